This design comes from an exercise in tuning for small area and a short achievable clock period on the open sky130 flow, not from production work. RTL that was checked went through simulation tests only; none was proved equivalent to the original. Runs are listed by start time; runs that overlapped did not see each other's results, and the first one shown may already differ from the original design. Not every run is shown, and edits may drop behaviour that the tests do not exercise. For run 4, only the layout was checked, not whether the RTL still works. No activity file was given, so power comes from the tool's default toggle rates.

**flow/run.sh**
```bash
#!/bin/bash
# synth_recipe.tcl (not shown) runs the flow's synth.tcl, then flattens the netlist and writes it again
# the make line also repeats each setting of config.mk as NAME=value (left out here)
make -C /OpenROAD-flow-scripts/flow DESIGN_CONFIG=/design/flow/config.mk WORK_HOME=/design/flow/orfs CLKGATE_MAP_FILE= SYNTH_SCRIPT=/design/flow/synth_recipe.tcl finish
```
**flow/config.mk**
```make
export PLATFORM = sky130hd
export DESIGN_NAME = tcp_rx_top
export DESIGN_NICKNAME = tcp_rx_top
export VERILOG_FILES = /design/flow/design.v
export SDC_FILE = /design/flow/constraint.sdc
export NUM_CORES = 4
export LEC_CHECK = 0
export CAP_MARGIN = 20
export CORE_MARGIN = 2
export CORE_UTILIZATION = 40
export SLEW_MARGIN = 20
```
**flow/constraint.sdc**
```tcl
create_clock -name core_clock -period 10.5 [get_ports {aclk}]
set_input_delay 2.1000 -clock core_clock [delete_from_list [all_inputs] [get_ports {aclk}]]
set_output_delay 2.1000 -clock core_clock [all_outputs]
set_load 0.01 [all_outputs]
```
**flow/design.v**
```verilog
`default_nettype none
package tcp_rx_pkg;
    localparam int data_bytes = 8;
    typedef logic [8*data_bytes-1:0] beat_t;
    localparam logic [15:0] ethertype_ipv4    = 16'h0800;
    localparam logic [7:0]  ip_proto_tcp      = 8'd6;
    localparam logic [3:0]  ipv4_ihl          = 4'd5;
    localparam int          eth_hdr_bytes     = 14;
    localparam int          ip_hdr_bytes      = 20;
    localparam int          tcp_min_hdr_bytes = 20;
    localparam int flag_fin = 0;
    localparam int flag_syn = 1;
    localparam int flag_rst = 2;
    localparam int flag_ack = 4;
    typedef struct packed {
        logic [31:0] src_mac_tail;
        logic [15:0] ethertype;
        logic [3:0]  version;
        logic [3:0]  ihl;
        logic [7:0]  tos;
    } hdr_b1_t;
    typedef struct packed {
        logic [15:0] total_len;
        logic [15:0] ident;
        logic [15:0] frag;
        logic [7:0]  ttl;
        logic [7:0]  protocol;
    } hdr_b2_t;
    typedef struct packed {
        logic [15:0] ip_csum;
        logic [31:0] src_ip;
        logic [15:0] dst_ip_head;
    } hdr_b3_t;
    typedef struct packed {
        logic [15:0] dst_ip_tail;
        logic [15:0] src_port;
        logic [15:0] dst_port;
        logic [15:0] seq_head;
    } hdr_b4_t;
    typedef struct packed {
        logic [15:0] seq_tail;
        logic [31:0] ack_num;
        logic [3:0]  data_off;
        logic [3:0]  rsvd;
        logic [7:0]  flags;
    } hdr_b5_t;
    typedef union packed {
        hdr_b1_t b1;
        hdr_b2_t b2;
        hdr_b3_t b3;
        hdr_b4_t b4;
        hdr_b5_t b5;
    } hdr_beat_t;
endpackage
`default_nettype wire
`default_nettype none
module tcp_header_parser #(
    parameter logic [47:0] board_mac  = 48'h02_00_c0_a8_0a_0a,
    parameter logic [15:0] local_port = 16'h0024
) (
    input  wire                                 aclk,
    input  wire                                 areset,
    input  wire tcp_rx_pkg::beat_t              in_tdata,
    input  wire [tcp_rx_pkg::data_bytes-1:0]    in_tkeep,
    input  wire                                 in_tlast,
    input  wire                                 beat_fire,
    input  wire                                 established,
    input  wire [31:0]                          expected_seq,
    output logic                                win_valid,
    output logic                                win_accept,
    output logic [15:0]                         win_start,
    output logic [15:0]                         win_len,
    output logic                                seg_valid,
    output logic                                seg_syn,
    output logic                                seg_fin,
    output logic                                seg_ack,
    output logic                                seg_rst,
    output logic [31:0]                         seg_seq,
    output logic [31:0]                         seg_ack_num,
    output logic [47:0]                         peer_mac,
    output logic [31:0]                         peer_ip,
    output logic [15:0]                         peer_port,
    output logic [15:0]                         peer_window,
    output logic [15:0]                         seg_payload_len
);
    logic [2:0]  beat_cnt;
    logic        hdr_fire;
    tcp_rx_pkg::beat_t       net;
    tcp_rx_pkg::hdr_beat_t   hdr;
    logic        mac_ok;
    logic        type_ok;
    logic        proto_ok;
    logic        port_ok;
    logic        frame_match;
    logic        reached_win;
    logic [15:0] total_len;
    logic [15:0] seq_head;
    logic [31:0] seq_num;
    logic [7:0]  flags;
    logic [15:0] tcp_hdr_len;
    logic [15:0] payload_len;
    logic        accept;
    always_comb begin
        for (int i = 0; i < tcp_rx_pkg::data_bytes; i++) begin
            net[8*i +: 8] = in_tdata[8*(tcp_rx_pkg::data_bytes-1-i) +: 8];
        end
    end
    assign hdr = net;
    assign hdr_fire = beat_fire && in_tkeep[0];
    assign frame_match = mac_ok && type_ok && proto_ok && port_ok;
    assign reached_win = beat_cnt[2] && beat_cnt[1];
    assign flags       = hdr.b5.flags;
    assign seq_num     = {seq_head, hdr.b5.seq_tail};
    assign tcp_hdr_len = {10'd0, hdr.b5.data_off, 2'b00};
    assign payload_len = total_len - 16'(tcp_rx_pkg::ip_hdr_bytes) - tcp_hdr_len;
    assign accept = frame_match && established
                    && flags[tcp_rx_pkg::flag_ack] && !flags[tcp_rx_pkg::flag_fin]
                    && payload_len != 16'd0
                    && seq_num == expected_seq
                    && tcp_hdr_len >= 16'(tcp_rx_pkg::tcp_min_hdr_bytes);
    always_ff @(posedge aclk) begin
        if (areset) begin
            beat_cnt  <= '0;
            win_valid <= 1'b0;
            seg_valid <= 1'b0;
        end else begin
            win_valid <= beat_fire && beat_cnt == 3'd5 && !in_tlast;
            seg_valid <= beat_fire && in_tlast && reached_win && frame_match;
            if (beat_fire) begin
                if (in_tlast) begin
                    beat_cnt <= '0;
                end else if (beat_cnt != 3'd7) begin
                    beat_cnt <= beat_cnt + 3'd1;
                end
            end
        end
    end
    always_ff @(posedge aclk) begin
        if (hdr_fire) begin
            case (beat_cnt)
                3'd0: begin
                    mac_ok          <= net[63:16] == board_mac;
                    peer_mac[47:32] <= net[15:0];
                end
                3'd1: begin
                    peer_mac[31:0] <= hdr.b1.src_mac_tail;
                    type_ok        <= hdr.b1.ethertype == tcp_rx_pkg::ethertype_ipv4
                                      && hdr.b1.ihl == tcp_rx_pkg::ipv4_ihl;
                end
                3'd2: begin
                    total_len <= hdr.b2.total_len;
                    proto_ok  <= hdr.b2.protocol == tcp_rx_pkg::ip_proto_tcp;
                end
                3'd3: begin
                    peer_ip <= hdr.b3.src_ip;
                end
                3'd4: begin
                    peer_port <= hdr.b4.src_port;
                    port_ok   <= hdr.b4.dst_port == local_port;
                    seq_head  <= hdr.b4.seq_head;
                end
                3'd5: begin
                    seg_seq         <= seq_num;
                    seg_ack_num     <= hdr.b5.ack_num;
                    seg_fin         <= flags[tcp_rx_pkg::flag_fin];
                    seg_syn         <= flags[tcp_rx_pkg::flag_syn];
                    seg_rst         <= flags[tcp_rx_pkg::flag_rst];
                    seg_ack         <= flags[tcp_rx_pkg::flag_ack];
                    seg_payload_len <= payload_len;
                    win_len         <= payload_len;
                    win_start       <= 16'(tcp_rx_pkg::eth_hdr_bytes + tcp_rx_pkg::ip_hdr_bytes) + tcp_hdr_len;
                    win_accept      <= accept;
                end
                3'd6: begin
                    peer_window <= net[63:48];
                end
                default: begin
                end
            endcase
        end
    end
endmodule
`default_nettype wire
`default_nettype none
module tcp_payload_aligner (
    input  wire                                 aclk,
    input  wire                                 areset,
    input  wire tcp_rx_pkg::beat_t              in_tdata,
    input  wire [tcp_rx_pkg::data_bytes-1:0]    in_tkeep,
    input  wire                                 in_tvalid,
    input  wire                                 in_tlast,
    output logic                                in_tready,
    input  wire                                 win_valid,
    input  wire                                 win_accept,
    input  wire [15:0]                          win_start,
    input  wire [15:0]                          win_len,
    output tcp_rx_pkg::beat_t                   out_tdata,
    output logic [tcp_rx_pkg::data_bytes-1:0]   out_tkeep,
    output logic                                out_tlast,
    output logic                                out_tvalid,
    input  wire                                 out_tready
);
    localparam int lane_w = $clog2(tcp_rx_pkg::data_bytes);
    localparam int word_w = 8 * tcp_rx_pkg::data_bytes;
    logic                  can_load;
    logic                  fire;
    logic [15:0]           pos;
    logic                  acc_q;
    logic [15:0]           start_q;
    logic [15:0]           len_q;
    logic                  acc;
    logic [15:0]           w_start;
    logic [15:0]           w_end;
    logic [tcp_rx_pkg::data_bytes-1:0] sel;
    logic [lane_w-1:0]     lo;
    logic [lane_w:0]       n;
    tcp_rx_pkg::beat_t                 picked;
    tcp_rx_pkg::beat_t                 shifted;
    tcp_rx_pkg::beat_t                 carry;
    tcp_rx_pkg::beat_t                 carry_m;
    tcp_rx_pkg::beat_t                 carry_eff;
    logic [lane_w-1:0]     carry_cnt;
    logic [lane_w-1:0]     c_eff;
    logic [2*word_w-1:0]   joined;
    logic [lane_w:0]       total;
    logic                  full;
    logic                  spill;
    logic                  seg_end;
    logic                  flush_q;
    logic                  load_flush;
    logic                  load_word;
    function automatic logic [tcp_rx_pkg::data_bytes-1:0] keep_of(input logic [lane_w:0] cnt);
        logic [tcp_rx_pkg::data_bytes-1:0] k;
        k = '0;
        for (int i = 0; i < tcp_rx_pkg::data_bytes; i++) begin
            k[i] = i < cnt;
        end
        keep_of = k;
    endfunction
    assign can_load  = !out_tvalid || out_tready;
    assign in_tready = can_load;
    assign fire      = in_tvalid && can_load;
    assign acc     = win_valid ? win_accept : acc_q;
    assign w_start = win_valid ? win_start : start_q;
    assign w_end   = w_start + (win_valid ? win_len : len_q);
    always_comb begin
        sel    = '0;
        picked = '0;
        lo     = '0;
        n      = '0;
        for (int i = tcp_rx_pkg::data_bytes - 1; i >= 0; i--) begin
            if (acc && in_tkeep[i] && pos + 16'(i) >= w_start && pos + 16'(i) < w_end) begin
                sel[i]           = 1'b1;
                picked[8*i +: 8] = in_tdata[8*i +: 8];
                lo               = lane_w'(i);
                n                = n + 1'b1;
            end
        end
    end
    always_comb begin
        carry_m = '0;
        for (int i = 0; i < tcp_rx_pkg::data_bytes; i++) begin
            if (i < carry_cnt) begin
                carry_m[8*i +: 8] = carry[8*i +: 8];
            end
        end
    end
    assign shifted   = picked >> {lo, 3'b000};
    assign carry_eff = flush_q ? '0 : carry_m;
    assign c_eff     = flush_q ? '0 : carry_cnt;
    assign joined    = {{word_w{1'b0}}, carry_eff}
                       | ({{word_w{1'b0}}, shifted} << {c_eff, 3'b000});
    assign total     = {1'b0, c_eff} + n;
    assign full      = total[lane_w];
    assign spill     = full && total[lane_w-1:0] != '0;
    assign seg_end = (|sel && pos + 16'(tcp_rx_pkg::data_bytes) >= w_end) || (in_tlast && total != '0);
    assign load_flush = flush_q && can_load;
    assign load_word  = fire && (full || (seg_end && total != '0));
    always_ff @(posedge aclk) begin
        if (areset) begin
            out_tvalid <= 1'b0;
            flush_q    <= 1'b0;
            carry_cnt  <= '0;
            acc_q      <= 1'b0;
            pos        <= '0;
        end else begin
            if (out_tready) begin
                out_tvalid <= 1'b0;
            end
            if (load_flush || load_word) begin
                out_tvalid <= 1'b1;
            end
            if (win_valid) begin
                acc_q <= win_accept;
            end
            if (fire) begin
                pos       <= in_tlast ? '0 : pos + 16'(tcp_rx_pkg::data_bytes);
                flush_q   <= seg_end && spill;
                carry_cnt <= (seg_end && !spill) ? '0 : total[lane_w-1:0];
                if (in_tlast) begin
                    acc_q <= 1'b0;
                end
            end else if (load_flush) begin
                flush_q   <= 1'b0;
                carry_cnt <= '0;
            end
        end
    end
    always_ff @(posedge aclk) begin
        if (win_valid) begin
            start_q <= win_start;
            len_q   <= win_len;
        end
        if (load_flush) begin
            out_tdata <= carry_m;
            out_tkeep <= keep_of({1'b0, carry_cnt});
            out_tlast <= 1'b1;
        end else if (load_word) begin
            out_tdata <= joined[word_w-1:0];
            out_tkeep <= full ? '1 : keep_of(total);
            out_tlast <= seg_end && !spill;
        end
        if (fire) begin
            carry <= full ? joined[2*word_w-1:word_w] : joined[word_w-1:0];
        end
    end
endmodule
`default_nettype wire
`default_nettype none
module tcp_rx_top #(
    parameter logic [47:0] board_mac  = 48'h02_00_c0_a8_0a_0a,
    parameter logic [15:0] local_port = 16'h0024
) (
    input  wire                                 aclk,
    input  wire                                 areset,
    input  wire tcp_rx_pkg::beat_t              in_tdata,
    input  wire [tcp_rx_pkg::data_bytes-1:0]    in_tkeep,
    input  wire                                 in_tvalid,
    input  wire                                 in_tlast,
    output logic                                in_tready,
    input  wire                                 established,
    input  wire [31:0]                          expected_seq,
    output tcp_rx_pkg::beat_t                   out_tdata,
    output logic [tcp_rx_pkg::data_bytes-1:0]   out_tkeep,
    output logic                                out_tlast,
    output logic                                out_tvalid,
    input  wire                                 out_tready,
    output logic                                seg_valid,
    output logic                                seg_syn,
    output logic                                seg_fin,
    output logic                                seg_ack,
    output logic                                seg_rst,
    output logic [31:0]                         seg_seq,
    output logic [31:0]                         seg_ack_num,
    output logic [47:0]                         peer_mac,
    output logic [31:0]                         peer_ip,
    output logic [15:0]                         peer_port,
    output logic [15:0]                         peer_window,
    output logic [15:0]                         seg_payload_len
);
    logic        beat_fire;
    logic        win_valid;
    logic        win_accept;
    logic [15:0] win_start;
    logic [15:0] win_len;
    assign beat_fire = in_tvalid && in_tready;
    tcp_header_parser #(
        .board_mac (board_mac),
        .local_port(local_port)
    ) parser_i (
        .aclk           (aclk),
        .areset         (areset),
        .in_tdata       (in_tdata),
        .in_tkeep       (in_tkeep),
        .in_tlast       (in_tlast),
        .beat_fire      (beat_fire),
        .established    (established),
        .expected_seq   (expected_seq),
        .win_valid      (win_valid),
        .win_accept     (win_accept),
        .win_start      (win_start),
        .win_len        (win_len),
        .seg_valid      (seg_valid),
        .seg_syn        (seg_syn),
        .seg_fin        (seg_fin),
        .seg_ack        (seg_ack),
        .seg_rst        (seg_rst),
        .seg_seq        (seg_seq),
        .seg_ack_num    (seg_ack_num),
        .peer_mac       (peer_mac),
        .peer_ip        (peer_ip),
        .peer_port      (peer_port),
        .peer_window    (peer_window),
        .seg_payload_len(seg_payload_len)
    );
    tcp_payload_aligner aligner_i (
        .aclk      (aclk),
        .areset    (areset),
        .in_tdata  (in_tdata),
        .in_tkeep  (in_tkeep),
        .in_tvalid (in_tvalid),
        .in_tlast  (in_tlast),
        .in_tready (in_tready),
        .win_valid (win_valid),
        .win_accept(win_accept),
        .win_start (win_start),
        .win_len   (win_len),
        .out_tdata (out_tdata),
        .out_tkeep (out_tkeep),
        .out_tlast (out_tlast),
        .out_tvalid(out_tvalid),
        .out_tready(out_tready)
    );
endmodule
`default_nettype wire
```
==> results of run 1 <==
cell usage after synthesis, types with 15 or more instances:
cell type  count  area, um^2
a211oi_1      41         308
a21o_1        33         248
a21oi_1      152         761
a22o_1        42         368
a22oi_1       27         203
a31oi_1       25         156
and2_1        20         125
and3_1        35         219
buf_1         15        56.3
buf_2         19        95.1
clkbuf_1     113         424
dfxtp_1       57        1140
edfxtp_1     366       11000
ha_1         124        1550
inv_1         73         274
mux2_2        28         315
mux2i_1       63         631
nand2_1      218         818
nand2b_1      21         131
nand3_1       90         450
nand4_1       35         219
nor2_1       157         589
nor3_1        40         200
nor4_1        19         119
o211ai_1      38         285
o21a_1        18         135
o21ai_0      129         646
o21ai_1       32         160
o221ai_1      18         158
o22ai_1       26         163
o31ai_1       17         128
xnor2_1       41         359
xor2_1        38         333
sequential cells by signal, summed over array words and instances, names as in the netlist, 3 cells and up:
| register | flops |
|---|---|
| aligner_i.out_tdata | 64 |
| aligner_i.carry | 56 |
| parser_i.peer_mac | 48 |
| parser_i.peer_ip | 32 |
| parser_i.seg_ack_num | 32 |
| parser_i.seg_seq | 32 |
| aligner_i.len_q | 16 |
| aligner_i.start_q | 16 |
| parser_i.peer_port | 16 |
| parser_i.peer_window | 16 |
| parser_i.seg_payload_len | 16 |
| parser_i.seq_head | 16 |
| parser_i.total_len | 16 |
| aligner_i.pos | 13 |
| aligner_i.out_tkeep | 8 |
| parser_i.win_start | 5 |
| aligner_i.carry_cnt | 3 |
| parser_i.beat_cnt | 3 |
worst paths after layout:
| path | slack (ns) | cells after the start | end |
|---|---|---|---|
| setup reg to reg | 0.44 | 51 | aligner_i.out_tlast |
| hold reg to reg | 0.45 | 0 | parser_i.seg_payload_len[0] |
| setup / recovery | 0.44 | 51 | aligner_i.out_tlast |
| hold / removal | 0.45 | 0 | parser_i.seg_payload_len[0] |
critical path, delay by kind of cell (launching register included):
kind / cells / cell delay (ns)
buf+inv: 6 / 0.81
compound gates: 13 / 2.43
fa+ha+maj: 9 / 2.67
mux: 2 / 0.65
xor+xnor: 6 / 0.95
flops: 1 / 0.39
simple gates: 15 / 2.04
layout make-up:
class | count | area [um^2]
Inverter | 75 | 282
Sequential cell | 423 | 12100
Tap cell | 837 | 1050
Multi-Input combinational cell | 1743 | 12000
Fill cell | 5518 | 29900
Clock buffer | 58 | 1280
Timing Repair Buffer | 483 | 4680
Clock inverter | 28 | 364
routing by layer:
layer / track usage, % / up-vias
li1: - / 9966
met1: 40.4 / 11100
met2: 53.7 / 1258
met3: 4.94 / 243
met4: 12.3 / 2
met5: 0 / -
cells by family (layout without fill, tap and decap cells):
| kind of cell | after synthesis | count (layout) | share of synthesized area, % |
|---|---|---|---|
| mux | 94 | 94 | 3.94 |
| buf+inv | 228 | 644 | 3.71 |
| flops | 423 | 423 | 48.8 |
| xor+xnor | 84 | 84 | 3.18 |
| simple gates | 695 | 697 | 13.4 |
| compound gates | 742 | 742 | 20.5 |
| fa+ha+maj | 126 | 126 | 6.41 |
stage by stage:
stage / setup TNS (ns) / util (%) / std cells / hold slack (ns) / area, um^2
after floorplan: 0 / - / 2392 / 0.418 / 24900
after detailed placement: 0 / 48.4 / 3542 / 0.436 / 29800
final: 0 / 51.5 / 3647 / 0.452 / 31700
after global placement: 0 / 48.4 / 3542 / 0.438 / 29800
after CTS: 0 / 51.1 / 3628 / 0.452 / 31500
after global routing: -2.95 / 51.5 / 3647 / 0.462 / 31700
power by group through the flow:
stage	Combinational (mW)	Clock [mW]	Sequential, mW
after floorplan	0.0774	0	1.88
after global placement	0.215	0	1.88
after detailed placement	0.217	0	1.88
after CTS	0.217	1.80	1.84
after global routing	0.233	1.85	1.85
final	0.222	1.77	1.84
what timing repair did:
item / CTS / global route
gates resized for setup: 0 / 22
setup buffers: 0 / 13
endpoints found under the setup margin: 0 / 142
==> run summary, run 1 <==
share of cells above drive strength 1=10.2%; outcome=no timing/DRC/antenna violations; clk latency of the worst-skew pair=0.60 ns; Worst Path Required=10.98 ns; H-tree levels=2; clk_skew=0.0173 ns; P_leak=11.6 nW; Comb power frac=5.8%; drt initial violations=2,294; metal3 WL=8090 um; Area Overhead vs Synth=27.7%; CP Class=reg2reg; hold_buf cts=0; Worst-Margin Slew=1.13 ns; DIE AREA=0.0641 mm^2; Power Density=121 mW/mm^2; crit-path max FO=14; WL met1=41,600 um; most common cell after layout, fill and taps aside=clkdlybuf4s50_1; Hold Violations, Final=0; crit path capture type=flip-flop; Mean Syn Cell Area=10.4 um^2; initial core utilization=40.3%; asr flop ratio synth=0%; Most common cell on crit path=ha_1; Int Power=2.97 mW; #FFs+latches synth=423; CP startpoint=parser_i.win_valid; Switch Pwr=871 uW; GP Congestion=0.995; slowest stage delay, CP=0.39 ns; Seq pwr share=48.0%; fin. max-slew vios=0; Tmin final=10.06 ns; Cells after Synth=2,392; Via density=6.20; Most used DFF post-synth=edfxtp_1; Peak VDD IR=0.130 mV; routed wl met2=50,800 um; Clock power frac=46.2%; Setup violations, final=0; final worst setup slack=0.438 ns; Detailed Routing Iterations Pass 1=6; Seq/Total Area, Yosys=48.8%; Sw Ratio=22.7%; largest net degree at the start of global routing=116; CTS Buf Count=47; chip height=253 um; Hold Crit Class=reg2reg; EDFF count, synth=366; post-DP HPWL=77,100 um; synthesized cell area=0.0248 mm^2; drt total wl=105,000 um; clock-pin slew on the worst setup and hold paths=0.06 ns; first-pass GRT wire length=149,000 um; Min-Delay Startpoint=parser_i.total_len[0]; gr ovfl total=0; total power=3.84 mW; total number of vias=22,600; Crit Reg-Reg Startpoint=parser_i.win_valid; clk root buf=clkbuf_16; number of port buffers=381; final net count=3,009; standard-cell rows=91; uppermost routed layer=met5; overall routing resource usage=31.6%; DRC Markers=0; Longest Clk Path Bufs=3; Antenna Cells=0; CP max-delay cell=dfxtp_2; WL/cell=28.7 um; Synth Warn #=2; overall die width=253 um; Final ANT Viol Nets=0; CP arrival=10.54 ns; Tcrit/Tclk final=95.8%; max-cap violations=0; # IOs=382; CTS tree=built; initial antenna violation count=3; CP Launch Type=flip-flop; post-synthesis net count=2,628; pre-CTS setup slack=0.153 ns; Max-slew headroom=24.2%; total core area=0.0616 mm^2; Max Freq=0.0994 GHz; most frequent cells in the layout=clkdlybuf4s50_1, edfxtp_1, nand2_1; vias in the first global route=21,800; clock sink count=423; Netlist cell types=102
==> inputs of run 2 (changes only) <==
==> flow/design.v (replaced) <==
`default_nettype none
package tcp_rx_pkg;
    localparam int data_bytes = 8;
    typedef logic [8*data_bytes-1:0] beat_t;
    localparam logic [15:0] ethertype_ipv4    = 16'h0800;
    localparam logic [7:0]  ip_proto_tcp      = 8'd6;
    localparam logic [3:0]  ipv4_ihl          = 4'd5;
    localparam int          eth_hdr_bytes     = 14;
    localparam int          ip_hdr_bytes      = 20;
    localparam int          tcp_min_hdr_bytes = 20;
    localparam int flag_fin = 0;
    localparam int flag_syn = 1;
    localparam int flag_rst = 2;
    localparam int flag_ack = 4;
    typedef struct packed {
        logic [31:0] src_mac_tail;
        logic [15:0] ethertype;
        logic [3:0]  version;
        logic [3:0]  ihl;
        logic [7:0]  tos;
    } hdr_b1_t;
    typedef struct packed {
        logic [15:0] total_len;
        logic [15:0] ident;
        logic [15:0] frag;
        logic [7:0]  ttl;
        logic [7:0]  protocol;
    } hdr_b2_t;
    typedef struct packed {
        logic [15:0] ip_csum;
        logic [31:0] src_ip;
        logic [15:0] dst_ip_head;
    } hdr_b3_t;
    typedef struct packed {
        logic [15:0] dst_ip_tail;
        logic [15:0] src_port;
        logic [15:0] dst_port;
        logic [15:0] seq_head;
    } hdr_b4_t;
    typedef struct packed {
        logic [15:0] seq_tail;
        logic [31:0] ack_num;
        logic [3:0]  data_off;
        logic [3:0]  rsvd;
        logic [7:0]  flags;
    } hdr_b5_t;
    typedef union packed {
        hdr_b1_t b1;
        hdr_b2_t b2;
        hdr_b3_t b3;
        hdr_b4_t b4;
        hdr_b5_t b5;
    } hdr_beat_t;
endpackage
`default_nettype wire
`default_nettype none
module tcp_rx_top #(
    parameter logic [47:0] board_mac  = 48'h02_00_c0_a8_0a_0a,
    parameter logic [15:0] local_port = 16'h0024
) (
    input  wire                                 aclk,
    input  wire                                 areset,
    input  wire tcp_rx_pkg::beat_t              in_tdata,
    input  wire [tcp_rx_pkg::data_bytes-1:0]    in_tkeep,
    input  wire                                 in_tvalid,
    input  wire                                 in_tlast,
    output logic                                in_tready,
    input  wire                                 established,
    input  wire [31:0]                          expected_seq,
    output tcp_rx_pkg::beat_t                   out_tdata,
    output logic [tcp_rx_pkg::data_bytes-1:0]   out_tkeep,
    output logic                                out_tlast,
    output logic                                out_tvalid,
    input  wire                                 out_tready,
    output logic                                seg_valid,
    output logic                                seg_syn,
    output logic                                seg_fin,
    output logic                                seg_ack,
    output logic                                seg_rst,
    output logic [31:0]                         seg_seq,
    output logic [31:0]                         seg_ack_num,
    output logic [47:0]                         peer_mac,
    output logic [31:0]                         peer_ip,
    output logic [15:0]                         peer_port,
    output logic [15:0]                         peer_window,
    output logic [15:0]                         seg_payload_len
);
    function automatic logic [7:0] lane(input logic [63:0] d, input int i);
        lane = d[8*i +: 8];
    endfunction
    logic        can_load;
    logic        fire;
    logic [2:0]  bc;         
    logic        hdr_ok;     
    logic [15:0] len_q;      
    logic [12:0] q;          
    logic        act;        
    logic        pre;        
    logic [2:0]  sc;         
    logic        m0;         
    logic        flush_q;
    logic [47:0] prev_q;     
    logic [2:0]  kc;         
    assign can_load  = !out_tvalid || out_tready;
    assign in_tready = can_load;
    assign fire      = in_tvalid && can_load;
    logic [3:0]  doff;
    logic [7:0]  flags;
    logic        mac_ok, type_ok, proto_ok, port_ok;
    logic        seq_ok, len_ok;
    logic        accept;
    logic [15:0] tl_in;
    assign doff  = in_tdata[55:52];
    assign tl_in = {lane(in_tdata, 0), lane(in_tdata, 1)};
    assign flags = lane(in_tdata, 7);
    assign mac_ok   = {lane(in_tdata, 0), lane(in_tdata, 1), lane(in_tdata, 2),
                       lane(in_tdata, 3), lane(in_tdata, 4), lane(in_tdata, 5)} == board_mac;
    assign type_ok  = {lane(in_tdata, 4), lane(in_tdata, 5)} == tcp_rx_pkg::ethertype_ipv4
                      && in_tdata[51:48] == tcp_rx_pkg::ipv4_ihl;
    assign proto_ok = lane(in_tdata, 7) == tcp_rx_pkg::ip_proto_tcp;
    assign port_ok  = {lane(in_tdata, 4), lane(in_tdata, 5)} == local_port;
    assign seq_ok   = {seg_seq[31:16], lane(in_tdata, 0), lane(in_tdata, 1)} == expected_seq;
    assign len_ok   = ({2'b00, len_q} > {12'd0, doff, 2'b00} + 18'd20) && len_q < 16'd65522;
    assign accept = hdr_ok && established && flags[tcp_rx_pkg::flag_ack]
                    && !flags[tcp_rx_pkg::flag_fin] && doff >= 4'd5 && seq_ok && len_ok;
    logic [2:0]  t_lo;       
    logic [2:0]  ll;         
    logic        wend;       
    logic [7:0]  hmask;
    logic [7:0]  v;          
    logic [2:0]  e;          
    logic [2:0]  diff;       
    logic        sp;         
    logic        fl;         
    logic        skip;
    logic        seg_end;
    logic        lw;
    assign t_lo  = {len_q[2] ^ ~m0, len_q[1:0]};
    assign ll    = t_lo + 3'd5;
    assign wend  = q[12:2] == '0 && q[1:0] == ((t_lo >= 3'd3) ? 2'd1 : 2'd2);
    always_comb begin
        for (int i = 0; i < 8; i++) begin
            hmask[i] = !wend || (3'(i) <= ll);
        end
    end
    assign v = in_tkeep & hmask;
    assign e[0] = (v[0] & ~v[1]) | (v[2] & ~v[3]) | (v[4] & ~v[5]) | (v[6] & ~v[7]);
    assign e[1] = (v[1] & ~v[3]) | (v[5] & ~v[7]);
    assign e[2] = v[3] & ~v[7];
    assign diff = e + {~m0, 2'b10};
    assign sp   = m0 ? v[6] : v[2];
    assign fl   = m0 ? v[5] : v[1];
    assign skip = pre && sc != 3'd0;
    assign seg_end = pre ? (sp && (wend || in_tlast)) : (wend || in_tlast);
    assign lw      = act && !skip && (seg_end || (!pre && fl));
    always_ff @(posedge aclk) begin
        if (areset) begin
            bc         <= '0;
            seg_valid  <= 1'b0;
            out_tvalid <= 1'b0;
            flush_q    <= 1'b0;
            act        <= 1'b0;
        end else begin
            seg_valid  <= fire && in_tlast && bc[2] && bc[1] && hdr_ok;
            out_tvalid <= !can_load || flush_q || (in_tvalid && lw);
            if (can_load) begin
                flush_q <= in_tvalid && act && !pre && seg_end && sp;
            end
            if (fire) begin
                if (in_tlast) begin
                    bc <= '0;
                end else if (bc != 3'd7) begin
                    bc <= bc + 3'd1;
                end
                if (bc == 3'd5) begin
                    act <= accept && !in_tlast;
                end else if (in_tlast || (!skip && seg_end)) begin
                    act <= 1'b0;
                end
            end
        end
    end
    always_ff @(posedge aclk) begin
        if (fire) begin
            prev_q <= in_tdata[63:16];
            q      <= (bc == 3'd2) ? tl_in[15:3] : q - 13'd1;
            if (bc == 3'd5) begin
                pre <= 1'b1;
                sc  <= doff[3:1] - 3'd2;
                m0  <= doff[0];
            end else if (act && pre) begin
                if (sc == 3'd0) begin
                    pre <= 1'b0;
                end else begin
                    sc <= sc - 3'd1;
                end
            end else if (act && seg_end && sp) begin
                sc <= diff;
            end
        end
        if (can_load) begin
            if (pre) begin
                out_tdata <= m0 ? {in_tdata[47:0], in_tdata[63:48]} : {in_tdata[15:0], in_tdata[63:16]};
            end else begin
                out_tdata <= m0 ? {in_tdata[47:0], prev_q[47:32]} : {in_tdata[15:0], prev_q};
            end
            out_tlast <= flush_q || (seg_end && !(!pre && sp));
            kc        <= flush_q ? sc : ((!pre && fl) ? 3'd0 : diff);
        end
    end
    always_comb begin
        for (int i = 0; i < 8; i++) begin
            out_tkeep[i] = kc == 3'd0 || 3'(i) < kc;
        end
    end
    always_ff @(posedge aclk) begin
        if (fire) begin
            case (bc)
                3'd0: begin
                    hdr_ok          <= mac_ok;
                    peer_mac[47:32] <= {lane(in_tdata, 6), lane(in_tdata, 7)};
                end
                3'd1: begin
                    hdr_ok         <= hdr_ok && type_ok;
                    peer_mac[31:0] <= {lane(in_tdata, 0), lane(in_tdata, 1),
                                       lane(in_tdata, 2), lane(in_tdata, 3)};
                end
                3'd2: begin
                    hdr_ok <= hdr_ok && proto_ok;
                    len_q  <= tl_in;
                end
                3'd3: begin
                    peer_ip <= {lane(in_tdata, 2), lane(in_tdata, 3),
                                lane(in_tdata, 4), lane(in_tdata, 5)};
                end
                3'd4: begin
                    hdr_ok          <= hdr_ok && port_ok;
                    peer_port       <= {lane(in_tdata, 2), lane(in_tdata, 3)};
                    seg_seq[31:16]  <= {lane(in_tdata, 6), lane(in_tdata, 7)};
                end
                3'd5: begin
                    seg_seq[15:0] <= {lane(in_tdata, 0), lane(in_tdata, 1)};
                    seg_ack_num   <= {lane(in_tdata, 2), lane(in_tdata, 3),
                                      lane(in_tdata, 4), lane(in_tdata, 5)};
                    seg_fin       <= flags[tcp_rx_pkg::flag_fin];
                    seg_syn       <= flags[tcp_rx_pkg::flag_syn];
                    seg_rst       <= flags[tcp_rx_pkg::flag_rst];
                    seg_ack       <= flags[tcp_rx_pkg::flag_ack];
                    len_q         <= len_q - 16'd20 - {10'd0, doff, 2'b00};
                end
                3'd6: begin
                    peer_window <= {lane(in_tdata, 0), lane(in_tdata, 1)};
                end
                default: begin
                end
            endcase
        end
    end
    assign seg_payload_len = len_q;
endmodule
`default_nettype wire
==> run summary, run 2 <==
outcome=no timing/DRC/antenna violations; hold_buf cts=0 (unchanged); Mean Syn Cell Area=15.3 um^2 (+47%); Power Density=153 mW/mm^2 (+26%); Synth Warn #=1 (-1); Peak VDD IR=0.0875 mV (-32%); Area Overhead vs Synth=39.7%; fin. max-slew vios=0 (unchanged); Comb power frac=8.1% (+2.3 points); mux contribution to synthesized area=6.35% (+2.4 points); largest net degree at the start of global routing=66 (-43%); largest family of logic cells by synthesized area=simple AND/OR/NAND/NOR gates; asr flop ratio synth=0% (unchanged); H-tree levels=2 (unchanged); Hold Crit Class=reg2reg; Tmin final=5.57 ns (-4.49 ns); clock sink count=338 (-20%); share of cells above drive strength 1=9.73% (-0.52 points); number of port buffers=380 (-0.26%); max-cap violations=0 (unchanged); Max-slew headroom=34.1% (+9.9 points); Longest Clk Path Bufs=3 (unchanged); hold path depth=2 (+2); final net count=1,476 (-51%); Worst-Margin Slew=0.988 ns (-0.145 ns); # IOs=382 (unchanged); Post-CTS Setup Repair Bufs=0 (unchanged); total core area=0.0345 mm^2 (-44%); CP max-delay cell=clkdlybuf4s50_1; gr ovfl total=0 (unchanged); post-synth top area share=70.9% (+27 points); synthesized cell area=0.0140 mm^2 (-44%); number of cells on the worst reg-to-reg path=6 (-88%); Final ANT Viol Nets=0 (unchanged); Max Freq=0.180 GHz (+81%); Top delay family on crit path=buffers and inverters; Clock power frac=40.2% (-6.0 points); drt initial violations=604 (-74%); post-synthesis xor/xnor area fraction=3.31% (+0.13 points); #FFs+latches synth=338 (-20%); crit-path cells=clkdlybuf4s50_1, nand2b_4, clkdlybuf4s50_1; Min-Delay Startpoint=bc[1]; post-DP HPWL=30,700 um (-60%); initial antenna violation count=1 (-2); vias in the first global route=8,870 (-59%); # resized after CTS=0 (unchanged); final instance area=0.0196 mm^2 (-38%); crit-path max FO=15 (+1); Detailed Routing Iterations Pass 1=5 (-1); slowest stage delay, CP=0.61 ns (+0.22 ns); Most common cell on crit path=clkdlybuf4s50_1; drt total wl=42,900 um (-59%); WL/cell=23.6 um (-18%); total power=2.99 mW (-22%); Top Registers=out_tdata x64, peer_mac x48, prev_q x48; CP arrival=3.47 ns (-7.07 ns); clock-pin slew on the worst setup and hold paths=0.06 ns (about the same); EDFF count, synth=331 (-9.6%); post-synthesis compound-gate area fraction=6.11% (-14 points); RSZ-0062 raised after global routing=false; Worst Path Buf+Inv=2 (-4); CP Class=in2out; Biggest register=out_tdata; Seq/Total Area, Yosys=71.9% (+23 points); total number of vias=9,407 (-58%); Seq pwr share=51.7% (+3.7 points); chip height=191 um (-24%); CTS tree=built; Netlist cell types=65 (-36%); setup TNS=0 ns (unchanged); post-synthesis net count=1,065 (-59%); reg2reg end=hdr_ok; count leader, synth=edfxtp_1; initial core utilization=40.6% (+0.27 points); storage element area=0.0101 mm^2 (-17%); Hold Violations, Final=0 (unchanged); CP Launch Type=input port; Crit Reg-Reg Startpoint=out_tvalid; Worst Path Required=8.40 ns (-2.58 ns); Most used DFF post-synth=edfxtp_1; GP Congestion=0.855 (-14%); Yosys top cell by area=edfxtp_1; Cells after Synth=919 (-62%); Setup violations, final=0 (unchanged); clk latency of the worst-skew pair=0.51 ns (-0.09 ns); filler instances=2,815 (-49%); DRC Markers=0 (unchanged); clk_skew=0.0157 ns (-0.00163 ns); CP startpoint=out_tready; Multi-input gate area=0.00372 mm^2 (-69%); Adder-Cell Fraction of Synth Area=3.28% (-3.1 points); Int Power=2.34 mW (-21%); Switch Pwr=653 uW (-25%); Via density=5.19 (-16%); Tcrit/Tclk final=53.0% (-43 points); Largest register FFs=64 (unchanged); most common cell after layout, fill and taps aside=clkdlybuf4s50_1; CTS Buf Count=37 (-21%); simple-gate portion of the synthesized area=7.23% (-6.2 points); DIE AREA=0.0366 mm^2 (-43%); Sw Ratio=21.8% (-0.87 points); overall die width=191 um (-24%); first-pass GRT wire length=60,100 um (-60%); clk root buf=clkbuf_16; overall routing resource usage=22.8% (-8.8 points); most frequent cells in the layout=clkdlybuf4s50_1, edfxtp_1, nand2_1; P_leak=6.94 nW (-40%); standard-cell rows=68 (-25%); Post-synth top cells=edfxtp_1, nand2_1, o21ai_0; synth top area cells=edfxtp_1, mux2_2, ha_1, mux2i_1, nand2_1; DP Area=0.0185 mm^2 (-38%); Worst Hold Path EP=seg_valid; crit path capture type=output pin; R2R setup slack=7.15 ns (+6.71 ns)
run 2: worst max path at each step:
stage                            to  slack, ns  cells after the start
after floorplan                  m0       3.24                      4
after global placement       hdr_ok       4.89                      7
after detailed placement     hdr_ok       4.78                      7
after CTS                 in_tready       4.90                      3
after global routing      in_tready       4.90                      3
final                     in_tready       4.93                      3
run 2: layout make-up:
type,instances,share of cell area (%)
flip-flops and latches,338,51.4
repair buffers,398,20.2
multi-input cells,514,19.0
clock buffers,48,5.04
well taps,455,2.90
inverters,41,0.792
clock inverters,18,0.638
diodes,2,0.0255
run 2: worst min-delay path: cells and delay by family (launching register included):
| family | cells | cell delay, ns |
|---|---|---|
| flops | 1 | 0.35 |
| simple gates | 2 | 0.15 |
run 2: per-stage QoR:
stage / hold WS [ns] / utilization (%) / std cells / setup slack (ns)
3_3_place_gp: 0.529 / 53.4 / 1745 / 4.89
4_1_cts: 0.548 / 56.6 / 1811 / 4.90
5_1_grt: 0.578 / 56.7 / 1813 / 4.90
6_report: 0.550 / 56.7 / 1814 / 4.93
2_1_floorplan: 0.498 / - / 919 / 3.24
3_5_place_dp: 0.541 / 53.4 / 1745 / 4.78
run 2: metal layers:
metal | share of wire [%] | vias up | GRT usage (%)
met5 | 0 | - | 0
li1 | - | 4322 | -
met1 | 43 | 4626 | 31.0
met2 | 48 | 406 | 38.0
met3 | 7.0 | 53 | 4.24
met4 | 2.0 | 0 | 5.53
run 2: power groups by stage:
stage          logic (mW)  registers (mW)  clock network [mW]
5_1_grt             0.260            1.55                1.27
4_1_cts             0.244            1.55                1.23
2_1_floorplan      0.0746            1.58                   0
3_5_place_dp        0.243            1.58                   0
3_3_place_gp        0.241            1.57                   0
6_report            0.242            1.55                1.20
run 2: cells by family (layout without fill, tap and decap cells):
family,count (synthesis),count (layout)
AOI/OAI and AO/OA,138,138
xor gates and xnor gates,53,53
adders and majority gates,37,37
buffers and inverters,67,505
DFF,338,338
muxes,83,83
other,1,3
and+or+nand+nor,202,202
==> inputs of run 3 (changes only) <==
==> flow/flow/run.sh (new file) <==
#!/bin/bash
set -euo pipefail
export BUFFER_PORTS_ARGS="-buffer_cell sky130_fd_sc_hd__buf_1"
export SETUP_SLACK_MARGIN=6.0
bash standard.sh > standard_flow.log 2>&1
==> flow/standard.sh (new file) <==
#!/bin/bash
# synth_recipe.tcl (not shown) runs the flow's synth.tcl, then flattens the netlist and writes it again
# the make line also repeats each setting of config.mk as NAME=value (left out here)
make -C /OpenROAD-flow-scripts/flow DESIGN_CONFIG=/design/flow/config.mk WORK_HOME=/design/flow/orfs CLKGATE_MAP_FILE= SYNTH_SCRIPT=/design/flow/synth_recipe.tcl "${@:-finish}"
removed: flow/run.sh
==> run summary, run 3 <==
Post-synth top cells=edfxtp_1, nand2_1, o21ai_0; crit-path max FO=2 (-13); crit path capture type=output pin; # IOs=382 (unchanged); Int Power=2.42 mW (+3.6%); Synth Warn #=1 (unchanged); CP Class=in2out; CP max-delay cell=nand2b_4; clock sink count=338 (unchanged); Peak VDD IR=0.105 mV (+20%); hold_buf cts=0 (unchanged); Worst-Margin Slew=1.08 ns (+0.0934 ns); first-pass GRT wire length=58,900 um (-1.9%); drt initial violations=774 (+28%); Max Freq=0.217 GHz (+21%); fin. max-slew vios=0 (unchanged); total number of vias=9,436 (+0.31%); vias in the first global route=9,003 (+1.5%); filler instances=3,053 (+8.5%); post-synthesis net count=1,065 (unchanged); GP Congestion=0.829 (-3.1%); Seq/Total Area, Yosys=71.9% (unchanged); drt total wl=41,400 um (-3.4%); Worst Path Required=8.40 ns (about the same); Longest Clk Path Bufs=3 (unchanged); overall die width=191 um (unchanged); post-DP HPWL=29,000 um (-5.6%); gr ovfl total=0 (unchanged); Layout Cells excl Fill=1,823 (+0.50%); CP Launch Type=input port; #FFs+latches synth=338 (unchanged); Yosys top cell by area=edfxtp_1; initial core utilization=40.6% (unchanged); max-cap violations=0 (unchanged); Netlist cell types=65 (unchanged); count leader, synth=edfxtp_1; Mean Syn Cell Area=15.3 um^2 (unchanged); post-synth top area share=70.9% (unchanged); H-tree levels=2 (unchanged); DIE AREA=0.0366 mm^2 (unchanged); Cells after Synth=919 (unchanged); slowest stage delay, CP=0.18 ns (-0.43 ns); Comb power frac=6.1% (-2.0 points); Biggest register=out_tdata; clk latency of the worst-skew pair=0.52 ns (about the same); Final ANT Viol Nets=0 (unchanged); Power Density=177 mW/mm^2 (+16%); Hold Violations, Final=0 (unchanged); WHS=0.555 ns (+0.00479 ns); crit-path cells=buf_1, nand2b_4, buf_6; Most used DFF post-synth=edfxtp_1; clk_skew=0.0161 ns (+0.000378 ns); Largest register FFs=64 (unchanged); chip height=191 um (unchanged); clock-pin slew on the worst setup and hold paths=0.05 ns (about the same); Detailed Routing Iterations Pass 1=7 (+2); P_leak=6.01 nW (-13%); CTS Buf Count=37 (unchanged); Max-slew headroom=27.9% (-6.2 points); largest net degree at the start of global routing=95 (+44%); Clock power frac=44.0% (+3.8 points); Tmin final=4.61 ns (-0.958 ns); total power=3.10 mW (+3.6%); share of cells above drive strength 1=11.2% (+1.5 points); final net count=1,481 (+0.34%); Top Registers=out_tdata x64, peer_mac x48, prev_q x48; WL/cell=22.7 um (-3.9%); Tcrit/Tclk final=43.9% (-9.1 points); CP arrival=2.51 ns (-0.96 ns); placed instance count=1,750 (+0.29%); standard-cell rows=68 (unchanged); outcome=no timing/DRC/antenna violations; Hold Crit Class=reg2reg; initial antenna violation count=4 (+3); setup TNS=0 ns (unchanged); number of port buffers=380 (unchanged); Switch Pwr=676 uW (+3.7%); DRC Markers=0 (unchanged); Seq pwr share=49.9% (-1.8 points); Via density=5.18 (-0.19%); Area Overhead vs Synth=24.5%; Setup violations, final=0 (unchanged); Sw Ratio=21.8% (about the same); synthesized cell area=0.0140 mm^2 (unchanged); asr flop ratio synth=0% (unchanged); CTS tree=built; synth top area cells=edfxtp_1, mux2_2, ha_1, mux2i_1, nand2_1; Worst Path Buf+Inv=2 (unchanged); RSZ-0062 raised after global routing=true; EDFF count, synth=331 (unchanged); total core area=0.0345 mm^2 (unchanged); Top delay family on crit path=buffers and inverters; most frequent cells in the layout=buf_1, edfxtp_1, nand2_1; overall routing resource usage=22.2% (-0.60 points); Layout Utilization=50.5% (-6.2 points); clk root buf=clkbuf_16; most common cell after layout, fill and taps aside=buf_1
run 3: cell types whose count changed in the layout (fill, tap and decap cells not counted), sizes merged, moves of 2 or more:
cell / change
clkbuf: -6
bufinv: +5
buf: +384
clkdlybuf4s50: -380
diode: +2
clkinvlp: +4
run 3: what timing repair did:
action                     4_1_cts  5_1_grt
pin swaps                        0        0
gates resized for setup          4        1
setup endpoints to repair        2        3
gates cloned                     0        0
setup buffers                    1        0
run 3: power groups by stage:
| stage | Clock, mW | Sequential [mW] | Combinational (mW) |
|---|---|---|---|
| 2_1_floorplan | 0 | 1.58 | 0.0757 |
| 3_3_place_gp | 0 | 1.57 | 0.187 |
| 3_5_place_dp | 0 | 1.57 | 0.190 |
| 4_1_cts | 1.39 | 1.55 | 0.191 |
| 5_1_grt | 1.44 | 1.55 | 0.207 |
| 6_report | 1.36 | 1.55 | 0.188 |
run 3: final cells by class:
type                            instances  area [um^2]  area share [%]
Sequential cell                       338        10100            57.7
Multi-Input combinational cell        514         3740            21.4
Timing Repair Buffer                  403         1610            9.21
Clock buffer                           41          983            5.63
Tap cell                              455          569            3.26
Clock inverter                         27          310            1.78
Inverter                               41          158           0.903
Antenna cell                            4         10.0          0.0573
run 3: cells by family after synthesis:
group | count (synthesis) | synth area share (%)
AOI/OAI and AO/OA | 138 | 6.11
xor gates and xnor gates | 53 | 3.31
DFF | 338 | 71.9
other | 1 | 0.0267
buffers and inverters | 67 | 1.83
and+or+nand+nor | 202 | 7.23
adders and majority gates | 37 | 3.28
muxes | 83 | 6.35
run 3: per-stage QoR:
step	worst slack, ns	area [um^2]
detailed placement	5.42	16100
global placement	5.60	16100
finish	5.89	17500
global route	5.88	17500
floorplan	5.71	14100
CTS	5.88	17400
run 3: path summary, 6_finish.rpt:
kind	cells past startpoint	startpoint	slack, ns	to
max	3	out_tready	5.89	in_tready
min	2	bc[1]	0.55	seg_valid
max reg2reg	9	m0	7.37	sc[0]
min reg2reg	2	bc[1]	0.55	seg_valid
run 3: worst reg2reg max path, cell delays in order (launching register included):
cell	delay, ns
edfxtp_1	0.65
xor2_1	0.32
ha_1	0.20
a21oi_1	0.06
a211o_1	0.38
a2111oi_2	0.55
or2b_1	0.28
nand3_1	0.07
and4_1	0.24
a31oi_1	0.09
run 3: per-layer routing:
layer | share of wire, % | global-route usage [%]
met1 | 40 | 28.8
met2 | 49 | 37.3
met3 | 8.2 | 5.23
met4 | 2.3 | 6.51
met5 | 0 | 0
==> inputs of run 4 (changes only) <==
--- a/flow/design.v
+++ b/flow/design.v
@@ -95,3 +95,5 @@
     logic [15:0] len_q;      
+    logic [2:0]  t_lo;       
     logic [12:0] q;          
+    logic [15:0] tq;         
     logic        act;        
@@ -122,6 +124,6 @@
     assign seq_ok   = {seg_seq[31:16], lane(in_tdata, 0), lane(in_tdata, 1)} == expected_seq;
-    assign len_ok   = ({2'b00, len_q} > {12'd0, doff, 2'b00} + 18'd20) && len_q < 16'd65522;
+    assign tq       = {q, t_lo};
+    assign len_ok   = ({1'b0, tq} > {11'd0, doff, 2'b00} + 17'd4) && tq < 16'd65506;
     assign accept = hdr_ok && established && flags[tcp_rx_pkg::flag_ack]
                     && !flags[tcp_rx_pkg::flag_fin] && doff >= 4'd5 && seq_ok && len_ok;
-    logic [2:0]  t_lo;       
     logic [2:0]  ll;         
@@ -137,3 +139,2 @@
     logic        lw;
-    assign t_lo  = {len_q[2] ^ ~m0, len_q[1:0]};
     assign ll    = t_lo + 3'd5;
@@ -183,5 +184,9 @@
     always_ff @(posedge aclk) begin
+        if (bc == 3'd2) begin
+            q <= tl_in[15:3];
+        end else if (fire) begin
+            q <= q - 13'd1;
+        end
         if (fire) begin
             prev_q <= in_tdata[63:16];
-            q      <= (bc == 3'd2) ? tl_in[15:3] : q - 13'd1;
             if (bc == 3'd5) begin
@@ -189,3 +194,2 @@
                 sc  <= doff[3:1] - 3'd2;
-                m0  <= doff[0];
             end else if (act && pre) begin
@@ -216,39 +220,8 @@
     always_ff @(posedge aclk) begin
-        if (fire) begin
+        if (in_tvalid) begin
             case (bc)
-                3'd0: begin
-                    hdr_ok          <= mac_ok;
-                    peer_mac[47:32] <= {lane(in_tdata, 6), lane(in_tdata, 7)};
-                end
-                3'd1: begin
-                    hdr_ok         <= hdr_ok && type_ok;
-                    peer_mac[31:0] <= {lane(in_tdata, 0), lane(in_tdata, 1),
-                                       lane(in_tdata, 2), lane(in_tdata, 3)};
-                end
-                3'd2: begin
-                    hdr_ok <= hdr_ok && proto_ok;
-                    len_q  <= tl_in;
-                end
-                3'd3: begin
-                    peer_ip <= {lane(in_tdata, 2), lane(in_tdata, 3),
-                                lane(in_tdata, 4), lane(in_tdata, 5)};
-                end
-                3'd4: begin
-                    hdr_ok          <= hdr_ok && port_ok;
-                    peer_port       <= {lane(in_tdata, 2), lane(in_tdata, 3)};
-                    seg_seq[31:16]  <= {lane(in_tdata, 6), lane(in_tdata, 7)};
-                end
-                3'd5: begin
-                    seg_seq[15:0] <= {lane(in_tdata, 0), lane(in_tdata, 1)};
-                    seg_ack_num   <= {lane(in_tdata, 2), lane(in_tdata, 3),
-                                      lane(in_tdata, 4), lane(in_tdata, 5)};
-                    seg_fin       <= flags[tcp_rx_pkg::flag_fin];
-                    seg_syn       <= flags[tcp_rx_pkg::flag_syn];
-                    seg_rst       <= flags[tcp_rx_pkg::flag_rst];
-                    seg_ack       <= flags[tcp_rx_pkg::flag_ack];
-                    len_q         <= len_q - 16'd20 - {10'd0, doff, 2'b00};
-                end
-                3'd6: begin
-                    peer_window <= {lane(in_tdata, 0), lane(in_tdata, 1)};
-                end
+                3'd0: hdr_ok <= mac_ok;
+                3'd1: hdr_ok <= hdr_ok && type_ok;
+                3'd2: hdr_ok <= hdr_ok && proto_ok;
+                3'd4: hdr_ok <= hdr_ok && port_ok;
                 default: begin
@@ -257,2 +230,38 @@
         end
+        case (bc)
+            3'd0: begin
+                peer_mac[47:32] <= {lane(in_tdata, 6), lane(in_tdata, 7)};
+            end
+            3'd1: begin
+                peer_mac[31:0] <= {lane(in_tdata, 0), lane(in_tdata, 1),
+                                   lane(in_tdata, 2), lane(in_tdata, 3)};
+            end
+            3'd2: begin
+                t_lo <= tl_in[2:0];
+            end
+            3'd3: begin
+                peer_ip <= {lane(in_tdata, 2), lane(in_tdata, 3),
+                            lane(in_tdata, 4), lane(in_tdata, 5)};
+            end
+            3'd4: begin
+                peer_port      <= {lane(in_tdata, 2), lane(in_tdata, 3)};
+                seg_seq[31:16] <= {lane(in_tdata, 6), lane(in_tdata, 7)};
+            end
+            3'd5: begin
+                seg_seq[15:0] <= {lane(in_tdata, 0), lane(in_tdata, 1)};
+                seg_ack_num   <= {lane(in_tdata, 2), lane(in_tdata, 3),
+                                  lane(in_tdata, 4), lane(in_tdata, 5)};
+                seg_fin       <= flags[tcp_rx_pkg::flag_fin];
+                seg_syn       <= flags[tcp_rx_pkg::flag_syn];
+                seg_rst       <= flags[tcp_rx_pkg::flag_rst];
+                seg_ack       <= flags[tcp_rx_pkg::flag_ack];
+                len_q         <= tq - 16'd4 - {10'd0, doff, 2'b00};
+                m0            <= doff[0];
+            end
+            3'd6: begin
+                peer_window <= {lane(in_tdata, 0), lane(in_tdata, 1)};
+            end
+            default: begin
+            end
+        endcase
     end
==> run summary, run 4 <==
Worst Path Required=8.40 ns (about the same); setup TNS=0 ns (unchanged); share of cells above drive strength 1=11.0% (-0.18 points); crit-path max FO=2 (unchanged); gr ovfl total=0 (unchanged); Max Freq=0.211 GHz (-2.6%); WHS=0.520 ns (-0.0347 ns); DIE AREA=0.0367 mm^2 (+0.31%); Worst Path Buf+Inv=3 (+1); Most used DFF post-synth=edfxtp_1; synthesized cell area=0.0141 mm^2 (+0.32%); total power=3.10 mW (about the same); Longest Clk Path Bufs=3 (unchanged); count leader, synth=edfxtp_1; Layout Cells excl Fill=1,797 (-1.4%); overall die width=192 um (+0.16%); Top delay family on crit path=buffers and inverters; CTS Buf Count=38 (+2.7%); total core area=0.0346 mm^2 (+0.25%); final net count=1,459 (-1.5%); Largest register FFs=64 (unchanged); placed instance count=1,725 (-1.4%); Area Overhead vs Synth=23.6%; R2R setup slack=7.14 ns (-0.23 ns); Hold Violations, Final=0 (unchanged); Max-slew headroom=33.4% (+5.5 points); Setup violations, final=0 (unchanged); largest net degree at the start of global routing=53 (-44%); crit path capture type=output pin; Final ANT Viol Nets=0 (unchanged); most common cell after layout, fill and taps aside=buf_1; clock sink count=341 (+0.89%); Most common cell on crit path=buf_6; CP Launch Type=input port; outcome=no timing/DRC/antenna violations; Layout Utilization=50.2% (-0.32 points); Synth Warn #=1 (unchanged); Worst-Margin Slew=1.00 ns (-0.0818 ns); vias in the first global route=8,999 (-0.044%); CP Class=in2out; number of port buffers=380 (unchanged); DP Area=0.0161 mm^2 (about the same); total number of vias=9,079 (-3.8%); max-cap violations=0 (unchanged); initial core utilization=40.6% (about the same); standard-cell rows=68 (unchanged); Hold Crit Class=reg2reg; clock-pin slew on the worst setup and hold paths=0.06 ns (about the same); slowest stage delay, CP=0.15 ns (-0.03 ns); clk_skew=0.0126 ns (-0.00345 ns); final instance area=0.0174 mm^2 (-0.38%); clk latency of the worst-skew pair=0.53 ns (about the same); GP Congestion=0.801 (-3.4%); # IOs=382 (unchanged); post-synthesis net count=1,043 (-2.1%); initial antenna violation count=2 (-2); overall routing resource usage=22.5% (+0.25 points); CP arrival=2.64 ns (+0.13 ns); Netlist cell types=63 (-3.1%); CP max-delay cell=clkinvlp_4; pre-CTS setup slack=5.05 ns (-0.368 ns); fin. max-slew vios=0 (unchanged); Yosys top cell by area=edfxtp_1; Biggest register=out_tdata; hold_buf cts=0 (unchanged); Seq/Total Area, Yosys=72.3% (+0.41 points); post-synth top area share=71.3% (+0.41 points); Mean Syn Cell Area=15.7 um^2 (+2.8%); Tmin final=4.74 ns (+0.124 ns); WL/cell=23.3 um (+2.4%); synth top area cells=edfxtp_1, mux2_2, ha_1, mux2i_1, xor2_1; final worst setup slack=5.76 ns (-0.124 ns); Detailed Routing Iterations Pass 1=4 (-3); DRC Markers=0 (unchanged); first-pass GRT wire length=59,200 um (+0.56%); drt total wl=41,800 um (+0.91%); P_leak=5.99 nW (-0.33%); crit-path cells=buf_6, nor2b_4, clkinvlp_4, buf_6; Via density=5.05 (-2.4%); H-tree levels=2 (unchanged); #FFs+latches synth=341 (+0.89%); RSZ-0062 raised after global routing=true; Power Density=178 mW/mm^2 (+0.40%); Cells after Synth=897 (-2.4%); Tcrit/Tclk final=45.1% (+1.2 points); Top Registers=out_tdata x64, peer_mac x48, prev_q x48; EDFF count, synth=334 (+0.91%); post-DP HPWL=28,900 um (-0.49%); CTS tree=built; most frequent cells in the layout=buf_1, edfxtp_1, nand2_1; drt initial violations=536 (-31%); chip height=192 um (+0.16%); Peak VDD IR=0.127 mV (+20%); Post-synth top cells=edfxtp_1, nand2_1, o21ai_0; asr flop ratio synth=0% (unchanged); clk root buf=clkbuf_16
-- run 4: logic make-up after synthesis --
family / synth area share (%)
buffers and inverters: 1.75
AND/OR/NAND/NOR: 7.44
other: 0.0266
AO/OA/AOI/OAI: 4.85
flip-flops: 72.3
adder cells (fa/ha/maj): 3.20
multiplexers: 6.66
XOR/XNOR: 3.80
-- run 4: metal layers --
metal,up-vias,part of all wire [%],GRT usage [%]
met2,406,48,37.1
met1,4405,42,29.2
met4,2,2.5,6.92
met5,-,0.031,0
li1,4205,-,-
met3,61,7.8,5.58
-- run 4: path summary, 6_finish.rpt --
path                    from         to  cells past startpoint
setup / recovery  out_tready  in_tready                      4
hold / removal         bc[1]  seg_valid                      2
setup reg to reg     t_lo[1]      sc[2]                      9
hold reg to reg        bc[1]  seg_valid                      2
-- run 4: what timing repair did --
| action | 4_1_cts | 5_1_grt |
|---|---|---|
| gates resized for setup | 6 | 2 |
| setup buffers | 2 | 0 |
| cloned | 1 | 0 |
| pin swaps | 0 | 0 |
| endpoints found under the setup margin | 5 | 6 |
-- run 4: worst min-delay path: cells and delay by family (launching register included) --
family / cells / cell delay (ns)
flip-flops: 1 / 0.35
AND/OR/NAND/NOR: 2 / 0.12
-- run 4: where the power goes --
part           total, mW  internal [mW]  switching, mW
combinational      0.230         0.0823          0.148
clock               1.29          0.756          0.531
sequential          1.58           1.55         0.0308
total               3.10           2.39          0.709
-- run 4: cell type report --
cell class | instances | area, um^2
repair buffers | 402 | 1610
clock inverters | 21 | 185
inverters | 37 | 144
multi-input cells | 492 | 3700
clock buffers | 47 | 1010
fillers | 3055 | 17200
diodes | 1 | 2.50
repair inverters | 1 | 5.00
flip-flops and latches | 341 | 10200
well taps | 455 | 569
==> inputs of run 5 (changes only) <==
--- a/flow/design.v
+++ b/flow/design.v
@@ -125,3 +125,3 @@
     assign tq       = {q, t_lo};
-    assign len_ok   = ({1'b0, tq} > {11'd0, doff, 2'b00} + 17'd4) && tq < 16'd65506;
+    assign len_ok   = (tq[15:7] != '0 || tq[6:0] > {1'b0, doff, 2'b00} + 7'd4) && tq < 16'd65506;
     assign accept = hdr_ok && established && flags[tcp_rx_pkg::flag_ack]
@@ -147,3 +147,3 @@
     assign v = in_tkeep & hmask;
-    assign e[0] = (v[0] & ~v[1]) | (v[2] & ~v[3]) | (v[4] & ~v[5]) | (v[6] & ~v[7]);
+    assign e[0] = ~v[1] | (v[2] & ~v[3]) | (v[4] & ~v[5]) | (v[6] & ~v[7]);
     assign e[1] = (v[1] & ~v[3]) | (v[5] & ~v[7]);
@@ -216,3 +216,3 @@
         for (int i = 0; i < 8; i++) begin
-            out_tkeep[i] = kc == 3'd0 || 3'(i) < kc;
+            out_tkeep[i] = i == 0 || kc == 3'd0 || 3'(i) < kc;
         end
@@ -257,3 +257,3 @@
                 seg_ack       <= flags[tcp_rx_pkg::flag_ack];
-                len_q         <= tq - 16'd4 - {10'd0, doff, 2'b00};
+                len_q         <= {tq[15:2] + {10'h3ff, ~doff}, tq[1:0]};
                 m0            <= doff[0];
==> flow/flow/run.sh (replaced) <==
#!/bin/bash
# The standard ORFS layout (standard.sh), with these changes:
#  - port buffers are buf_1 (the resizer may upsize them) instead of the
#    resizer's default pick;
#  - before floorplanning, in_tready gets a gate of its own (in_tready.tcl).
# Each tool's output is in orfs/logs/; make's own output goes to standard_flow.log.
set -euo pipefail
here=$(pwd)
export BUFFER_PORTS_ARGS="-buffer_cell sky130_fd_sc_hd__buf_1"
export SETUP_SLACK_MARGIN=6.0
export PRE_FLOORPLAN_TCL="$here/flow/in_tready.tcl"
bash standard.sh > standard_flow.log 2>&1
==> flow/flow/in_tready.tcl (new file) <==
# Give the in_tready port a gate of its own, out_tready | !out_tvalid, so the
# port path is input buffer -> one gate -> output buffer and does not share a
# node with the internal can_load fanout. The logic function is unchanged.
set block [ord::get_db_block]
set bt_rdy [$block findBTerm in_tready]
set bt_otr [$block findBTerm out_tready]
set bt_otv [$block findBTerm out_tvalid]
set port_net [$bt_rdy getNet]
set int_net [odb::dbNet_create $block "can_load_int"]
foreach it [$port_net getITerms] {
  $it disconnect
  $it connect $int_net
}
set master [[ord::get_db] findMaster sky130_fd_sc_hd__nand2b_1]
set gate [odb::dbInst_create $block $master "in_tready_gate"]
[$gate findITerm A_N] connect [$bt_otr getNet]
[$gate findITerm B] connect [$bt_otv getNet]
[$gate findITerm Y] connect $port_net
puts "in_tready: own gate [$gate getName] on net [$port_net getName]; internal loads on [$int_net getName]"
--- a/flow/config.mk
+++ b/flow/config.mk
@@ -10,2 +10,5 @@
 export CORE_UTILIZATION = 40
+export CTS_BUF_LIST = sky130_fd_sc_hd__clkbuf_4
+export CTS_CLUSTER_DIAMETER = 60
+export CTS_CLUSTER_SIZE = 10
 export SLEW_MARGIN = 20
==> run summary, run 5 <==
Worst Hold Path EP=seg_valid; Area Overhead vs Synth=18.1%; WHS=0.539 ns (+0.0193 ns); number of cells on the worst reg-to-reg path=9 (unchanged); max-cap violations=0 (unchanged); Top delay family on crit path=buffers and inverters; Most common cell on crit path=buf_6; fin. max-slew vios=0 (unchanged); CTS tree=built; initial antenna violation count=2 (unchanged); initial core utilization=40.4% (-0.24 points); Peak VDD IR=0.0914 mV (-28%); most frequent cells in the layout=buf_1, edfxtp_1, nand2_1; clk latency of the worst-skew pair=0.68 ns (+0.15 ns); Final ANT Viol Nets=0 (unchanged); Power Density=149 mW/mm^2 (-17%); crit-path max FO=2 (unchanged); Multi-input gate area=0.00352 mm^2 (-4.9%); Hold Violations, Final=0 (unchanged); clock-pin slew on the worst setup and hold paths=0.10 ns (+0.04 ns); CP arrival=2.44 ns (-0.20 ns); post-DP HPWL=26,800 um (-7.2%); P_leak=5.48 nW (-8.4%); R2R setup slack=7.33 ns (+0.19 ns); share of cells above drive strength 1=10.1% (-0.94 points); GR Layer Usage met1=27.8% (-1.4 points); CP Class=in2out; Worst Path Required=8.40 ns (about the same); crit-path cells=buf_6, nand2b_4, buf_6; Worst-Margin Slew=1.06 ns (+0.0646 ns); largest net degree at the start of global routing=75 (+42%); Tmin final=4.54 ns (-0.194 ns); crit path capture type=output pin; Hold Crit Class=reg2reg; Cells after Synth=863 (-3.8%); Tcrit/Tclk final=43.3% (-1.8 points); Setup violations, final=0 (unchanged); clk root buf=clkbuf_4; slowest stage delay, CP=0.13 ns (-0.02 ns); H-tree levels=2 (unchanged); CTS Buf Count=42 (+11%); CP max-delay cell=nand2b_4; chip height=190 um (-0.65%); Worst Path Buf+Inv=2 (-1); reg2reg end=kc[2]; hold path depth=2 (unchanged); most common cell after layout, fill and taps aside=buf_1; Max Freq=0.220 GHz (+4.3%); Top Registers=out_tdata x64, peer_mac x48, prev_q x48; Min-Delay Startpoint=bc[1]; CP Launch Type=input port; gr ovfl total=0 (unchanged); Biggest register=out_tdata; met2 GRT Util=34.5% (-2.7 points); total number of vias=8,890 (-2.1%); # IOs=382 (unchanged); synthesized cell area=0.0139 mm^2 (-1.3%); vias in the first global route=8,535 (-5.2%); WL/cell=22.2 um (-4.6%); most used routing layer=met2; filler instances=3,132 (+2.5%); setup TNS=0 ns (unchanged); DIE AREA=0.0362 mm^2 (-1.3%); GP Congestion=0.837 (+4.4%); drt initial violations=525 (-2.1%); Synth Warn #=1 (unchanged); Crit Reg-Reg Startpoint=t_lo[0]; Max-slew headroom=29.0% (-4.3 points); drt total wl=38,700 um (-7.4%); final net count=1,419 (-2.7%); RSZ-0062 raised after global routing=true; post-synthesis net count=1,004 (-3.7%); overall routing resource usage=21.0% (-1.5 points); Mean Syn Cell Area=16.1 um^2 (+2.6%); Detailed Routing Iterations Pass 1=5 (+1); outcome=no timing/DRC/antenna violations; hold_buf cts=0 (unchanged); standard-cell rows=68 (unchanged); Largest register FFs=64 (unchanged); DRC Markers=0 (unchanged); number of port buffers=379 (-0.26%); overall die width=190 um (-0.65%); Longest Clk Path Bufs=3 (unchanged); clk_skew=0.0334 ns (+0.0208 ns); storage element area=0.0102 mm^2 (unchanged); total core area=0.0344 mm^2 (-0.74%); clock sink count=341 (unchanged); first-pass GRT wire length=55,300 um (-6.6%); met3 GRT Util=5.47% (-0.12 points); Via density=5.10 (+0.89%)
-- run 5: cell count changes in the layout (fill, tap and decap cells not counted), moves of 6 or more --
| cell | before | now |
|---|---|---|
| clkbuf_1 | 8 | 0 |
| clkbuf_16 | 39 | 0 |
| clkbuf_4 | 0 | 44 |
| ha_1 | 35 | 29 |
| inv_1 | 34 | 25 |
| mux2_2 | 48 | 19 |
| mux4_2 | 0 | 16 |
| nand2_1 | 74 | 68 |
| nand4_1 | 9 | 17 |
| xnor2_1 | 22 | 40 |
| xor2_1 | 39 | 19 |
-- run 5: metrics by stage --
stage                     instances  setup WS (ns)  cell area [um^2]  utilization, %  power, mW
after floorplan                 863           5.49             13900               -       1.70
after global placement         1688           5.71             16000            46.4       1.81
after detailed placement       1688           5.66             16000            46.4       1.81
after CTS                      1742           5.97             16400            47.7       2.47
after global routing           1743           5.95             16400            47.7       2.54
final                          1744           5.96             16400            47.7       2.44
-- run 5: what timing repair did --
action | CTS | global route
cloned | 0 | 0
setup endpoints to repair | 1 | 1
gates resized for setup | 5 | 0
setup buffers | 1 | 0
hold endpoints to repair | 0 | 0
-- run 5: power by group --
group / switching, mW / internal (mW) / total (mW)
logic: 0.131 / 0.0742 / 0.205
clock network: 0.429 / 0.226 / 0.655
registers: 0.0298 / 1.55 / 1.58
total: 0.590 / 1.85 / 2.44
-- run 5: worst max path at each step --
stage	from	endpoint	slack (ns)	depth (start not counted)
CTS	out_tready	in_tready	5.97	3
floorplan	out_tready	act	5.49	8
finish	out_tready	in_tready	5.96	3
detailed placement	in_tdata[53]	len_q[11]	5.66	10
global placement	in_tdata[53]	len_q[11]	5.71	10
global route	out_tready	in_tready	5.95	3
-- run 5: tightest hold or removal path: stages (launching register included) --
cell,delay [ns]
dfxtp_1,0.36
nand3_1,0.09
nor3_1,0.05
-- run 5: routing by layer --
metal,up-vias,part of all wire (%)
li1,4136,-
met1,4302,42
met2,391,47
met3,61,8.1
met4,0,2.2
met5,-,0
-- run 5: area by class of cell --
type / count / share of cell area (%)
Sequential cell: 341 / 62.0
Clock buffer: 44 / 2.01
Inverter: 28 / 0.694
Timing Repair Buffer: 402 / 9.82
Clock inverter: 9 / 0.465
Tap cell: 455 / 3.47
Multi-Input combinational cell: 463 / 21.5
Antenna cell: 2 / 0.0305
==> inputs of run 6 (changes only) <==
--- a/flow/flow/run.sh
+++ b/flow/flow/run.sh
@@ -11,2 +11,3 @@
 export PRE_FLOORPLAN_TCL="$here/flow/in_tready.tcl"
+export ADDER_MAP_FILE=
 bash standard.sh > standard_flow.log 2>&1
==> run summary, run 6 <==
outcome=no timing/DRC/antenna violations; Hold Violations, Final=0 (unchanged); CP Launch Type=input port; DIE AREA=0.0355 mm^2 (-1.9%); Seq pwr share=63.6% (-1.1 points); clk latency of the worst-skew pair=0.71 ns (+0.03 ns); Layout Cells excl Fill=1,730 (-0.80%); clock-pin slew on the worst setup and hold paths=0.11 ns (about the same); standard-cell rows=67 (-1.5%); Top Registers=out_tdata x64, peer_mac x48, prev_q x48; clock sink count=341 (unchanged); Tcrit/Tclk final=43.2% (-0.063 points); Clock power frac=28.5% (+1.6 points); drt initial violations=653 (+24%); largest net degree at the start of global routing=84 (+12%); fin. max-slew vios=0 (unchanged); chip height=189 um (-0.94%); Final ANT Viol Nets=0 (unchanged); gr ovfl total=0 (unchanged); Longest Clk Path Bufs=3 (unchanged); Biggest register=out_tdata; Worst Path Required=8.40 ns (about the same); clk_skew=0.0594 ns (+0.0259 ns); reg2reg end=kc[0]; H-tree levels=2 (unchanged); final worst setup slack=5.96 ns (+0.00664 ns); number of port buffers=379 (unchanged); Comb power frac=7.9% (-0.5 points); RSZ-0062 raised after global routing=true; setup TNS=0 ns (unchanged); clk root buf=clkbuf_4; filler instances=3,019 (-3.6%); max-cap violations=0 (unchanged); Peak VDD IR=0.0972 mV (+6.4%); hold path depth=2 (unchanged); Power Density=154 mW/mm^2 (+3.9%); total number of vias=8,999 (+1.2%); most frequent cells in the layout=buf_1, edfxtp_1, nand2_1; crit path capture type=output pin; post-synthesis net count=980 (-2.4%); final net count=1,380 (-2.7%); R2R setup slack=7.51 ns (+0.18 ns); Crit Reg-Reg Startpoint=q[10]; number of cells on the worst reg-to-reg path=7 (-2); pre-CTS setup slack=5.33 ns (-0.332 ns); drt total wl=38,900 um (+0.55%); Cells after Synth=870 (+0.81%); CTS Buf Count=42 (unchanged); Min-Delay Startpoint=sc[2]; initial core utilization=40.6% (+0.22 points); Worst-Margin Slew=1.09 ns (+0.0268 ns); Switch Pwr=591 uW (+0.11%); most common cell after layout, fill and taps aside=buf_1; P_leak=5.20 nW (-5.2%); Via density=5.20 (+2.0%); DRC Markers=0 (unchanged); WL/cell=22.5 um (+1.4%); Max Freq=0.220 GHz (+0.15%); GP Congestion=0.835 (-0.18%); Post-CTS Setup Repair Bufs=0 (-1); Synth Warn #=1 (unchanged); overall routing resource usage=21.4% (+0.36 points); placed instance count=1,674 (-0.83%); vias in the first global route=8,782 (+2.9%); CTS tree=built; Mean Syn Cell Area=15.7 um^2 (-2.7%); total core area=0.0335 mm^2 (-2.4%); Max-slew headroom=27.2% (-1.9 points); Detailed Routing Iterations Pass 1=5 (unchanged); Sw Ratio=23.8% (-0.39 points); Largest register FFs=64 (unchanged); # IOs=382 (unchanged); Int Power=1.89 mW (+2.3%); CP startpoint=out_tready; Hold Crit Class=reg2reg; initial antenna violation count=2 (unchanged); CP Class=in2out; first-pass GRT wire length=56,100 um (+1.4%); share of cells above drive strength 1=10.4% (+0.30 points); CP arrival=2.44 ns (about the same); overall die width=189 um (-0.94%); Area Overhead vs Synth=17.9%; Worst Hold Path EP=kc[2]; synthesized cell area=0.0136 mm^2 (-1.9%); Tmin final=4.54 ns (-0.00664 ns); post-DP HPWL=26,600 um (-0.74%); Setup violations, final=0 (unchanged); crit-path max FO=2 (unchanged)
run 6: routing by layer:
metal | track usage [%] | vias to the layer above | routed length [um]
met5 | 0 | - | 0
met4 | 6.88 | 0 | 979
met3 | 6.56 | 72 | 3400
met2 | 34.1 | 406 | 18300
met1 | 28.0 | 4430 | 16200
li1 | - | 4091 | -
run 6: final cells by class:
| cell class | instances | area, um^2 | area share [%] |
|---|---|---|---|
| antenna | 3 | 7.51 | 0.0468 |
| clock buffer | 44 | 330 | 2.06 |
| clock inverter | 9 | 124 | 0.772 |
| inverter | 11 | 46.3 | 0.288 |
| multi-input combinational | 478 | 3260 | 20.3 |
| sequential | 341 | 10200 | 63.4 |
| tap | 448 | 561 | 3.49 |
| timing repair buffer | 396 | 1560 | 9.69 |
run 6: metrics by stage:
| stage | hold WS [ns] | instance area (um^2) | power [mW] | util [%] |
|---|---|---|---|---|
| floorplan | 0.421 | 13600 | 1.70 | - |
| global placement | 0.569 | 15600 | 1.80 | 46.5 |
| detailed placement | 0.562 | 15600 | 1.80 | 46.5 |
| CTS | 0.602 | 16000 | 2.51 | 47.8 |
| global route | 0.657 | 16000 | 2.57 | 47.9 |
| finish | 0.605 | 16100 | 2.48 | 47.9 |
run 6: power groups by stage:
stage	clock (mW)	combinational [mW]	sequential (mW)
final	0.706	0.195	1.58
after global routing	0.776	0.213	1.58
after CTS	0.732	0.197	1.58
after detailed placement	0	0.196	1.61
after global placement	0	0.193	1.61
after floorplan	0	0.0976	1.60
run 6: worst max-delay path, cell delays in order:
cell      delay, ns
buf_1          0.07
nand2b_1       0.13
clkbuf_2       0.13
run 6: timing repair:
action	in CTS	in global routing
endpoints found under the setup margin	1	2
hold buffers	0	0
gates cloned	0	0
gates resized for setup	0	2
run 6: how the worst max path moves through the flow:
stage	end	depth (start not counted)	slack (ns)
floorplan	in_tready	1	6.14
global placement	bc[2]	8	5.33
detailed placement	bc[2]	8	5.33
CTS	in_tready	3	5.95
global route	in_tready	3	5.94
finish	in_tready	3	5.96
==> inputs of run 7 (changes only) <==
--- a/flow/design.v
+++ b/flow/design.v
@@ -124,3 +124,3 @@
     assign seq_ok   = {seg_seq[31:16], lane(in_tdata, 0), lane(in_tdata, 1)} == expected_seq;
-    assign tq       = {q, t_lo};
+    assign tq       = {q, len_q[2:0]};
     assign len_ok   = (tq[15:7] != '0 || tq[6:0] > {1'b0, doff, 2'b00} + 7'd4) && tq < 16'd65506;
@@ -139,2 +139,3 @@
     logic        lw;
+    assign t_lo  = {len_q[2] ^ ~m0, len_q[1:0]};
     assign ll    = t_lo + 3'd5;
@@ -238,5 +239,2 @@
             end
-            3'd2: begin
-                t_lo <= tl_in[2:0];
-            end
             3'd3: begin
@@ -257,3 +255,2 @@
                 seg_ack       <= flags[tcp_rx_pkg::flag_ack];
-                len_q         <= {tq[15:2] + {10'h3ff, ~doff}, tq[1:0]};
                 m0            <= doff[0];
@@ -266,2 +263,10 @@
         endcase
+    end
+    always_ff @(posedge aclk) begin
+        if (bc == 3'd2) begin
+            len_q[2:0] <= tl_in[2:0];
+        end
+        if (fire && bc == 3'd5) begin
+            len_q[15:2] <= tq[15:2] + {10'h3ff, ~doff};
+        end
     end
--- a/flow/config.mk
+++ b/flow/config.mk
@@ -11,3 +11,3 @@
 export CTS_BUF_LIST = sky130_fd_sc_hd__clkbuf_4
-export CTS_CLUSTER_DIAMETER = 60
+export CTS_CLUSTER_DIAMETER = 40
 export CTS_CLUSTER_SIZE = 10
==> run summary, run 7 <==
hold path depth=2 (unchanged); Max Freq=0.220 GHz (about the same); Min-Delay Startpoint=flush_q; storage element area=0.0101 mm^2 (-0.89%); Detailed Routing Iterations Pass 1=5 (unchanged); Peak VDD IR=0.117 mV (+20%); Worst Hold Path EP=flush_q; total number of vias=8,942 (-0.63%); crit-path cells=buf_8, nand2b_4, buf_6; DRC Markers=0 (unchanged); GP Congestion=0.794 (-5.0%); CP arrival=2.44 ns (about the same); clk root buf=clkbuf_4; Longest Clk Path Bufs=3 (unchanged); CTS Buf Count=48 (+14%); crit-path max FO=2 (unchanged); number of port buffers=379 (unchanged); synthesized cell area=0.0135 mm^2 (-1.0%); Hold Violations, Final=0 (unchanged); most frequent cells in the layout=buf_1, edfxtp_1, nand2_1; WL/cell=22.1 um (-1.9%); reg2reg end=sc[0]; number of cells on the worst reg-to-reg path=7 (unchanged); hold_buf cts=0 (unchanged); DIE AREA=0.0352 mm^2 (-0.98%); Mean Syn Cell Area=15.7 um^2 (+0.27%); Worst-Margin Slew=0.959 ns (-0.132 ns); gr ovfl total=0 (unchanged); Clock power frac=33.3% (+4.8 points); P_leak=5.23 nW (+0.49%); Tmin final=4.54 ns (+0.00446 ns); CP Class=in2out; CP Launch Type=input port; Max-slew headroom=36.0% (+8.9 points); Via density=5.11 (-1.7%); crit path capture type=output pin; RSZ-0062 raised after global routing=true; Setup violations, final=0 (unchanged); share of cells above drive strength 1=12.9% (+2.5 points); Area Overhead vs Synth=20.4%; first-pass GRT wire length=55,600 um (-0.82%); final net count=1,381 (+0.072%); initial antenna violation count=3 (+1); post-DP HPWL=26,100 um (-1.6%); max-cap violations=0 (unchanged); Biggest register=out_tdata; Tcrit/Tclk final=43.2% (about the same); standard-cell rows=67 (unchanged); CP max-delay cell=nand2b_4; Crit Reg-Reg Startpoint=q[9]; Final ANT Viol Nets=0 (unchanged); Switch Pwr=639 uW (+8.2%); Cells after Synth=859 (-1.3%); vias in the first global route=8,638 (-1.6%); Multi-input gate area=0.00325 mm^2 (-0.27%); initial core utilization=40.4% (-0.20 points); drt initial violations=731 (+12%); Comb power frac=7.4% (-0.5 points); Synth Warn #=1 (unchanged); H-tree levels=2 (unchanged); drt total wl=38,600 um (-0.82%); slowest stage delay, CP=0.13 ns (about the same); Largest register FFs=64 (unchanged); clk latency of the worst-skew pair=0.75 ns (+0.04 ns); outcome=no timing/DRC/antenna violations; filler instances=3,029 (+0.33%); Worst Path Buf+Inv=2 (unchanged); largest net degree at the start of global routing=61 (-27%); overall die width=188 um (-0.49%); Int Power=2.00 mW (+5.7%); CTS tree=built; R2R setup slack=7.39 ns (-0.12 ns); overall routing resource usage=21.4% (+0.044 points); Seq pwr share=59.3% (-4.3 points); most common cell after layout, fill and taps aside=buf_1; Power Density=162 mW/mm^2 (+5.1%); Top Registers=out_tdata x64, peer_mac x48, prev_q x48; # IOs=382 (unchanged); Top delay family on crit path=buffers and inverters; Hold Crit Class=reg2reg; clock sink count=338 (-0.88%); fin. max-slew vios=0 (unchanged); post-synthesis net count=969 (-1.1%); total power=2.63 mW (+6.3%); setup TNS=0 ns (unchanged); total core area=0.0334 mm^2 (-0.50%); chip height=188 um (-0.49%); Worst Path Required=8.40 ns (about the same); clk_skew=0.0552 ns (-0.00415 ns); clock-pin slew on the worst setup and hold paths=0.09 ns (-0.02 ns); Sw Ratio=24.3% (+0.43 points)
-- run 7: what timing repair did --
item | CTS | global route
setup buffers | 1 | 1
resized for setup | 7 | 0
setup endpoints to repair | 1 | 1
-- run 7: metrics by stage --
stage | instances | area (um^2) | worst slack, ns | hold WS [ns] | util [%]
final | 1749 | 16200 | 5.96 | 0.565 | 48.7
after global routing | 1749 | 16200 | 5.96 | 0.620 | 48.7
after CTS | 1747 | 16200 | 5.96 | 0.565 | 48.6
after detailed placement | 1667 | 15500 | 5.79 | 0.551 | 46.5
after global placement | 1667 | 15500 | 5.82 | 0.542 | 46.5
after floorplan | 859 | 13500 | 5.16 | 0.532 | -
-- run 7: metal layers --
metal / track usage, % / share of wire, %
met1: 28.2 / 43
met2: 35.2 / 47
met3: 6.16 / 8.3
met4: 5.06 / 1.5
met5: 0 / 0
-- run 7: layout make-up --
cell class                 count  area share (%)
antenna                        1          0.0154
clock buffer                  57            2.64
clock inverter                22            1.60
inverter                      12           0.347
multi-input combinational    471            20.0
sequential                   338            62.1
tap                          448            3.45
timing repair buffer         400            9.85
-- run 7: power by group through the flow --
stage	Clock, mW	Combinational, mW	Sequential (mW)
after global placement	0	0.192	1.59
after CTS	0.899	0.196	1.56
final	0.876	0.195	1.56
after global routing	0.955	0.214	1.57
after floorplan	0	0.0920	1.59
after detailed placement	0	0.195	1.59
-- run 7: worst max path at each step --
stage	startpoint	slack, ns	depth (start not counted)	endpoint
after floorplan	out_tready	5.16	10	act
after global placement	in_tdata[52]	5.82	8	len_q[12]
after detailed placement	in_tdata[52]	5.79	8	len_q[12]
after CTS	out_tready	5.96	3	in_tready
after global routing	out_tready	5.96	3	in_tready
final	out_tready	5.96	3	in_tready
-- run 7: worst reg2reg max path: stages, from the launching register on --
cell and delay [ns]:
edfxtp_1 0.54, nor4_1 0.47, nand3_1 0.25, a2111oi_4 0.53, a21o_2 0.23, a21oi_1 0.06
nor4_1 0.59, a31oi_1 0.19
==> inputs of run 8 (changes only) <==
--- a/flow/flow/run.sh
+++ b/flow/flow/run.sh
@@ -4,3 +4,5 @@
 #    resizer's default pick;
-#  - before floorplanning, in_tready gets a gate of its own (in_tready.tcl).
+#  - before floorplanning, in_tready gets a gate of its own (in_tready.tcl);
+#  - adders are left to ABC (no ADDER_MAP_FILE), registers are unchanged;
+#  - clock tree: clkbuf_4 buffers, small clusters, no dummy load cells.
 # Each tool's output is in orfs/logs/; make's own output goes to standard_flow.log.
@@ -12,2 +14,3 @@
 export ADDER_MAP_FILE=
+export CTS_ARGS="-sink_clustering_enable -repair_clock_nets -dont_use_dummy_load -buf_list sky130_fd_sc_hd__clkbuf_4 -sink_clustering_size 9 -sink_clustering_max_diameter 60"
 bash standard.sh > standard_flow.log 2>&1
--- a/flow/config.mk
+++ b/flow/config.mk
@@ -9,6 +9,3 @@
 export CORE_MARGIN = 2
-export CORE_UTILIZATION = 40
-export CTS_BUF_LIST = sky130_fd_sc_hd__clkbuf_4
-export CTS_CLUSTER_DIAMETER = 40
-export CTS_CLUSTER_SIZE = 10
+export CORE_UTILIZATION = 60
 export SLEW_MARGIN = 20
==> run summary, run 8 <==
outcome=no timing/DRC/antenna violations; CP max-delay cell=nand2b_4; Tcrit/Tclk final=43.2% (-0.050 points); Top Registers=out_tdata x64, peer_mac x48, prev_q x48; CP arrival=2.43 ns (about the same); Longest Clk Path Bufs=3 (unchanged); CTS Buf Count=43 (-10%); max-cap violations=0 (unchanged); drt total wl=34,500 um (-11%); post-synthesis net count=969 (unchanged); Multi-input gate area=0.00325 mm^2 (unchanged); GP Congestion=0.848 (+6.8%); Seq pwr share=66.9% (+7.6 points); Max-slew headroom=35.1% (-0.95 points); Hold Crit Class=reg2reg; Sw Ratio=23.4% (-0.88 points); most frequent cells in the layout=buf_1, edfxtp_1, nand2_1; Worst Path Required=8.40 ns (about the same); most common cell after layout, fill and taps aside=buf_1; clock sink count=338 (unchanged); clock-pin slew on the worst setup and hold paths=0.09 ns (about the same); synthesized cell area=0.0135 mm^2 (unchanged); crit-path cells=buf_8, nand2b_4, buf_6; Largest register FFs=64 (unchanged); Area Overhead vs Synth=16.3%; R2R setup slack=7.37 ns (-0.02 ns); initial core utilization=61.4% (+21 points); crit-path max FO=2 (unchanged); H-tree levels=2 (unchanged); Tmin final=4.53 ns (-0.00520 ns); storage element area=0.0101 mm^2 (unchanged); fin. max-slew vios=0 (unchanged); Comb power frac=8.2% (+0.8 points); filler instances=1,564 (-48%); Top delay family on crit path=buffers and inverters; largest net degree at the start of global routing=69 (+13%); RSZ-0062 raised after global routing=true; total number of vias=8,836 (-1.2%); standard-cell rows=54 (-19%); Biggest register=out_tdata; clk_skew=0.0721 ns (+0.0169 ns); vias in the first global route=8,569 (-0.80%); setup TNS=0 ns (unchanged); Peak VDD IR=0.117 mV (+0.36%); clk latency of the worst-skew pair=0.67 ns (-0.08 ns); Power Density=149 mW/mm^2 (-8.1%); CTS tree=built; crit path capture type=output pin; number of port buffers=379 (unchanged); drt initial violations=718 (-1.8%); Worst Path Buf+Inv=2 (unchanged); DIE AREA=0.0237 mm^2 (-33%); P_leak=5.04 nW (-3.5%); Worst-Margin Slew=0.974 ns (+0.0142 ns); initial antenna violation count=2 (-1); hold_buf cts=0 (unchanged); post-DP HPWL=24,000 um (-8.1%); gr ovfl total=0 (unchanged); Hold Violations, Final=0 (unchanged); Final ANT Viol Nets=0 (unchanged); Synth Warn #=1 (unchanged); Cells after Synth=859 (unchanged); final net count=1,376 (-0.36%); Setup violations, final=0 (unchanged); CP Launch Type=input port; slowest stage delay, CP=0.13 ns (about the same); overall die width=154 um (-18%); clk root buf=clkbuf_4; overall routing resource usage=29.1% (+7.7 points); chip height=154 um (-18%); Switch Pwr=547 uW (-14%); pre-CTS setup slack=5.76 ns (-0.0329 ns); DRC Markers=0 (unchanged); share of cells above drive strength 1=10.8% (-2.2 points); WL/cell=22.3 um (+1.1%); Clock power frac=25.0% (-8.3 points); Detailed Routing Iterations Pass 1=5 (unchanged); first-pass GRT wire length=51,600 um (-7.3%); total core area=0.0220 mm^2 (-34%); Int Power=1.79 mW (-10%); final worst setup slack=5.97 ns (+0.00520 ns); # IOs=382 (unchanged); Via density=5.72 (+12%); Max Freq=0.221 GHz (+0.11%); Mean Syn Cell Area=15.7 um^2 (unchanged); CP Class=in2out
## run 8: layout make-up
| type | instances | share of cell area (%) |
|---|---|---|
| Antenna cell | 2 | 0.0319 |
| Clock buffer | 43 | 2.06 |
| Inverter | 12 | 0.359 |
| Multi-Input combinational cell | 471 | 20.7 |
| Sequential cell | 338 | 64.3 |
| Tap cell | 280 | 2.23 |
| Timing Repair Buffer | 400 | 10.3 |
## run 8: power by group through the flow
stage	sequential, mW	combinational (mW)	clock [mW]
floorplan	1.59	0.0920	0
global placement	1.59	0.186	0
detailed placement	1.59	0.190	0
CTS	1.56	0.192	0.599
global route	1.57	0.210	0.642
finish	1.56	0.191	0.584
## run 8: final timing paths
path / end / cells after the start / from
min reg2reg: flush_q / 2 / flush_q
min: flush_q / 2 / flush_q
max reg2reg: sc[2] / 8 / m0
max: in_tready / 3 / out_tready
## run 8: worst reg2reg max path, cell delays in order, from the launching register on
cell and delay [ns]:
edfxtp_1 0.34, buf_4 0.42, xor2_4 0.20, and2_2 0.25
a2111oi_4 0.63, nor2_2 0.09, or3b_1 0.38, a21o_2 0.22
a21oi_1 0.28
## run 8: per-stage QoR
step           utilization (%)  cells  power (mW)  instance area, um^2  hold WS, ns
3_5_place_dp              69.8   1500        1.78                15300        0.565
5_1_grt                   71.4   1546        2.42                15700        0.611
3_3_place_gp              69.7   1499        1.78                15300        0.556
2_1_floorplan                -    859        1.69                13500        0.532
6_report                  71.4   1546        2.34                15700        0.586
4_1_cts                   71.4   1544        2.35                15700        0.575
## run 8: metal layers
layer,vias up,wire [um],global-route usage (%)
met5,-,0,0
met4,0,820,8.06
met3,57,3240,8.20
met2,421,16800,48.2
met1,4281,13600,38.5
li1,4077,-,-
## run 8: repair_timing
item / 4_1_cts / 5_1_grt
resized for setup: 7 / 0
setup buffers: 1 / 0
endpoints found under the setup margin: 1 / 1
pin swaps: 0 / 0
==> inputs of run 9 (changes only) <==
--- a/flow/config.mk
+++ b/flow/config.mk
@@ -9,3 +9,3 @@
 export CORE_MARGIN = 2
-export CORE_UTILIZATION = 60
+export CORE_UTILIZATION = 40
 export SLEW_MARGIN = 20
==> run summary, run 9 <==
crit-path max FO=2 (unchanged); Worst Path Required=8.40 ns (about the same); # IOs=382 (unchanged); final net count=1,376 (unchanged); vias in the first global route=8,499 (-0.82%); DRC Markers=0 (unchanged); crit path capture type=output pin; setup TNS=0 ns (unchanged); Longest Clk Path Bufs=3 (unchanged); initial core utilization=40.4% (-21 points); fin. max-slew vios=0 (unchanged); DIE AREA=0.0352 mm^2 (+49%); Synth Warn #=1 (unchanged); Max-slew headroom=34.6% (-0.52 points); largest net degree at the start of global routing=61 (-12%); P_leak=5.04 nW (about the same); Layout Utilization=47.6% (-24 points); total core area=0.0334 mm^2 (+52%); CTS tree=built; WL/cell=22.3 um (about the same); Setup violations, final=0 (unchanged); share of cells above drive strength 1=10.8% (+0.079 points); Power Density=148 mW/mm^2 (-0.53%); Mean Syn Cell Area=15.7 um^2 (unchanged); CP Launch Type=input port; Detailed Routing Iterations Pass 1=5 (unchanged); gr ovfl total=0 (unchanged); Tmin final=4.54 ns (+0.00524 ns); clk latency of the worst-skew pair=0.72 ns (+0.05 ns); Hold Crit Class=reg2reg; CP arrival=2.44 ns (about the same); clock-pin slew on the worst setup and hold paths=0.10 ns (about the same); chip height=188 um (+22%); Min-Delay Startpoint=flush_q; final worst setup slack=5.96 ns (-0.00524 ns); CP Class=in2out; RSZ-0062 raised after global routing=true; Area Overhead vs Synth=17.7%; CP max-delay cell=nand2b_4; Via density=5.17 (-9.6%); Max Freq=0.220 GHz (-0.12%); overall routing resource usage=21.2% (-7.9 points); Tcrit/Tclk final=43.2% (+0.050 points); CP startpoint=out_tready; total number of vias=8,865 (+0.33%); first-pass GRT wire length=55,000 um (+6.6%); hold_buf cts=0 (unchanged); Peak VDD IR=0.0858 mV (-27%); pre-CTS setup slack=5.79 ns (+0.0329 ns); H-tree levels=2 (unchanged); max-cap violations=0 (unchanged); Worst-Margin Slew=0.981 ns (+0.00777 ns); slowest stage delay, CP=0.13 ns (about the same); Biggest register=out_tdata; Top Registers=out_tdata x64, peer_mac x48, prev_q x48; Crit Reg-Reg Startpoint=q[9]; clk root buf=clkbuf_4; initial antenna violation count=4 (+2); clock sink count=338 (unchanged); drt initial violations=600 (-16%); Largest register FFs=64 (unchanged); drt total wl=38,300 um (+11%); crit-path cells=buf_8, nand2b_4, buf_6; Final ANT Viol Nets=0 (unchanged); outcome=no timing/DRC/antenna violations; overall die width=188 um (+22%); CTS Buf Count=43 (unchanged); most common cell after layout, fill and taps aside=buf_1; total power=2.36 mW (+0.69%); standard-cell rows=67 (+24%); most frequent cells in the layout=buf_1, edfxtp_1, nand2_1; post-synthesis net count=969 (unchanged); synthesized cell area=0.0135 mm^2 (unchanged); Hold Violations, Final=0 (unchanged); post-DP HPWL=26,100 um (+8.8%); number of port buffers=379 (unchanged); clk_skew=0.0625 ns (-0.00956 ns); Cells after Synth=859 (unchanged); GP Congestion=0.794 (-6.4%)
run 9: per-stage QoR:
| step | hold slack (ns) | area, um^2 | std cells |
|---|---|---|---|
| floorplan | 0.532 | 13500 | 859 |
| CTS | 0.565 | 15900 | 1711 |
| detailed placement | 0.551 | 15500 | 1667 |
| finish | 0.563 | 15900 | 1715 |
| global placement | 0.542 | 15500 | 1667 |
| global route | 0.621 | 15900 | 1714 |
run 9: worst max-delay path, delay by kind of cell:
kind | cells | cell delay, ns
AND/OR/NAND/NOR | 1 | 0.13
buffers and inverters | 2 | 0.21
run 9: final timing paths:
kind	end	depth (start not counted)	slack, ns
worst min register to register	flush_q	2	0.56
worst max register to register	sc[0]	7	7.43
worst max-delay path	in_tready	3	5.96
worst min-delay path	flush_q	2	0.56
run 9: per-layer routing:
layer	GRT usage (%)	share of wire, %	up-vias
li1	-	-	4078
met1	27.8	42	4327
met2	34.7	47	408
met3	5.91	8.6	52
met4	6.00	2.3	0
met5	0	0	-
run 9: layout make-up:
cell class	count	area [um^2]
flip-flops and latches	338	10100
repair buffers	400	1600
inverters	12	56.3
well taps	448	561
multi-input cells	471	3250
fillers	3045	17500
diodes	3	7.51
clock buffers	43	323
run 9: what timing repair did:
action                     in CTS  in global routing
setup buffers                   1                  1
resized for setup               7                  0
hold endpoints to repair        0                  0
pin swaps                       0                  0
setup endpoints to repair       1                  1
run 9: power by group:
group          total, mW  internal, mW  switching [mW]
combinational      0.195        0.0684           0.126
clock              0.598         0.189           0.409
sequential          1.56          1.53          0.0281
total               2.36          1.79           0.563
==> inputs of run 10 (changes only) <==
--- a/flow/flow/run.sh
+++ b/flow/flow/run.sh
@@ -11,3 +11,3 @@
 export BUFFER_PORTS_ARGS="-buffer_cell sky130_fd_sc_hd__buf_1"
-export SETUP_SLACK_MARGIN=6.0
+export SETUP_SLACK_MARGIN=6.2
 export PRE_FLOORPLAN_TCL="$here/flow/in_tready.tcl"
==> run summary, run 10 <==
hold path depth=2 (unchanged); most common cell after layout, fill and taps aside=buf_1; post-DP HPWL=26,100 um (unchanged); P_leak=5.04 nW (unchanged); initial antenna violation count=4 (unchanged); clk latency of the worst-skew pair=0.72 ns (about the same); post-synthesis net count=969 (unchanged); share of cells above drive strength 1=10.8% (unchanged); DRC Markers=0 (unchanged); Worst Path Required=8.40 ns (about the same); overall die width=188 um (unchanged); placed instance count=1,667 (unchanged); CP arrival=2.44 ns (about the same); Via density=5.17 (unchanged); vias in the first global route=8,499 (unchanged); Comb power frac=8.3% (about the same); R2R setup slack=7.43 ns (about the same); reg2reg end=sc[0]; Largest register FFs=64 (unchanged); RSZ-0062 raised after global routing=true; standard-cell rows=67 (unchanged); # IOs=382 (unchanged); CP Class=in2out; chip height=188 um (unchanged); setup TNS=0 ns (unchanged); Hold Violations, Final=0 (unchanged); Min-Delay Startpoint=flush_q; clock-pin slew on the worst setup and hold paths=0.10 ns (about the same); WL/cell=22.3 um (unchanged); most frequent cells in the layout=buf_1, edfxtp_1, nand2_1; Setup violations, final=0 (unchanged); Hold Crit Class=reg2reg; Tcrit/Tclk final=43.2% (unchanged); Worst-Margin Slew=0.981 ns (unchanged); fin. max-slew vios=0 (unchanged); Power Density=148 mW/mm^2 (unchanged); Mean Syn Cell Area=15.7 um^2 (unchanged); outcome=no timing/DRC/antenna violations; Max Freq=0.220 GHz (unchanged); largest net degree at the start of global routing=61 (unchanged); crit-path max FO=2 (unchanged); total number of vias=8,865 (unchanged); H-tree levels=2 (unchanged); Crit Reg-Reg Startpoint=q[9]; filler instances=3,045 (unchanged); Tmin final=4.54 ns (unchanged); drt total wl=38,300 um (unchanged); storage element area=0.0101 mm^2 (unchanged); clk_skew=0.0625 ns (unchanged); Layout Cells excl Fill=1,715 (unchanged); Worst Hold Path EP=flush_q; drt initial violations=600 (unchanged); Cells after Synth=859 (unchanged); Int Power=1.79 mW (unchanged); Biggest register=out_tdata; total core area=0.0334 mm^2 (unchanged); overall routing resource usage=21.2% (unchanged); clk root buf=clkbuf_4; Seq pwr share=66.4% (about the same); number of cells on the worst reg-to-reg path=7 (unchanged); CTS Buf Count=43 (unchanged); crit path capture type=output pin; CTS tree=built; Area Overhead vs Synth=17.7% (unchanged); CP Launch Type=input port; initial core utilization=40.4% (unchanged); Clock power frac=25.4% (about the same); Top Registers=out_tdata x64, peer_mac x48, prev_q x48; Peak VDD IR=0.0858 mV (unchanged); Multi-input gate area=0.00325 mm^2 (unchanged); Longest Clk Path Bufs=3 (unchanged); clock sink count=338 (unchanged); gr ovfl total=0 (unchanged); max-cap violations=0 (unchanged); Sw Ratio=23.9% (unchanged); final net count=1,376 (unchanged); number of port buffers=379 (unchanged); Detailed Routing Iterations Pass 1=5 (unchanged); GP Congestion=0.794 (unchanged); Switch Pwr=563 uW (unchanged); Synth Warn #=1 (unchanged); synthesized cell area=0.0135 mm^2 (unchanged); DIE AREA=0.0352 mm^2 (unchanged); Final ANT Viol Nets=0 (unchanged); Max-slew headroom=34.6% (unchanged); first-pass GRT wire length=55,000 um (unchanged)
## run 10: metal layers
metal,vias up,wire (um),track usage [%]
met2,408,18000,34.7
met5,-,0,0
met4,0,881,6.00
met3,52,3310,5.91
li1,4078,-,-
met1,4327,16000,27.8
## run 10: worst max path at each step
| stage | from | end | slack, ns | cells after the start |
|---|---|---|---|---|
| after detailed placement | in_tdata[52] | len_q[12] | 5.79 | 8 |
| after global routing | out_tready | in_tready | 5.96 | 3 |
| after CTS | out_tready | in_tready | 5.96 | 3 |
| final | out_tready | in_tready | 5.96 | 3 |
| after floorplan | out_tready | act | 5.16 | 10 |
| after global placement | in_tdata[52] | len_q[12] | 5.82 | 8 |
## run 10: timing repair
item	4_1_cts	5_1_grt
hold buffers	0	0
setup buffers	1	1
endpoints found under the hold margin	0	0
resized for setup	7	0
setup endpoints to repair	1	1
## run 10: layout make-up
cell class | instances | share of cell area (%)
Antenna cell | 3 | 0.0473
Clock buffer | 43 | 2.03
Inverter | 12 | 0.355
Multi-Input combinational cell | 471 | 20.5
Sequential cell | 338 | 63.5
Tap cell | 448 | 3.53
Timing Repair Buffer | 400 | 10.1
## run 10: per-stage QoR
step / area (um^2) / power [mW] / util [%] / worst slack, ns / hold WS (ns)
finish: 15900 / 2.36 / 47.6 / 5.96 / 0.563
global route: 15900 / 2.45 / 47.6 / 5.96 / 0.621
CTS: 15900 / 2.38 / 47.5 / 5.96 / 0.565
detailed placement: 15500 / 1.79 / 46.5 / 5.79 / 0.551
global placement: 15500 / 1.78 / 46.5 / 5.82 / 0.542
floorplan: 13500 / 1.69 / - / 5.16 / 0.532
## run 10: critical path, cell delays in order
cell and delay, ns:
buf_8 0.09, nand2b_4 0.13, buf_6 0.12
## run 10: power by group through the flow
stage               logic, mW  registers, mW  clock network [mW]
detailed placement      0.195           1.59                   0
finish                  0.195           1.56               0.598
CTS                     0.196           1.56               0.620
floorplan              0.0920           1.59                   0
global route            0.214           1.57               0.667
global placement        0.192           1.59                   0
==> inputs of run 11 (changes only) <==
--- a/flow/flow/run.sh
+++ b/flow/flow/run.sh
@@ -11,3 +11,3 @@
 export BUFFER_PORTS_ARGS="-buffer_cell sky130_fd_sc_hd__buf_1"
-export SETUP_SLACK_MARGIN=6.2
+export SETUP_SLACK_MARGIN=6.0
 export PRE_FLOORPLAN_TCL="$here/flow/in_tready.tcl"
--- a/flow/config.mk
+++ b/flow/config.mk
@@ -7,5 +7,5 @@
 export LEC_CHECK = 0
-export CAP_MARGIN = 20
+export CAP_MARGIN = 5
 export CORE_MARGIN = 2
 export CORE_UTILIZATION = 40
-export SLEW_MARGIN = 20
+export SLEW_MARGIN = 5
==> run summary, run 11 <==
CP Class=in2out; reg2reg end=sc[0]; Max Freq=0.220 GHz (unchanged); clock sink count=338 (unchanged); final worst setup slack=5.96 ns (unchanged); DP Area=0.0155 mm^2 (unchanged); overall die width=188 um (unchanged); Setup crit end=in_tready; Max-slew headroom=34.6% (unchanged); clk root buf=clkbuf_4; initial antenna violation count=4 (unchanged); CTS tree=built; Area Overhead vs Synth=17.7% (unchanged); number of port buffers=379 (unchanged); final instance area=0.0159 mm^2 (unchanged); share of cells above drive strength 1=10.8% (unchanged); R2R setup slack=7.43 ns (about the same); Top Registers=out_tdata x64, peer_mac x48, prev_q x48; overall routing resource usage=21.2% (unchanged); Detailed Routing Iterations Pass 1=5 (unchanged); Hold Violations, Final=0 (unchanged); Longest Clk Path Bufs=3 (unchanged); crit-path max FO=2 (unchanged); Setup violations, final=0 (unchanged); WL/cell=22.3 um (unchanged); drt total wl=38,300 um (unchanged); pre-CTS setup slack=5.79 ns (unchanged); synthesized cell area=0.0135 mm^2 (unchanged); DIE AREA=0.0352 mm^2 (unchanged); DRC Markers=0 (unchanged); Largest register FFs=64 (unchanged); Worst Path Required=8.40 ns (about the same); max-cap violations=0 (unchanged); Tmin final=4.54 ns (unchanged); Cells after Synth=859 (unchanged); Biggest register=out_tdata; Tcrit/Tclk final=43.2% (unchanged); Peak VDD IR=0.0858 mV (unchanged); CP arrival=2.44 ns (about the same); gr ovfl total=0 (unchanged); Final ANT Viol Nets=0 (unchanged); initial core utilization=40.4% (unchanged); Crit Reg-Reg Startpoint=q[9]; slowest stage delay, CP=0.13 ns (about the same); Power Density=148 mW/mm^2 (unchanged); Via density=5.17 (unchanged); clk_skew=0.0625 ns (unchanged); post-DP HPWL=26,100 um (unchanged); filler instances=3,045 (unchanged); total core area=0.0334 mm^2 (unchanged); P_leak=5.04 nW (unchanged); CP Launch Type=input port; most common cell after layout, fill and taps aside=buf_1; outcome=no timing/DRC/antenna violations; fin. max-slew vios=0 (unchanged); setup TNS=0 ns (unchanged); CP startpoint=out_tready; Mean Syn Cell Area=15.7 um^2 (unchanged); chip height=188 um (unchanged); crit path capture type=output pin; hold_buf cts=0 (unchanged); Synth Warn #=1 (unchanged); crit-path cells=buf_8, nand2b_4, buf_6; RSZ-0062 raised after global routing=true; number of cells on the worst reg-to-reg path=7 (unchanged); CTS Buf Count=43 (unchanged); clk latency of the worst-skew pair=0.72 ns (about the same); vias in the first global route=8,499 (unchanged); post-synthesis net count=969 (unchanged); standard-cell rows=67 (unchanged); H-tree levels=2 (unchanged); CP max-delay cell=nand2b_4; clock-pin slew on the worst setup and hold paths=0.10 ns (about the same); total number of vias=8,865 (unchanged); Hold Crit Class=reg2reg; most frequent cells in the layout=buf_1, edfxtp_1, nand2_1; largest net degree at the start of global routing=61 (unchanged); GP Congestion=0.794 (unchanged); drt initial violations=600 (unchanged); final net count=1,376 (unchanged); Worst-Margin Slew=0.981 ns (unchanged); first-pass GRT wire length=55,000 um (unchanged); # IOs=382 (unchanged)
run 11: worst max-delay path, delay by kind of cell:
family / cells / cell delay, ns
buffers and inverters: 2 / 0.21
AND/OR/NAND/NOR: 1 / 0.13
run 11: report_power, final:
group          internal (mW)  switching (mW)  total [mW]
clock network          0.189           0.409       0.598
logic                 0.0684           0.126       0.195
registers               1.53          0.0281        1.56
total                   1.79           0.563        2.36
run 11: area by class of cell:
| class | count | area [um^2] | share of cell area (%) |
|---|---|---|---|
| Inverter | 12 | 56.3 | 0.355 |
| Clock buffer | 43 | 323 | 2.03 |
| Multi-Input combinational cell | 471 | 3250 | 20.5 |
| Tap cell | 448 | 561 | 3.53 |
| Antenna cell | 3 | 7.51 | 0.0473 |
| Sequential cell | 338 | 10100 | 63.5 |
| Timing Repair Buffer | 400 | 1600 | 10.1 |
run 11: worst min path at each step:
| stage | start | to | slack (ns) | cells past startpoint |
|---|---|---|---|---|
| 2_1_floorplan | sc[2] | kc[2] | 0.53 | 2 |
| 6_report | flush_q | flush_q | 0.56 | 2 |
| 5_1_grt | flush_q | flush_q | 0.62 | 2 |
| 3_3_place_gp | flush_q | flush_q | 0.54 | 2 |
| 4_1_cts | flush_q | flush_q | 0.56 | 2 |
| 3_5_place_dp | flush_q | flush_q | 0.55 | 2 |
run 11: layer usage:
layer	wire length [um]	track usage (%)	vias to the layer above
li1	-	-	4078
met1	16000	27.8	4327
met2	18000	34.7	408
met3	3310	5.91	52
met4	881	6.00	0
met5	0	0	-
run 11: per-stage QoR:
step                      hold slack (ns)  power, mW  cells  util (%)
after CTS                           0.565       2.38   1711      47.5
after global routing                0.621       2.45   1714      47.6
after floorplan                     0.532       1.69    859         -
after global placement              0.542       1.78   1667      46.5
after detailed placement            0.551       1.79   1667      46.5
final                               0.563       2.36   1715      47.6
run 11: what timing repair did:
item / in CTS / in global routing
gates resized for setup: 7 / 0
setup buffers: 1 / 1
endpoints found under the setup margin: 1 / 1
==> inputs of run 12 (changes only) <==
--- a/flow/config.mk
+++ b/flow/config.mk
@@ -7,5 +7,6 @@
 export LEC_CHECK = 0
-export CAP_MARGIN = 5
+export ABC_AREA = 1
+export CAP_MARGIN = 20
 export CORE_MARGIN = 2
 export CORE_UTILIZATION = 40
-export SLEW_MARGIN = 5
+export SLEW_MARGIN = 20
==> run summary, run 12 <==
Max Freq=0.220 GHz (-0.29%); max-cap violations=0 (unchanged); initial antenna violation count=1 (-3); Hold Crit Class=reg2reg; setup TNS=0 ns (unchanged); Sw Ratio=24.6% (+0.70 points); P_leak=5.46 nW (+8.4%); Via density=5.07 (-2.0%); CP arrival=2.45 ns (about the same); crit path capture type=output pin; clk root buf=clkbuf_4; most common cell after layout, fill and taps aside=buf_1; Biggest register=out_tdata; CTS Buf Count=44 (+2.3%); synthesized cell area=0.0135 mm^2 (-0.18%); number of port buffers=379 (unchanged); post-synthesis net count=1,138 (+17%); Layout Cells excl Fill=1,883 (+9.8%); crit-path cells=buf_1, nand2b_1, buf_2; Top Registers=out_tdata x64, peer_mac x48, prev_q x48; clk_skew=0.0566 ns (-0.00591 ns); total power=2.37 mW (+0.64%); total core area=0.0334 mm^2 (unchanged); slowest stage delay, CP=0.14 ns (about the same); Setup violations, final=0 (unchanged); gr ovfl total=0 (unchanged); Tmin final=4.55 ns (+0.0132 ns); vias in the first global route=9,157 (+7.7%); placed instance count=1,835 (+10%); Synth Warn #=1 (unchanged); drt total wl=40,300 um (+5.4%); Int Power=1.79 mW (-0.29%); WL/cell=21.4 um (-4.0%); share of cells above drive strength 1=7.19% (-3.7 points); final net count=1,545 (+12%); Cells after Synth=1,028 (+20%); clock sink count=338 (unchanged); CP max-delay cell=buf_2; Worst-Margin Slew=1.02 ns (+0.0425 ns); Largest register FFs=64 (unchanged); post-DP HPWL=28,600 um (+9.3%); Hold Violations, Final=0 (unchanged); standard-cell rows=67 (unchanged); total number of vias=9,539 (+7.6%); drt initial violations=615 (+2.5%); Final ANT Viol Nets=0 (unchanged); chip height=187 um (about the same); fin. max-slew vios=0 (unchanged); Longest Clk Path Bufs=3 (unchanged); first-pass GRT wire length=58,000 um (+5.5%); initial core utilization=40.3% (-0.071 points); crit-path max FO=2 (unchanged); CP Launch Type=input port; Detailed Routing Iterations Pass 1=5 (unchanged); Comb power frac=8.7% (+0.4 points); Tcrit/Tclk final=43.4% (+0.13 points); largest net degree at the start of global routing=90 (+48%); CTS tree=built; Max-slew headroom=31.7% (-2.9 points); Mean Syn Cell Area=13.1 um^2 (-17%); Peak VDD IR=0.0996 mV (+16%); H-tree levels=2 (unchanged); most frequent cells in the layout=buf_1, edfxtp_1, nand2_1; hold_buf cts=0 (unchanged); CP Class=in2out; # IOs=382 (unchanged); GP Congestion=0.866 (+9.2%); Switch Pwr=584 uW (+3.6%); DRC Markers=0 (unchanged); RSZ-0062 raised after global routing=true; DIE AREA=0.0351 mm^2 (-0.18%); Layout Utilization=47.4% (-0.22 points); outcome=no timing/DRC/antenna violations; overall die width=187 um (about the same); clk latency of the worst-skew pair=0.65 ns (-0.07 ns); Worst Path Required=8.40 ns (about the same); clock-pin slew on the worst setup and hold paths=0.10 ns (about the same); Clock power frac=25.4% (about the same); filler instances=3,129 (+2.8%); overall routing resource usage=22.3% (+1.1 points); Area Overhead vs Synth=17.4%; Seq pwr share=65.9% (-0.5 points); Power Density=150 mW/mm^2 (+1.1%)
run 12: cell types whose count changed in the layout (fill, tap and decap cells not counted), sizes merged, moves of 15 or more:
cell	delta
o21ai	+40
xor2	-21
inv	+87
nor2	+58
mux2	-49
a21oi	+16
nand3	+26
nand2	+89
o22ai	+19
mux2i	-26
xnor2	-15
run 12: layout make-up:
type,count,area (um^2),share of cell area [%]
flip-flops and latches,338,10100,63.8
inverters,99,385,2.44
multi-input cells,563,2930,18.5
well taps,448,561,3.55
clock buffers,44,330,2.09
diodes,2,5.00,0.0317
repair buffers,389,1510,9.56
run 12: worst max-delay path, delay by kind of cell:
family	cells	cell delay (ns)
buf+inv	2	0.22
simple gates	1	0.13
run 12: repair_timing:
action                                  4_1_cts  5_1_grt
endpoints found under the setup margin        1        5
gates resized for setup                       0        3
setup buffers                                 0        1
run 12: path summary, 6_finish.rpt:
path | slack, ns | end | cells past startpoint | from
setup / recovery | 5.95 | in_tready | 3 | out_tready
hold / removal | 0.50 | act | 2 | act
setup reg to reg | 6.97 | act | 11 | bc[2]
hold reg to reg | 0.50 | act | 2 | act
run 12: through the flow:
stage / cell area, um^2 / hold slack (ns) / worst slack [ns]
2_1_floorplan: 13500 / 0.446 / 6.14
3_3_place_gp: 15400 / 0.491 / 5.49
3_5_place_dp: 15400 / 0.483 / 5.42
4_1_cts: 15800 / 0.498 / 5.96
5_1_grt: 15800 / 0.568 / 5.94
6_report: 15800 / 0.504 / 5.95
run 12: power by group through the flow:
stage / clock, mW / sequential (mW) / combinational [mW]
4_1_cts: 0.624 / 1.56 / 0.209
2_1_floorplan: 0 / 1.60 / 0.0961
5_1_grt: 0.671 / 1.57 / 0.229
3_5_place_dp: 0 / 1.59 / 0.209
3_3_place_gp: 0 / 1.59 / 0.206
6_report: 0.601 / 1.56 / 0.207
run 12: routing by layer:
metal / up-vias / global-route usage (%) / wire length (um)
met1: 4551 / 28.9 / 16600
met2: 418 / 37.2 / 19300
met4: 0 / 7.66 / 1240
met3: 70 / 4.90 / 3160
met5: - / 0 / 0
li1: 4500 / - / -
==> inputs of run 13 (changes only) <==
--- a/flow/config.mk
+++ b/flow/config.mk
@@ -7,3 +7,2 @@
 export LEC_CHECK = 0
-export ABC_AREA = 1
 export CAP_MARGIN = 20
@@ -11,2 +10,3 @@
 export CORE_UTILIZATION = 40
+export GPL_TIMING_DRIVEN = 0
 export SLEW_MARGIN = 20
==> run summary, run 13 <==
outcome=no timing/DRC/antenna violations; Max-slew headroom=36.5% (+4.8 points); Clock power frac=26.0% (+0.6 points); Area Overhead vs Synth=19.3%; RSZ-0062 raised after global routing=true; Int Power=1.80 mW (+0.64%); setup TNS=0 ns (unchanged); total core area=0.0334 mm^2 (unchanged); Setup violations, final=0 (unchanged); Sw Ratio=24.5% (-0.074 points); Final ANT Viol Nets=0 (unchanged); number of port buffers=378 (-0.26%); chip height=188 um (about the same); CP Launch Type=input port; most common cell after layout, fill and taps aside=buf_1; uppermost routed layer=met4; largest net degree at the start of global routing=62 (-31%); DP Area=0.0157 mm^2 (+1.9%); reg2reg end=kc[0]; drt initial violations=719 (+17%); overall die width=188 um (about the same); clk latency of the worst-skew pair=0.71 ns (+0.06 ns); Biggest register=out_tdata; hold path depth=2 (unchanged); initial core utilization=40.4% (+0.071 points); first-pass GRT wire length=58,900 um (+1.4%); Layout Utilization=48.2% (+0.85 points); CP arrival=2.45 ns (about the same); Peak VDD IR=0.0925 mV (-7.2%); Longest Clk Path Bufs=3 (unchanged); overall routing resource usage=22.8% (+0.56 points); Tcrit/Tclk final=43.3% (-0.079 points); WL/cell=23.6 um (+10%); Tmin final=4.55 ns (-0.00827 ns); post-synthesis net count=969 (-15%); CP max-delay cell=nand2b_4; # IOs=382 (unchanged); GP Congestion=0.821 (-5.2%); final worst setup slack=5.95 ns (+0.00827 ns); H-tree levels=2 (unchanged); R2R setup slack=7.26 ns (+0.29 ns); DIE AREA=0.0352 mm^2 (+0.18%); Worst Hold Path EP=out_tdata[15]; clock sink count=338 (unchanged); initial antenna violation count=3 (+2); standard-cell rows=67 (unchanged); hold_buf cts=0 (unchanged); CP Class=in2out; final instance area=0.0161 mm^2 (+1.8%); storage element area=0.0101 mm^2 (unchanged); Detailed Routing Iterations Pass 1=5 (unchanged); clock-pin slew on the worst setup and hold paths=0.11 ns (about the same); Via density=5.19 (+2.5%); Multi-input gate area=0.00325 mm^2 (+11%); WHS=0.605 ns (+0.102 ns); post-DP HPWL=28,800 um (+0.78%); Comb power frac=8.9% (+0.2 points); routed wl met2=19,700 um (+1.7%); final net count=1,408 (-8.9%); Layout Cells excl Fill=1,746 (-7.3%); Top Registers=out_tdata x64, peer_mac x48, prev_q x48; CTS tree=built; vias in the first global route=8,858 (-3.3%); total number of vias=9,068 (-4.9%); metal3 WL=3470 um (+10%); Hold Violations, Final=0 (unchanged); Seq pwr share=65.1% (-0.8 points); gr ovfl total=0 (unchanged); drt total wl=41,300 um (+2.3%); DRC Markers=0 (unchanged); crit-path cells=buf_8, nand2b_4, buf_6; clk_skew=0.0681 ns (+0.0115 ns); CTS Buf Count=44 (unchanged); Worst Path Required=8.40 ns (about the same); Mean Syn Cell Area=15.7 um^2 (+20%); most frequent cells in the layout=buf_1, edfxtp_1, nand2_1; pre-CTS setup slack=5.46 ns (+0.0484 ns); Min-Delay Startpoint=prev_q[15]; slowest stage delay, CP=0.13 ns (about the same); WL met1=17,300 um (+4.3%); filler instances=3,021 (-3.5%); Worst-Margin Slew=0.952 ns (-0.0716 ns); Cells after Synth=859 (-16%); placed instance count=1,698 (-7.5%); number of cells on the worst reg-to-reg path=8 (-3); Largest register FFs=64 (unchanged); Max Freq=0.220 GHz (+0.18%); total power=2.38 mW (+0.54%); crit-path max FO=2 (unchanged); fin. max-slew vios=0 (unchanged); share of cells above drive strength 1=10.5% (+3.3 points); Synth Warn #=1 (unchanged); Crit Reg-Reg Startpoint=q[9]; Power Density=148 mW/mm^2 (-1.2%); P_leak=5.10 nW (-6.7%); crit path capture type=output pin; Switch Pwr=585 uW (+0.24%); max-cap violations=0 (unchanged); synthesized cell area=0.0135 mm^2 (+0.18%); clk root buf=clkbuf_4; Hold Crit Class=reg2reg
[run 13: final cells by class]
type	count	area share, %
buffer	38	0.925
clock buffer	44	2.05
timing repair buffer	392	10.2
multi-input combinational	471	20.2
inverter	12	0.381
tap	448	3.48
sequential	338	62.7
timing repair inverter	1	0.0311
antenna	2	0.0311
[run 13: worst max-delay path by stage]
stage / from / endpoint / cells past startpoint
after floorplan: out_tready / act / 10
after global placement: out_tready / act / 11
after detailed placement: out_tready / act / 11
after CTS: out_tready / in_tready / 3
after global routing: out_tready / in_tready / 3
final: out_tready / in_tready / 3
[run 13: power groups by stage]
stage	clock (mW)	sequential, mW	combinational [mW]
3_5_place_dp	0	1.58	0.211
3_3_place_gp	0	1.58	0.204
4_1_cts	0.635	1.55	0.212
2_1_floorplan	0	1.59	0.0920
6_report	0.619	1.55	0.212
5_1_grt	0.678	1.56	0.231
[run 13: routing by layer]
layer | track usage, % | vias up
met4 | 6.00 | 0
met1 | 30.6 | 4440
met3 | 5.61 | 55
li1 | - | 4136
met2 | 37.4 | 437
met5 | 0 | -
[run 13: critical path: cells and delay by family]
kind          cells  cell delay (ns)
simple gates      1             0.13
buf+inv           2             0.22
[run 13: repair_timing]
item / in CTS / in global routing
gates resized for setup: 6 / 0
setup buffers: 1 / 0
hold endpoints to repair: 0 / 0
setup endpoints to repair: 1 / 2
gates cloned: 0 / 1
==> inputs of run 14 (changes only) <==
==> flow/flow/run.sh (replaced) <==
#!/bin/bash
# The standard ORFS layout (standard.sh), with these changes:
#  - synthesis leaves adders to ABC (no ADDER_MAP_FILE); registers are unchanged;
#  - after floorplanning, the combinational logic is resynthesized for area
#    (restructure.tcl) and in_tready gets a gate of its own (in_tready.tcl);
#  - port buffers are buf_1 (the resizer may upsize them) instead of the
#    resizer's default pick;
#  - clock tree: clkbuf_4 buffers, small clusters, no dummy load cells.
# Each tool's output is in orfs/logs/; make's own output goes to standard_flow.log.
set -euo pipefail
here=$(pwd)
mkdir -p "$here/restructure"
export FLOW_FLOW_DIR="$here/flow"
export RESTRUCTURE_WORK_DIR="$here/restructure"
export ADDER_MAP_FILE=
export POST_FLOORPLAN_TCL="$here/flow/restructure.tcl"
export BUFFER_PORTS_ARGS="-buffer_cell sky130_fd_sc_hd__buf_1"
export SETUP_SLACK_MARGIN=6.0
export CTS_ARGS="-sink_clustering_enable -repair_clock_nets -dont_use_dummy_load -buf_list sky130_fd_sc_hd__clkbuf_4 -sink_clustering_size 9 -sink_clustering_max_diameter 60"
bash standard.sh > standard_flow.log 2>&1
==> flow/flow/restructure.tcl (new file) <==
# After floorplanning: resynthesize the combinational logic for area with
# OpenROAD's restructure (ABC), registers untouched; then give in_tready its
# own gate (in_tready.tcl), which the restructure would otherwise merge away.
set_dont_use $::env(DONT_USE_CELLS)
report_design_area
restructure -target area -liberty_file $::env(LIB_FILES) \
  -tielo_port $::env(TIELO_CELL_AND_PORT) -tiehi_port $::env(TIEHI_CELL_AND_PORT) \
  -work_dir $::env(RESTRUCTURE_WORK_DIR) -abc_logfile $::env(RESTRUCTURE_WORK_DIR)/abc.log
report_design_area
source $::env(FLOW_FLOW_DIR)/in_tready.tcl
--- a/flow/config.mk
+++ b/flow/config.mk
@@ -10,3 +10,2 @@
 export CORE_UTILIZATION = 40
-export GPL_TIMING_DRIVEN = 0
 export SLEW_MARGIN = 20
==> run summary, run 14 <==
Tmin final=4.54 ns (-0.000850 ns); CTS tree=built; drt total wl=41,400 um (+0.39%); EDFF count, synth=331; reg2reg end=sc[2]; total number of vias=9,553 (+5.3%); setup TNS=0 ns (unchanged); first-pass GRT wire length=59,100 um (+0.34%); Top delay family on crit path=buffers and inverters; Worst Path Buf+Inv=2 (unchanged); post-synth top area share=73.7%; clk root buf=clkbuf_4; pre-CTS setup slack=5.16 ns (-0.306 ns); vias in the first global route=9,199 (+3.8%); Peak VDD IR=0.0953 mV (+3.1%); drt initial violations=853 (+19%); H-tree levels=2 (unchanged); count leader, synth=edfxtp_1; post-synthesis net count=968 (-0.10%); P_leak=4.79 nW (-6.0%); final net count=1,406 (-0.14%); Setup violations, final=0 (unchanged); Netlist cell types=60; Largest register FFs=64 (unchanged); crit-path max FO=2 (unchanged); CP max-delay cell=buf_2; chip height=188 um (about the same); Switch Pwr=577 uW (-1.5%); most common cell after layout, fill and taps aside=buf_1; overall routing resource usage=22.9% (+0.025 points); number of cells on the worst reg-to-reg path=16 (+8); Top Registers=out_tdata x64, peer_mac x48, prev_q x48; DRC Markers=0 (unchanged); asr flop ratio synth=0%; Most used DFF post-synth=edfxtp_1; Hold Crit Class=reg2reg; Yosys top cell by area=edfxtp_1; clk latency of the worst-skew pair=0.70 ns (about the same); Setup crit end=in_tready; Longest Clk Path Bufs=3 (unchanged); crit path capture type=output pin; Sw Ratio=24.3% (-0.21 points); Worst Path Required=8.40 ns (about the same); fin. max-slew vios=0 (unchanged); crit-path cells=buf_1, nand2b_1, buf_2; WL/cell=23.8 um (+0.57%); clock sink count=338 (unchanged); slowest stage delay, CP=0.14 ns (about the same); final worst setup slack=5.96 ns (+0.000850 ns); CTS Buf Count=46 (+4.5%); Int Power=1.79 mW (-0.32%); clock-pin slew on the worst setup and hold paths=0.09 ns (-0.02 ns); clk_skew=0.0746 ns (+0.00655 ns); CP Class=in2out; Comb power frac=8.4% (-0.5 points); Area Overhead vs Synth=14.5%; Worst-Margin Slew=0.930 ns (-0.0227 ns); Final ANT Viol Nets=0 (unchanged); Cells after Synth=858 (-0.12%); Post-synth top cells=edfxtp_1, nand2_1, o21ai_0; Max-slew headroom=38.0% (+1.5 points); CP Launch Type=input port; Biggest register=out_tdata; gr ovfl total=0 (unchanged); Layout Utilization=46.3% (-2.0 points); share of cells above drive strength 1=6.49% (-4.0 points); GP Congestion=0.903 (+9.9%); hold_buf cts=0 (unchanged); synthesized cell area=0.0135 mm^2 (about the same); outcome=no timing/DRC/antenna violations; total core area=0.0334 mm^2 (unchanged); synth top area cells=edfxtp_1, mux2_2, o21ai_0, mux2i_1, xor2_1; Synth Warn #=1 (unchanged); overall die width=188 um (about the same); total power=2.37 mW (-0.60%); standard-cell rows=67 (unchanged); Crit path depth=3 (unchanged); Hold Violations, Final=0 (unchanged); Max Freq=0.220 GHz (about the same); initial core utilization=40.4% (about the same); Crit Reg-Reg Startpoint=m0; post-DP HPWL=28,600 um (-0.83%); DIE AREA=0.0352 mm^2 (about the same); RSZ-0062 raised after global routing=true; number of port buffers=379 (+0.26%); initial antenna violation count=1 (-2); # IOs=382 (unchanged); #FFs+latches synth=338; placed instance count=1,694 (-0.24%); Clock power frac=26.1% (about the same); Seq/Total Area, Yosys=74.8%; Min-Delay Startpoint=flush_q; R2R setup slack=6.26 ns (-1.00 ns); Seq pwr share=65.5% (+0.4 points); most frequent cells in the layout=buf_1, edfxtp_1, o22ai_1; Detailed Routing Iterations Pass 1=5 (unchanged); largest net degree at the start of global routing=72 (+16%); CP startpoint=out_tready; max-cap violations=0 (unchanged); Mean Syn Cell Area=15.7 um^2 (about the same); Power Density=154 mW/mm^2 (+3.6%); CP arrival=2.44 ns (about the same); Via density=5.48 (+5.5%); Tcrit/Tclk final=43.3% (about the same); Layout Cells excl Fill=1,743 (-0.17%)
-- run 14: through the flow --
step,hold WS [ns],instance area [um^2]
global placement,0.503,15000
detailed placement,0.506,15000
global route,0.570,15400
floorplan,0.532,13500
CTS,0.530,15400
finish,0.540,15400
-- run 14: worst register-to-register path, delay by kind of cell (launching register included) --
| kind | cells | cell delay [ns] |
|---|---|---|
| buffers and inverters | 6 | 1.61 |
| AOI/OAI and AO/OA | 7 | 1.61 |
| and+or+nand+nor | 3 | 0.44 |
| DFF | 1 | 0.32 |
-- run 14: repair_timing --
item / 4_1_cts / 5_1_grt
setup buffers: 1 / 1
pin swaps: 0 / 1
endpoints found under the setup margin: 2 / 3
gates resized for setup: 2 / 8
-- run 14: area by class of cell --
type | instances | area, um^2
fill | 3120 | 17900
sequential | 338 | 10100
multi-input combinational | 398 | 2420
timing repair buffer | 400 | 1590
tap | 448 | 561
inverter | 112 | 429
clock buffer | 46 | 345
antenna | 1 | 2.50
-- run 14: cells by family (layout without fill, tap and decap cells) --
family | after synthesis | in the layout | share of synthesized area, %
multiplexers | 82 | 0 | 6.54
adder cells (fa/ha/maj) | 2 | 0 | 0.149
flip-flops | 338 | 338 | 74.8
buffers and inverters | 50 | 558 | 1.44
XOR/XNOR | 59 | 5 | 3.97
AO/OA/AOI/OAI | 128 | 243 | 5.64
AND/OR/NAND/NOR | 198 | 149 | 7.45
other | 1 | 2 | 0.0278
-- run 14: worst min-delay path by stage --
| stage | end | slack (ns) | cells past startpoint |
|---|---|---|---|
| final | flush_q | 0.54 | 2 |
| after global routing | flush_q | 0.57 | 2 |
| after CTS | flush_q | 0.53 | 2 |
| after detailed placement | flush_q | 0.51 | 2 |
| after global placement | flush_q | 0.50 | 2 |
| after floorplan | kc[2] | 0.53 | 2 |
-- run 14: metal layers --
layer  part of all wire (%)  up-vias  global-route usage, %  wire length [um]
li1                       -     4273                      -                 -
met1                     40     4648                   29.7             16700
met2                     47      547                   37.0             19600
met3                    9.3       85                   6.27              3850
met4                    3.1        0                   8.33              1290
met5                      0        -                      0                 0
-- run 14: power groups by stage --
stage               sequential (mW)  combinational [mW]  clock, mW
floorplan                      1.59              0.0919          0
global placement               1.58               0.193          0
detailed placement             1.58               0.196          0
CTS                            1.55               0.197      0.643
global route                   1.56               0.215      0.688
finish                         1.55               0.198      0.619

## port drivers added, routing unchanged
Ports are ideal in the flow. The routed layouts listed here were re-timed in OpenROAD.
Step 1 (the two cells are an assumption about what drives the block):
set clk [get_ports {aclk}]
set_driving_cell -lib_cell sky130_fd_sc_hd__clkbuf_16 $clk
set_driving_cell -lib_cell sky130_fd_sc_hd__buf_2 [delete_from_list [all_inputs] $clk]
Step 2 also shifts input and output timing later by t, the mid clock arrival at the registers, as if the neighbouring blocks saw the same clock.
a / b / c = no drivers / after step 1 / after step 2; a / b = the first two.
| run | t, ns | slack for setup (ns) | latest minus earliest clock arrival (ns) |
|---|---|---|---|
| run 1 | 0.659 | 0.438 / 0.438 / 0.438 | 0.021 / 0.021 |
| run 2 | 0.556 | 4.930 / 4.905 / 4.859 | 0.017 / 0.017 |
| run 3 | 0.565 | 5.889 / 5.867 / 5.669 | 0.022 / 0.022 |
| run 4 | 0.572 | 5.764 / 5.721 / 5.653 | 0.015 / 0.016 |
| run 5 | 0.720 | 5.958 / 5.922 / 5.680 | 0.053 / 0.053 |
| run 6 | 0.729 | 5.964 / 5.944 / 5.745 | 0.060 / 0.060 |
| run 7 | 0.770 | 5.960 / 5.919 / 5.795 | 0.055 / 0.055 |
| run 8 | 0.673 | 5.965 / 5.925 / 5.708 | 0.074 / 0.074 |
| run 9 | 0.726 | 5.960 / 5.917 / 5.829 | 0.077 / 0.078 |
| run 10 | 0.726 | 5.960 / 5.917 / 5.829 | 0.077 / 0.078 |
| run 11 | 0.726 | 5.960 / 5.917 / 5.829 | 0.077 / 0.078 |
| run 12 | 0.673 | 5.947 / 5.926 / 5.656 | 0.077 / 0.077 |
| run 13 | 0.724 | 5.955 / 5.914 / 5.570 | 0.068 / 0.069 |
| run 14 | 0.719 | 5.956 / 5.931 / 5.558 | 0.083 / 0.083 |
After both steps setup and hold are still met in every run listed. The setup slack of run 14, which loses most, moves by -0.025 ns with the drivers and by -0.398 ns with both steps.
